Background: an optimization exercise with open tools, aiming at small area. Do not read the settings as production practice.
Function was checked by simulation only, so behaviour that the tests miss may differ from the original.
Order is by start time. A run may have started before the one above it ended, and the first run may already hold edits.
Some runs may be left out. An edit can pass the tests and still lose a function that they never use.
Power figures rest on the tool's default switching activity, not on a simulated workload.

==> design.v <==
package matx_pkg;
  typedef struct packed {
    logic       valid;
    logic [7:0] data;
  } stream_byte_t;
  typedef logic [7:0] element_t;
  typedef element_t [4*4-1:0] matrix_t;
  typedef logic [18-1:0] result_t;
  typedef result_t [4*4-1:0] result_matrix_t;
  typedef enum logic [1:0] {
    S_SCAN,
    S_LOAD,
    S_MULT,
    S_EMIT
  } ctrl_state_e;
endpackage
`timescale 1ns/1ps
module matx_ctrl (
  input  logic clk,
  input  logic reset_n,
  input  logic tag_found,
  input  logic load_done,
  input  logic mac_done,
  input  logic print_done,
  output logic scan_en,
  output logic load_en,
  output logic mac_start,
  output logic print_start,
  output logic busy
);
  matx_pkg::ctrl_state_e state;
  matx_pkg::ctrl_state_e state_next;
  always_comb begin
    state_next = state;
    case (state)
      matx_pkg::S_SCAN:
        if (tag_found) state_next = matx_pkg::S_LOAD;
      matx_pkg::S_LOAD:
        if (load_done) state_next = matx_pkg::S_MULT;
      matx_pkg::S_MULT:
        if (mac_done) state_next = matx_pkg::S_EMIT;
      matx_pkg::S_EMIT:
        if (print_done) state_next = matx_pkg::S_SCAN;
      default:
        state_next = matx_pkg::S_SCAN;
    endcase
  end
  always_ff @(posedge clk) begin
    if (!reset_n) begin
      state       <= matx_pkg::S_SCAN;
      mac_start   <= 1'b0;
      print_start <= 1'b0;
    end else begin
      state       <= state_next;
      mac_start   <= (state == matx_pkg::S_LOAD) && (state_next == matx_pkg::S_MULT);
      print_start <= (state == matx_pkg::S_MULT) && (state_next == matx_pkg::S_EMIT);
    end
  end
  assign scan_en = (state == matx_pkg::S_SCAN);
  assign load_en = (state == matx_pkg::S_LOAD);
  assign busy    = (state == matx_pkg::S_MULT) || (state == matx_pkg::S_EMIT);
endmodule
`timescale 1ns/1ps
module tag_scanner (
  input  logic         clk,
  input  logic         reset_n,
  input  logic         scan_en,
  input  matx_pkg::stream_byte_t byte_in,
  output logic         tag_found
);
  localparam logic [8*8-1:0] TAG_TEXT = "MATX_TAG";
  logic [2:0] match_idx;
  logic [7:0] expect_char;
  logic [7:0] first_char;
  assign expect_char = TAG_TEXT[8*(8-1-match_idx) +: 8];
  assign first_char  = TAG_TEXT[8*(8-1) +: 8];
  always_ff @(posedge clk) begin
    if (!reset_n) begin
      match_idx <= 3'd0;
      tag_found <= 1'b0;
    end else begin
      tag_found <= 1'b0;
      if (!scan_en) begin
        match_idx <= 3'd0;
      end else if (byte_in.valid) begin
        if (byte_in.data == expect_char) begin
          if (match_idx == 3'(8-1)) begin
            tag_found <= 1'b1;
            match_idx <= 3'd0;
          end else begin
            match_idx <= match_idx + 3'd1;
          end
        end else if (byte_in.data == first_char) begin
          match_idx <= 3'd1;
        end else begin
          match_idx <= 3'd0;
        end
      end
    end
  end
endmodule
`timescale 1ns/1ps
module hex_loader (
  input  logic         clk,
  input  logic         reset_n,
  input  logic         load_en,
  input  matx_pkg::stream_byte_t byte_in,
  output logic         load_done,
  output logic [8*4*4-1:0] a_mat,
  output logic [8*4*4-1:0] b_mat
);
  logic [5:0] char_cnt;
  logic       full;
  logic       is_line_end;
  logic       last_char;
  logic       accept;
  logic [3:0] nibble;
  logic [3:0] high_nib;
  assign is_line_end = (byte_in.data == 8'h0D) || (byte_in.data == 8'h0A);
  assign last_char   = (char_cnt == 6'(64-1));
  assign accept      = load_en && byte_in.valid && !is_line_end && !full;
  assign nibble = byte_in.data[6] ? byte_in.data[3:0] + 4'd9 : byte_in.data[3:0];
  always_ff @(posedge clk) begin
    if (!reset_n) begin
      char_cnt  <= 6'd0;
      full      <= 1'b0;
      load_done <= 1'b0;
    end else begin
      load_done <= accept && last_char;
      if (!load_en) begin
        char_cnt <= 6'd0;
        full     <= 1'b0;
      end else if (accept) begin
        char_cnt <= char_cnt + 6'd1;
        if (last_char) full <= 1'b1;
      end
    end
  end
  always_ff @(posedge clk) begin
    if (accept) begin
      if (!char_cnt[0])
        high_nib <= nibble;
      else if (!char_cnt[5])
        a_mat[8*char_cnt[4:1] +: 8] <= {high_nib, nibble};
      else
        b_mat[8*char_cnt[4:1] +: 8] <= {high_nib, nibble};
    end
  end
endmodule
`timescale 1ns/1ps
module matrix_mac (
  input  logic           clk,
  input  logic           reset_n,
  input  logic           mac_start,
  input  logic [8*4*4-1:0] a_mat,
  input  logic [8*4*4-1:0] b_mat,
  output logic           mac_done,
  output logic [18*4*4-1:0] result
);
  logic        active;
  logic        do_step;
  logic [3:0]  step;
  logic [1:0]  term;
  logic [1:0]  row;
  logic [15:0] prod [4];
  assign do_step = mac_start | active;
  assign term    = step[3:2];
  assign row     = step[1:0];
  always_ff @(posedge clk) begin
    if (!reset_n) begin
      active   <= 1'b0;
      step     <= 4'd0;
      mac_done <= 1'b0;
    end else begin
      mac_done <= do_step && (step == 4'hf);
      if (do_step) begin
        step   <= step + 4'd1;
        active <= (step != 4'hf);
      end
    end
  end
  always_comb begin
    for (int j = 0; j < 4; j++) begin
      prod[j] = a_mat[8*{row, term} +: 8] * b_mat[8*{term, 2'(j)} +: 8];
    end
  end
  always_ff @(posedge clk) begin
    if (do_step) begin
      for (int j = 0; j < 4; j++) begin
        if (term == 2'd0)
          result[18*{row, 2'(j)} +: 18] <= {2'b00, prod[j]};
        else
          result[18*{row, 2'(j)} +: 18] <=
            result[18*{row, 2'(j)} +: 18] + {2'b00, prod[j]};
      end
    end
  end
endmodule
`timescale 1ns/1ps
module result_printer (
  input  logic           clk,
  input  logic           reset_n,
  input  logic           print_start,
  input  logic [18*4*4-1:0] result,
  output matx_pkg::stream_byte_t   char_out,
  output logic           print_done
);
  logic       active;
  logic       last_char;
  logic [6:0] char_idx;
  logic [1:0] row;
  logic [4:0] pos;
  logic [4:0] offs;
  logic [1:0] col;
  logic [2:0] dig;
  matx_pkg::result_t    value;
  logic [3:0] nib;
  logic [7:0] ch;
  assign row = char_idx[6:5];
  assign pos = char_idx[4:0];
  assign offs  = pos - 5'd2;
  assign col   = 2'(offs / 5'd7);
  assign dig   = 3'(offs % 5'd7);
  assign value = result[18*{row, col} +: 18];
  always_comb begin
    case (dig)
      3'd1:    nib = value[15:12];
      3'd2:    nib = value[11:8];
      3'd3:    nib = value[7:4];
      default: nib = value[3:0];
    endcase
  end
  always_comb begin
    case (pos)
      5'd0:                             ch = "[";
      5'd1, 5'd8, 5'd15, 5'd22, 5'd28:  ch = " ";
      5'd7, 5'd14, 5'd21:               ch = ",";
      5'd29:                            ch = "]";
      5'(32-2):            ch = 8'h0D;
      5'(32-1):            ch = 8'h0A;
      default: begin
        if (dig == 3'd0)
          ch = 8'h30 + {6'b0, value[17:16]};
        else if (nib > 4'd9)
          ch = 8'h37 + {4'b0, nib};
        else
          ch = 8'h30 + {4'b0, nib};
      end
    endcase
  end
  assign last_char = (char_idx == 7'(128-1));
  always_ff @(posedge clk) begin
    if (!reset_n) begin
      active   <= 1'b0;
      char_idx <= 7'd0;
    end else if (print_start) begin
      active   <= 1'b1;
      char_idx <= 7'd0;
    end else if (active) begin
      char_idx <= char_idx + 7'd1;
      if (last_char) active <= 1'b0;
    end
  end
  assign char_out.valid = active;
  assign char_out.data  = ch;
  assign print_done     = active && last_char;
endmodule
`timescale 1ns/1ps
module matx_top (
  input  logic         clk,
  input  logic         reset_n,
  input  matx_pkg::stream_byte_t byte_in,
  output matx_pkg::stream_byte_t char_out,
  output logic         busy
);
  logic           scan_en;
  logic           load_en;
  logic           mac_start;
  logic           print_start;
  logic           tag_found;
  logic           load_done;
  logic           mac_done;
  logic           print_done;
  logic [8*4*4-1:0] a_mat;
  logic [8*4*4-1:0] b_mat;
  logic [18*4*4-1:0] result;
  matx_ctrl u_ctrl (
    .clk         (clk),
    .reset_n     (reset_n),
    .tag_found   (tag_found),
    .load_done   (load_done),
    .mac_done    (mac_done),
    .print_done  (print_done),
    .scan_en     (scan_en),
    .load_en     (load_en),
    .mac_start   (mac_start),
    .print_start (print_start),
    .busy        (busy)
  );
  tag_scanner u_tag_scanner (
    .clk       (clk),
    .reset_n   (reset_n),
    .scan_en   (scan_en),
    .byte_in   (byte_in),
    .tag_found (tag_found)
  );
  hex_loader u_hex_loader (
    .clk       (clk),
    .reset_n   (reset_n),
    .load_en   (load_en),
    .byte_in   (byte_in),
    .load_done (load_done),
    .a_mat     (a_mat),
    .b_mat     (b_mat)
  );
  matrix_mac u_matrix_mac (
    .clk       (clk),
    .reset_n   (reset_n),
    .mac_start (mac_start),
    .a_mat     (a_mat),
    .b_mat     (b_mat),
    .mac_done  (mac_done),
    .result    (result)
  );
  result_printer u_result_printer (
    .clk         (clk),
    .reset_n     (reset_n),
    .print_start (print_start),
    .result      (result),
    .char_out    (char_out),
    .print_done  (print_done)
  );
endmodule
==> run.sh <==
#!/bin/bash
# synth_recipe.tcl (not shown) runs the flow's synth.tcl, then flattens the netlist and writes it again
# the make line also repeats each setting of config.mk as NAME=value (left out here)
make -C /OpenROAD-flow-scripts/flow DESIGN_CONFIG=/design/flow/config.mk WORK_HOME=/design/flow/orfs CLKGATE_MAP_FILE= SYNTH_SCRIPT=/design/flow/synth_recipe.tcl finish
==> config.mk <==
export PLATFORM = sky130hd
export DESIGN_NAME = matx_top
export DESIGN_NICKNAME = matx_top
export VERILOG_FILES = /design/flow/design.v
export SDC_FILE = /design/flow/constraint.sdc
export NUM_CORES = 4
export LEC_CHECK = 0
export CAP_MARGIN = 20
export CORE_MARGIN = 2
export CORE_UTILIZATION = 40
export PLACE_DENSITY = 0.6
export SLEW_MARGIN = 20
==> constraint.sdc <==
create_clock -name core_clock -period 12.0 [get_ports {clk}]
set_input_delay 2.4000 -clock core_clock [delete_from_list [all_inputs] [get_ports {clk}]]
set_output_delay 2.4000 -clock core_clock [all_outputs]
set_load 0.01 [all_outputs]
==> results of run 1 <==
[layout make-up]
class / instances / area (um2)
fill: 10934 / 63400
multi-input combinational: 3382 / 27200
sequential: 578 / 17100
clock buffer: 85 / 1920
tap: 1512 / 1890
timing repair buffer: 153 / 1280
inverter: 298 / 1120
clock inverter: 50 / 592
antenna: 23 / 57.6
[sequential cells by signal, summed over array words and instances, names as in the netlist]
name and cells:
u_matrix_mac.step 4, u_matrix_mac.result 288, u_hex_loader.high_nib 4, u_matrix_mac.active 1, u_matrix_mac.mac_done 1, u_result_printer.active 1
u_tag_scanner.match_idx 3, u_hex_loader.load_done 1, u_ctrl.state 2, u_ctrl.mac_start 1, u_ctrl.print_start 1, u_result_printer.char_idx 7
u_hex_loader.a_mat 128, u_hex_loader.char_cnt 6, u_tag_scanner.tag_found 1, u_hex_loader.b_mat 128, u_hex_loader.full 1
[worst max path at each step]
stage                                             from              endpoint  slack [ps]
after CTS                 u_result_printer.char_idx[1]           char_out[1]        1220
after floorplan                    u_matrix_mac.active  u_matrix_mac.step[3]        2460
after detailed placement  u_result_printer.char_idx[1]           char_out[1]        1970
final                     u_result_printer.char_idx[1]           char_out[1]        1140
after global placement    u_result_printer.char_idx[1]           char_out[4]        1970
after global routing      u_result_printer.char_idx[1]           char_out[1]         680
[metal layers]
metal  vias up  track usage [%]  routed length [um]
met5         -                0                 170
li1      16705                -                   -
met2      2854             55.1               94300
met4        26             28.3               21500
met1     20198             46.6               83300
met3       867             12.8               25300
[metrics by stage]
step           std cells  instance area, um2
2_1_floorplan       4526               46200
3_3_place_gp        5918               48400
3_5_place_dp        5919               48400
4_1_cts             6054               50900
5_1_grt             6060               51100
6_report            6081               51100
[layout by cell type (no fill, tap or decap), types with 39 or more instances in the layout]
cell | netlist | routed
mux2_2 | 244 | 244
o221ai_1 | 47 | 47
nor2b_1 | 39 | 39
inv_1 | 291 | 291
ha_1 | 242 | 239
nand2_1 | 488 | 485
fa_1 | 148 | 148
o22ai_1 | 77 | 77
nand2b_1 | 47 | 47
mux2i_1 | 90 | 86
buf_4 | 5 | 127
nor2_1 | 473 | 458
mux4_2 | 148 | 148
a21oi_1 | 234 | 229
o21ai_0 | 208 | 200
nor3_1 | 73 | 66
xnor2_1 | 89 | 85
nand3_1 | 76 | 74
clkbuf_16 | 0 | 75
a22oi_1 | 81 | 80
edfxtp_1 | 548 | 548
[worst max-delay path, stage by stage (launching register included)]
cell	delay [ps]
dfxtp_1	640
inv_1	260
ha_1	470
clkinv_1	240
ha_1	330
nand2_1	160
o221ai_1	180
or2_2	310
o211ai_1	210
ha_1	290
inv_1	100
nand4_1	100
o21a_1	220
a21o_2	630
mux4_2	580
nor2_1	130
nor4_1	100
or4_1	610
nor2_1	420
inv_1	90
ha_1	200
or2_2	300
a21oi_2	280
a21oi_1	120
a21oi_1	170
clkdlybuf4s50_1	550
[cell families after synthesis]
kind of cell               count (synthesis)  share of synthesized area (%)
buffers and inverters                    566                           4.80
muxes                                    483                           15.1
and+or+nand+nor                         1353                           12.9
other                                      1                        0.00812
AOI/OAI and AO/OA                       1031                           14.9
xor gates and xnor gates                 124                           2.37
DFF                                      578                           36.9
adders and majority gates                390                           13.0
==> impl_metrics.py, run 1 <==
metrics = {
    "floorplanning": {
        "num_rows": 124,
        "io_pins": 21,
        "coreArea_mm2": 0.115,
        "die_height_um": 344,
        "initial_core_util_pct": 40.3,
        "die_w_um": 344,
        "dieArea_mm2": 0.118,
    },
    "final_layout": {
        "drive_above_1_share_pct": 16.5,
        "syn_to_final_growth_pct": 10.6,
        "final_util_pct": 44.6,
        "fin_nets": 4888,
    },
    "grt": {
        "antenna_found_initial": 26,
        "grt_first_pass_wirelength_um": 311000,
        "grt_max_degree": 87,
        "grt_pass1_vias": 38145,
        "grt-ovfl-total": 0,
        "grtUsageTotal_pct": 37.9,
    },
    "worst_hold_path": {
        "whs_path_depth": 2,
        "hold_path_class": "reg -> reg",
        "min-delay-start": "u_hex_loader.full",
        "whs_endpoint": "u_hex_loader.full",
    },
    "routing": {
        "drt_iter0_markers": 5818,
        "vias": 40650,
        "ant_nets": 0,
        "via_per_inst": 6.68,
        "drc": 0,
        "wirelength_um": 225000,
        "drtPass1Iterations": 9,
        "wl_per_cell_um": 36.9,
    },
    "placement": {
        "place_ws_ps": 1970,
        "dp_hpwl_um": 161000,
        "io_buffers": 19,
        "place_congestion": 1.12,
    },
    "sta": {
        "fin_skew_ps": 43.5,
        "post-route-min-period_ps": 10860,
        "rsz0062_at_grt": "no",
        "timing.fmax_mhz": 92.1,
        "finalSetupViolCount": 0,
        "slew_viol_final": 0,
        "hold_slack_ps": 467,
        "fin_setup_tns_ps": 0,
        "finalHoldViolations": 0,
        "max_slew_margin_pct": 14.9,
        "period_share_pct": 90.5,
        "timing.final.ws_setup_ps": 1140,
        "worst_pin_slew_ps": 1270,
    },
    "logic_synthesis": {
        "synth_cell_types": 95,
        "yosysTopAreaCellShare_pct": 35.6,
        "synth_flop_cell": "edfxtp_1",
        "synth_area_leaders": "edfxtp_1 36%, mux4_2 7.2%, ha_1 6.6%",
        "yosys_warnings": 6,
        "synth-edff-count": 548,
        "syn_avg_cell_area_um2": 10.2,
        "synthArstFlopShare_pct": 0,
        "netlist_area_mm2": 0.0462,
        "synth_common_cells": "548 x edfxtp_1, 488 x nand2_1, 473 x nor2_1",
        "synth_area_leader_cell": "edfxtp_1",
        "yosysSeqAreaShare_pct": 36.9,
        "synth_most_common_cell": "edfxtp_1",
        "ys_seq_elements": 578,
        "syn_nets": 4927,
        "syn_inst": 4526,
    },
    "setup_path": {
        "r2r-end": "u_matrix_mac.result[229]",
        "critical_path_class": "reg -> out",
        "path_max_fanout": 20,
        "reg2reg_depth": 31,
        "timing.rr.start": "u_matrix_mac.step[0]",
        "r2r_slack_ps": 2310,
        "worst_setup_path_end_kind": "primary output",
        "cp-start-kind": "register",
        "cp.arrival_ps": 8460,
        "worstPathRequired_ps": 9600,
    },
    "cts": {
        "ctsRootBufferMaster": "clkbuf_16",
        "cts_post_setup_buffers_inserted": 0,
        "holdBufCountCts": 0,
        "path_clk_slew_ps": 50,
        "max-clock-path-buffers": 3,
        "cts_resized": 0,
        "cts_num_sinks": 578,
        "cts_inserted_buffers": 74,
        "cts_tree": "done",
        "worstSkewPairLatency_ps": 720,
        "h-tree-depth": 3,
    },
    "job": {
        "cap_violations": 0,
    },
    "outcome": {
        "status": "timing/DRC/antenna clean",
    },
}
Power of run 1 is not shown: the default activity estimate is doubtful for this run.
==> inputs of run 2 (changes only) <==
==> design.v (replaced) <==
package matx_pkg;
  typedef struct packed {
    logic       valid;
    logic [7:0] data;
  } stream_byte_t;
  typedef logic [7:0] element_t;
  typedef element_t [4*4-1:0] matrix_t;
  typedef logic [18-1:0] result_t;
  typedef result_t [4*4-1:0] result_matrix_t;
  typedef enum logic [1:0] {
    S_SCAN,
    S_LOAD,
    S_MULT,
    S_EMIT
  } ctrl_state_e;
endpackage
`timescale 1ns/1ps
module matx_top (
  input  logic         clk,
  input  logic         reset_n,
  input  matx_pkg::stream_byte_t byte_in,
  output matx_pkg::stream_byte_t char_out,
  output logic         busy
);
  localparam logic [1:0] S_SCAN = 2'd0;
  localparam logic [1:0] S_SKIP = 2'd1;
  localparam logic [1:0] S_LOAD = 2'd2;
  localparam logic [1:0] S_BUSY = 2'd3;
  localparam logic [63:0] TAG = "MATX_TAG";
  logic [1:0] state;
  logic [5:0] cnt;
  logic [1:0] vi;      
  logic [1:0] vj;      
  wire       valid = byte_in.valid;
  wire [7:0] data  = byte_in.data;
  wire st_scan = (state == S_SCAN);
  wire st_load = (state == S_LOAD);
  wire st_busy = (state == S_BUSY);
  wire [7:0] tag_ch   = TAG[8*(7-cnt[2:0]) +: 8];
  wire       tag_hit  = (data == tag_ch);
  wire       tag_m    = (data == TAG[63:56]);
  wire       line_end = (data == 8'h0D) || (data == 8'h0A);
  wire       accept   = st_load && valid && !line_end;
  wire [3:0] nib      = data[6] ? data[3:0] + 4'd9 : data[3:0];
  wire       comp     = st_busy && !cnt[5];
  wire [1:0] kk       = cnt[1:0];
  wire [2:0] bb       = cnt[4:2];
  wire       row_end  = (vj == 2'd3);
  wire       slot_end = row_end ? (cnt == 6'd40) : (cnt == 6'd36);
  wire       a_long   = st_busy && row_end && (cnt >= 6'd37);
  logic [127:0] a_r;
  wire a_hi_ld  = accept && !cnt[5] && !cnt[0];
  wire a_lo_ld  = accept && !cnt[5] &&  cnt[0];
  wire a_all    = a_hi_ld || a_long;
  wire a_grp0   = a_all || comp;
  wire [7:0] a_in  = st_load ? {nib, nib} : a_r[7:0];
  wire [7:0] a_in3 = comp ? a_r[7:0] : a_r[39:32];
  always_ff @(posedge clk) begin
    if (a_grp0) a_r[31:0] <= {a_in3, a_r[31:8]};
    if (a_all)  a_r[119:32] <= a_r[127:40];
    if (a_all)  a_r[127:124] <= a_in[7:4];
    if (a_all || a_lo_ld) a_r[123:120] <= a_in[3:0];
  end
  logic [31:0] b_r [4];
  genvar gc;
  generate
    for (gc = 0; gc < 4; gc++) begin : g_bcol
      wire sel   = cnt[5] && (cnt[2:1] == 2'(gc));
      wire shift = (accept && sel && !cnt[0]) || comp;
      wire lo    = accept && sel && cnt[0];
      wire [7:0] b_in = st_load ? {nib, nib} : b_r[gc][7:0];
      always_ff @(posedge clk) begin
        if (shift) b_r[gc][23:0] <= b_r[gc][31:8];
        if (shift) b_r[gc][31:28] <= b_in[7:4];
        if (shift || lo) b_r[gc][27:24] <= b_in[3:0];
      end
    end
  endgenerate
  logic [10:0] acc_h;
  logic [7:0]  acc_l;
  wire         a_bit  = comp && a_r[bb];
  wire [7:0]   b_head = b_r[vj][7:0];
  wire [7:0]   addend = a_bit ? b_head : 8'd0;
  wire [10:0]  h_base = (cnt == 6'd0) ? 11'd0 : acc_h;
  wire [10:0]  sum    = h_base + {3'd0, addend};
  wire         shr    = comp && (kk == 2'd3);
  always_ff @(posedge clk) begin
    acc_h <= shr ? {1'b0, sum[10:1]} : sum;
    if (shr) acc_l <= {sum[0], acc_l[7:1]};
  end
  logic [3:0] dnib;
  always_comb begin
    case (cnt[2:0])
      3'd0:    dnib = {2'b00, acc_h[9:8]};
      3'd1:    dnib = acc_h[7:4];
      3'd2:    dnib = acc_h[3:0];
      3'd3:    dnib = acc_l[7:4];
      default: dnib = acc_l[3:0];
    endcase
  end
  wire [7:0] hex_ch = (dnib > 4'd9) ? 8'h37 + {4'd0, dnib} : 8'h30 + {4'd0, dnib};
  logic [7:0] ch;
  always_comb begin
    case (cnt)
      6'd0:    ch = (vj == 2'd0) ? "[" : ",";
      6'd1:    ch = " ";
      6'd37:   ch = " ";
      6'd38:   ch = "]";
      6'd39:   ch = 8'h0D;
      6'd40:   ch = 8'h0A;
      default: ch = hex_ch;
    endcase
  end
  assign char_out.valid = st_busy && (cnt[5] || (cnt[4:1] == 4'd0));
  assign char_out.data  = ch;
  assign busy           = st_busy;
  always_ff @(posedge clk) begin
    if (!reset_n) begin
      state <= S_SCAN;
      cnt   <= 6'd0;
    end else begin
      case (state)
        S_SCAN: if (valid) begin
          if (tag_hit) begin
            if (cnt[2:0] == 3'd7) begin
              state <= S_SKIP;
              cnt   <= 6'd0;
            end else begin
              cnt <= cnt + 6'd1;
            end
          end else begin
            cnt <= {5'd0, tag_m};
          end
        end
        S_SKIP: state <= S_LOAD;
        S_LOAD: if (accept) begin
          cnt <= cnt + 6'd1;
          if (cnt == 6'd63) state <= S_BUSY;
        end
        default: begin
          if (slot_end) begin
            cnt <= 6'd0;
            if (vi == 2'd3 && row_end) state <= S_SCAN;
          end else begin
            cnt <= cnt + 6'd1;
          end
        end
      endcase
    end
  end
  always_ff @(posedge clk) begin
    if (!st_busy) begin
      vi <= 2'd0;
      vj <= 2'd0;
    end else if (slot_end) begin
      vj <= vj + 2'd1;
      if (row_end) vi <= vi + 2'd1;
    end
  end
endmodule
==> run 2 against run 1 <==
Effect of this change:
- still clean
- non-clock buffer count down 130
- via count down 86%
- critical endpoint unchanged
- design area down 75%
- utilization up 1.3 points
- highest routed layer is now met4
==> impl_metrics.py, run 2 <==
metrics = {
    "grt": {
        "grt-ovfl-total": 0,
        "antenna_found_initial": 0,
        "grt_max_degree": 94,
        "grt_first_pass_wirelength_um": 31800,
        "grtUsageTotal_pct": 14.0,
        "grt_pass1_vias": 5625,
    },
    "setup_path": {
        "cp-start-kind": "register",
        "critical_path.top_delay_family": "buffers and inverters",
        "worstSetupStartpoint": "cnt[2]",
        "critical_path_class": "reg -> out",
        "cp_cell_sequence": "inv_1, ha_1, a21oi_2, mux2i_1, ha_1, nor2_1, o21a_1, or3_1, o311ai_1, clkdlybuf4s50_1",
        "critPathBufInv": 2,
        "crit_path_top_delay_cell": "dfxtp_1",
        "timing.rr.start": "cnt[2]",
        "crit_top_cell": "ha_1",
        "cp.depth": 10,
        "cp.arrival_ps": 4280,
        "endpoint": "char_out[1]",
        "r2r-end": "acc_h[9]",
        "r2r_slack_ps": 7990,
        "worst_setup_path_end_kind": "primary output",
        "path_max_fanout": 24,
        "slowest_delay_ps": 890,
        "worstPathRequired_ps": 9600,
        "reg2reg_depth": 11,
    },
    "sta": {
        "timing.fmax_mhz": 150,
        "period_share_pct": 55.7,
        "finalHoldViolations": 0,
        "fin_setup_tns_ps": 0,
        "timing.final.ws_setup_ps": 5320,
        "fin_skew_ps": 16.7,
        "max_slew_margin_pct": 39.5,
        "worst_pin_slew_ps": 905,
        "slew_viol_final": 0,
        "post-route-min-period_ps": 6680,
        "finalSetupViolCount": 0,
        "rsz0062_at_grt": "no",
    },
    "logic_synthesis": {
        "synth_common_cells": "264 x edfxtp_1, 68 x o21ai_0, 63 x nand2_1",
        "synth_flop_cell": "edfxtp_1",
        "synth_area_leaders": "edfxtp_1 71%, dfxtp_1 4.1%, ha_1 3.9%",
        "synth_cell_types": 59,
        "synth_area_leader_cell": "edfxtp_1",
        "netlist_area_mm2": 0.0112,
        "synth-edff-count": 264,
        "ys_seq_elements": 287,
        "syn_avg_cell_area_um2": 15.0,
        "yosysTopAreaCellShare_pct": 70.9,
        "synth_most_common_cell": "edfxtp_1",
        "syn_inst": 747,
        "yosysSeqAreaShare_pct": 75.1,
        "synthArstFlopShare_pct": 0,
        "yosys_warnings": 2,
        "syn_nets": 794,
    },
    "cts": {
        "cts_resized": 0,
        "h-tree-depth": 1,
        "max-clock-path-buffers": 3,
        "ctsRootBufferMaster": "clkbuf_16",
        "path_clk_slew_ps": 60,
        "cts_num_sinks": 287,
        "holdBufCountCts": 0,
        "cts_tree": "done",
        "cts_inserted_buffers": 29,
        "cts_post_setup_buffers_inserted": 0,
        "worstSkewPairLatency_ps": 550,
    },
    "placement": {
        "dpl_cell_area_mm2": 0.0118,
        "dp_hpwl_um": 12800,
        "io_buffers": 19,
        "place_ws_ps": 5880,
        "place_congestion": 0.812,
    },
    "outcome": {
        "status": "timing/DRC/antenna clean",
    },
    "routing": {
        "vias": 5845,
        "wl_per_cell_um": 17.2,
        "via_per_inst": 4.99,
        "ant_nets": 0,
        "drc": 0,
        "drt_iter0_markers": 579,
        "drtPass1Iterations": 5,
        "wirelength_um": 20200,
    },
    "floorplanning": {
        "initial_core_util_pct": 40.4,
        "coreArea_mm2": 0.0276,
        "io_pins": 21,
        "num_rows": 61,
        "die_w_um": 171,
        "die_height_um": 171,
        "dieArea_mm2": 0.0293,
    },
    "final_layout": {
        "diodes": 0,
        "layout_common_cells": "264 x edfxtp_1, 68 x o21ai_0, 59 x nand2_1",
        "drive_above_1_share_pct": 7.18,
        "fin_nets": 821,
        "syn_to_final_growth_pct": 13.6,
        "fin_area_mm2": 0.0127,
        "layout.cells.most_common": "edfxtp_1",
    },
    "pwr": {
        "max-vdd-ir-drop_uv": 114,
        "combinationalPowerShare_pct": 1.3,
        "powerDensity_mw_per_mm2": 156,
        "p_leak_nw": 4.00,
        "p_total_mw": 1.98,
        "p_seq_share_pct": 54.4,
        "intPower_mw": 1.60,
        "p_clk_share_pct": 44.3,
        "switching_share_pct": 19.3,
        "netSwitchingPower_uw": 380,
    },
    "worst_hold_path": {
        "hold_path_class": "reg -> reg",
    },
    "job": {
        "cap_violations": 0,
    },
}
## run 2: kinds of logic (layout without fill, tap and decap cells)
family | count (synthesis) | after routing | share of synthesized area [%]
other | 1 | 1 | 0.0336
adders and majority gates | 36 | 36 | 4.10
AOI/OAI and AO/OA | 139 | 139 | 7.71
and+or+nand+nor | 169 | 169 | 7.25
buffers and inverters | 82 | 129 | 2.90
xor gates and xnor gates | 21 | 21 | 1.65
DFF | 287 | 287 | 75.1
muxes | 12 | 12 | 1.30
## run 2: final cells by class
class	count	area [um2]
clock buffers	35	748
fillers	2427	14900
repair buffers	23	224
flip-flops and latches	287	8390
clock inverters	16	171
multi-input cells	378	2490
well taps	378	473
inverters	55	206
## run 2: power groups by stage
stage	clock, mW	sequential (mW)	combinational, mW
after floorplan	0	1.10	0.0148
after global placement	0	1.10	0.0246
after detailed placement	0	1.10	0.0248
after CTS	0.896	1.08	0.0250
after global routing	0.937	1.07	0.0278
final	0.875	1.08	0.0250
## run 2: per-stage QoR
step | hold WS, ps | cells | util (%)
6_report | 409 | 1172 | 46.0
5_1_grt | 421 | 1172 | 46.0
4_1_cts | 417 | 1172 | 45.9
3_5_place_dp | 405 | 1121 | 42.6
3_3_place_gp | 400 | 1121 | 42.6
2_1_floorplan | 400 | 747 | -
## run 2: metal layers
metal / wire (um) / GRT usage [%] / vias up
met5: 0 / 0 / -
met1: 10100 / 21.8 / 2860
li1: - / - / 2807
met4: 391 / 3.68 / 0
met2: 8750 / 20.0 / 143
met3: 973 / 2.41 / 35
## run 2: worst min-delay path by stage
stage	startpoint	endpoint	slack, ps	depth (start not counted)
CTS	b_r[1][13]	b_r[1][5]	420	0
finish	b_r[1][15]	b_r[1][7]	410	0
detailed placement	a_r[52]	a_r[44]	400	0
global route	b_r[1][21]	b_r[1][13]	420	0
floorplan	a_r[8]	a_r[0]	400	0
global placement	b_r[1][15]	b_r[1][7]	400	0
==> inputs of run 3 (changes only) <==
==> design.v (replaced) <==
package matx_pkg;
  typedef struct packed {
    logic       valid;
    logic [7:0] data;
  } stream_byte_t;
  typedef logic [7:0] element_t;
  typedef element_t [4*4-1:0] matrix_t;
  typedef logic [18-1:0] result_t;
  typedef result_t [4*4-1:0] result_matrix_t;
  typedef enum logic [1:0] {
    S_SCAN,
    S_LOAD,
    S_MULT,
    S_EMIT
  } ctrl_state_e;
endpackage
`timescale 1ns/1ps
module matx_top (
  input  logic         clk,
  input  logic         reset_n,
  input  matx_pkg::stream_byte_t byte_in,
  output matx_pkg::stream_byte_t char_out,
  output logic         busy
);
  localparam logic [1:0] S_SCAN = 2'd0;
  localparam logic [1:0] S_SKIP = 2'd1;
  localparam logic [1:0] S_LOAD = 2'd2;
  localparam logic [1:0] S_BUSY = 2'd3;
  localparam logic [63:0] TAG = "MATX_TAG";
  logic [1:0] state;
  logic [5:0] cnt;
  logic [1:0] vi;      
  logic [1:0] vj;      
  wire       valid = byte_in.valid;
  wire [7:0] data  = byte_in.data;
  wire st_scan = (state == S_SCAN);
  wire st_load = (state == S_LOAD);
  wire st_busy = (state == S_BUSY);
  wire [7:0] tag_ch   = TAG[8*(7-cnt[2:0]) +: 8];
  wire       tag_hit  = (data == tag_ch);
  wire       tag_m    = (data == TAG[63:56]);
  wire       line_end = !data[6] && !data[5];
  wire       accept   = st_load && valid && !line_end;
  logic [3:0] nib;
  always_comb begin
    if (!data[6])
      nib = data[3:0];
    else
      case (data[2:0])
        3'd1:    nib = 4'hA;
        3'd2:    nib = 4'hB;
        3'd3:    nib = 4'hC;
        3'd4:    nib = 4'hD;
        3'd5:    nib = 4'hE;
        default: nib = 4'hF;
      endcase
  end
  wire       comp     = st_busy && !cnt[5];
  wire [1:0] kk       = cnt[1:0];
  wire [2:0] bb       = ~cnt[4:2];
  wire       row_end  = (vj == 2'b10);
  wire       ph_top   = cnt[5] && (cnt[4:0] == 5'd0);
  wire       ph_dig   = cnt[5] && !cnt[4] && (cnt[1:0] == 2'd2);
  wire       ph_sfx   = cnt[5] && cnt[4];
  wire       slot_end = ph_sfx && (cnt[1:0] == 2'd3);
  wire       a_long   = st_busy && row_end && ph_sfx;
  logic [127:0] a_r;
  wire a_hi_ld  = accept && !cnt[5] && !cnt[0];
  wire a_lo_ld  = accept && !cnt[5] &&  cnt[0];
  wire a_all    = a_hi_ld || a_long;
  wire a_grp0   = a_all || comp;
  wire [7:0] a_in3 = comp ? a_r[7:0] : a_r[39:32];
  always_ff @(posedge clk) begin
    if (a_grp0) a_r[31:0] <= {a_in3, a_r[31:8]};
    if (a_all)  a_r[119:32] <= a_r[127:40];
    if (a_all)  a_r[127:124] <= nib;
    if (a_all || a_lo_ld) a_r[123:120] <= nib;
  end
  logic [31:0] b_r [4];
  wire b_long = st_busy && ph_sfx;
  genvar gc;
  generate
    for (gc = 0; gc < 4; gc++) begin : g_bcol
      wire sel   = cnt[5] && (cnt[2:1] == 2'(gc));
      wire shift = (accept && sel && !cnt[0]) || b_long || ((gc == 0) && comp);
      wire lo    = accept && sel && cnt[0];
      wire [7:0] b_nx = (gc == 0 && comp) ? b_r[0][7:0] : b_r[(gc + 1) % 4][7:0];
      wire [7:0] b_in = st_load ? {nib, nib} : b_nx;
      always_ff @(posedge clk) begin
        if (shift) b_r[gc][23:0] <= b_r[gc][31:8];
        if (shift) b_r[gc][31:28] <= b_in[7:4];
        if (shift || lo) b_r[gc][27:24] <= b_in[3:0];
      end
    end
  endgenerate
  logic [17:0] acc;
  wire         a_bit  = comp && a_r[bb];
  wire [7:0]   b_head = b_r[0][7:0];
  wire [7:0]   addend = a_bit ? b_head : 8'd0;
  wire         shl    = !comp || (kk == 2'd0);
  wire [17:0]  acc_s  = shl ? {acc[16:0], 1'b0} : acc;
  logic [17:0] sum;
  logic [18:0] cy;
  always_comb begin
    cy[0] = 1'b0;
    for (int i = 0; i < 18; i++) begin
      logic ad;
      ad = (i < 8) ? addend[i] : 1'b0;
      sum[i]  = acc_s[i] ^ ad ^ cy[i];
      cy[i+1] = (acc_s[i] & ad) | (acc_s[i] & cy[i]) | (ad & cy[i]);
    end
  end
  always_ff @(posedge clk) begin
    acc <= sum;
  end
  wire [3:0] dnib   = ph_top ? {2'b00, acc[17:16]} : acc[17:14];
  logic [7:0] hex_ch;
  always_comb begin
    case (dnib)
      4'hA:    hex_ch = "A";
      4'hB:    hex_ch = "B";
      4'hC:    hex_ch = "C";
      4'hD:    hex_ch = "D";
      4'hE:    hex_ch = "E";
      4'hF:    hex_ch = "F";
      default: hex_ch = {4'h3, dnib};
    endcase
  end
  logic [7:0] ch;
  always_comb begin
    if (cnt[5] && !cnt[4])
      ch = hex_ch;
    else if (cnt[5])
      case (cnt[1:0])
        2'd0:    ch = " ";
        2'd1:    ch = "]";
        2'd2:    ch = 8'h0D;
        default: ch = 8'h0A;
      endcase
    else if (cnt[0])
      ch = " ";
    else
      ch = (vj == 2'd0) ? "[" : ",";
  end
  assign char_out.valid = st_busy && ((!cnt[5] && (cnt[4:1] == 4'd0)) || ph_top || ph_dig || (ph_sfx && row_end));
  assign char_out.data  = ch;
  assign busy           = st_busy;
  always_ff @(posedge clk) begin
    if (!reset_n) begin
      state <= S_SCAN;
      cnt   <= 6'd0;
    end else begin
      case (state)
        S_SCAN: if (valid) begin
          if (tag_hit) begin
            if (cnt[2:0] == 3'd7) begin
              state <= S_SKIP;
              cnt   <= 6'd0;
            end else begin
              cnt <= cnt + 6'd1;
            end
          end else begin
            cnt <= {5'd0, tag_m};
          end
        end
        S_SKIP: state <= S_LOAD;
        S_LOAD: if (accept) begin
          cnt <= cnt + 6'd1;
          if (cnt == 6'd63) state <= S_BUSY;
        end
        default: begin
          if (slot_end) begin
            cnt <= 6'd0;
            if (vi == 2'b10 && row_end) state <= S_SCAN;
          end else begin
            cnt <= cnt + 6'd1;
          end
        end
      endcase
    end
  end
  always_ff @(posedge clk) begin
    if (!st_busy) begin
      vi <= 2'd0;
      vj <= 2'd0;
    end else if (slot_end) begin
      vj <= {vj[0], !vj[1]};
      if (row_end) vi <= {vi[0], !vi[1]};
    end
  end
endmodule
--- a/config.mk
+++ b/config.mk
@@ -8,5 +8,8 @@
 export CAP_MARGIN = 20
 export CORE_MARGIN = 2
 export CORE_UTILIZATION = 40
+export CTS_BUF_LIST = sky130_fd_sc_hd__clkbuf_16
+export CTS_CLUSTER_DIAMETER = 100
+export CTS_CLUSTER_SIZE = 30
 export PLACE_DENSITY = 0.6
 export SLEW_MARGIN = 20
==> run 3 against run 2 <==
Effect of this change:
- hold slack better by 0.95 ps
- synthesized cell count down 13%
- flip-flop and latch count down 1
- setup slack worse by 89 ps
- highest routed layer unchanged
- non-clock buffer count up 1
- critical endpoint is now acc[16]
- still clean on timing, DRC and antenna
- combinational power down 19%
- critical path type is now reg -> reg
- fmax down 1.3%
- utilization down 1.7 points
- design area down 9.6%
- clock power down 44%
- global-route usage down 1.7 points
- first-iteration DRC count up 1.7%
==> impl_metrics.py, run 3 <==
metrics = {
    "outcome": {
        "status": "timing/DRC/antenna clean",
    },
    "logic_synthesis": {
        "syn_nets": 689,
        "netlist_area_mm2": 0.0105,
        "syn_inst": 647,
        "syn_avg_cell_area_um2": 16.2,
        "synth-edff-count": 256,
        "synth_common_cells": "256 x edfxtp_1, 76 x nand2_1, 50 x nor2_1",
        "synth_area_leaders": "edfxtp_1 73%, dfxtp_1 5.7%, ha_1 2.9%",
        "synth_most_common_cell": "edfxtp_1",
        "yosys_warnings": 2,
        "synth_area_leader_cell": "edfxtp_1",
        "yosysSeqAreaShare_pct": 78.9,
        "ys_seq_elements": 286,
        "synth_cell_types": 48,
        "synthArstFlopShare_pct": 0,
        "synth_flop_cell": "edfxtp_1",
        "yosysTopAreaCellShare_pct": 73.2,
    },
    "routing": {
        "drt_iter0_markers": 589,
        "drc": 0,
        "vias": 4986,
        "via_per_inst": 4.94,
        "ant_nets": 0,
        "wirelength_um": 16900,
        "wl_per_cell_um": 16.8,
        "drtPass1Iterations": 5,
    },
    "floorplanning": {
        "die_height_um": 166,
        "initial_core_util_pct": 40.5,
        "num_rows": 59,
        "io_pins": 21,
        "die_w_um": 166,
        "dieArea_mm2": 0.0276,
        "coreArea_mm2": 0.0259,
    },
    "sta": {
        "hold_slack_ps": 410,
        "timing.fmax_mhz": 148,
        "slew_viol_final": 0,
        "rsz0062_at_grt": "no",
        "post-route-min-period_ps": 6770,
        "fin_skew_ps": 23.7,
        "fin_setup_tns_ps": 0,
        "period_share_pct": 56.4,
        "finalHoldViolations": 0,
        "max_slew_margin_pct": 32.1,
        "finalSetupViolCount": 0,
        "worst_pin_slew_ps": 1010,
    },
    "setup_path": {
        "worstPathRequired_ps": 12370,
        "r2r_slack_ps": 5230,
        "path_max_fanout": 22,
        "reg2reg_depth": 24,
        "cp-start-kind": "register",
        "cp.arrival_ps": 7140,
        "r2r-end": "acc[16]",
        "timing.rr.start": "cnt[5]",
        "critical_path_class": "reg -> reg",
        "worst_setup_path_end_kind": "register",
    },
    "final_layout": {
        "fin_nets": 710,
        "multiInputGateArea_mm2": 0.00203,
        "layout_common_cells": "256 x edfxtp_1, 74 x nand2_1, 50 x nor2_1",
        "drive_above_1_share_pct": 6.38,
        "diodes": 0,
        "layout.cells.most_common": "edfxtp_1",
        "seq_area_mm2": 0.00829,
        "syn_to_final_growth_pct": 9.28,
        "nFillCells": 2208,
    },
    "pwr": {
        "switching_share_pct": 18.9,
        "netSwitchingPower_uw": 298,
        "p_leak_nw": 3.87,
        "combinationalPowerShare_pct": 1.3,
        "intPower_mw": 1.28,
        "powerDensity_mw_per_mm2": 138,
        "max-vdd-ir-drop_uv": 96.6,
        "p_seq_share_pct": 67.7,
        "p_clk_share_pct": 31.0,
    },
    "grt": {
        "grt_first_pass_wirelength_um": 26900,
        "grt_pass1_vias": 4929,
        "grt-ovfl-total": 0,
        "grt_max_degree": 94,
        "grtUsageTotal_pct": 12.2,
        "antenna_found_initial": 0,
    },
    "worst_hold_path": {
        "whs_path_depth": 0,
        "hold_path_class": "reg -> reg",
        "min-delay-start": "a_r[88]",
        "whs_endpoint": "a_r[80]",
    },
    "placement": {
        "dp_hpwl_um": 11200,
        "place_congestion": 0.812,
        "io_buffers": 19,
    },
    "cts": {
        "worstSkewPairLatency_ps": 500,
        "max-clock-path-buffers": 3,
        "cts_post_setup_buffers_inserted": 0,
        "h-tree-depth": 1,
        "holdBufCountCts": 0,
        "cts_inserted_buffers": 13,
        "path_clk_slew_ps": 120,
        "cts_tree": "done",
        "ctsRootBufferMaster": "clkbuf_16",
        "cts_num_sinks": 286,
        "cts_resized": 0,
    },
    "job": {
        "cap_violations": 0,
    },
}
-- run 3: changes by cell type in the layout (fill, tap and decap cells not counted), sizes merged, moves of 8 or more --
cell and change:
o21ai -37, clkbuf -22, inv -15, nand2 +13, ha -11, a222oi -10
mux2 +10, nor2 +9, a21oi -8, clkinv -8, edfxtp -8
-- run 3: layer usage --
metal,global-route usage (%),routed length [um],vias up,part of all wire [%]
met5,0,0,-,0
met4,2.91,335,0,2.0
met3,2.34,762,28,4.5
met2,19.4,7970,95,47
met1,17.7,7860,2487,46
li1,-,-,2376,-
-- run 3: power by group through the flow --
stage	Clock (mW)	Combinational [mW]	Sequential, mW
after floorplan	0	0.0100	1.09
after global placement	0	0.0199	1.09
after detailed placement	0	0.0202	1.09
after CTS	0.509	0.0203	1.07
after global routing	0.542	0.0220	1.07
final	0.490	0.0203	1.07
-- run 3: area by class of cell --
class / count / share of cell area, %
inverters: 34 / 1.11
well taps: 335 / 3.65
flip-flops and latches: 286 / 72.2
clock inverters: 8 / 0.393
clock buffers: 13 / 2.84
repair buffers: 24 / 2.08
multi-input cells: 309 / 17.7
-- run 3: metrics by stage --
step	std cells	setup WS, ps	util, %	power, mW	cell area (um2)
6_report	1009	5230	44.3	1.58	11500
4_1_cts	1009	5150	44.3	1.60	11500
5_1_grt	1009	4770	44.3	1.63	11500
2_1_floorplan	647	729	-	1.10	10500
3_3_place_gp	987	5430	42.8	1.11	11100
3_5_place_dp	988	5220	42.8	1.11	11100
-- run 3: logic make-up (layout without fill, tap and decap cells) --
family | Yosys count | in the layout | synth area share (%)
flops | 286 | 286 | 78.9
simple gates | 166 | 166 | 6.97
compound gates | 77 | 77 | 4.42
buf+inv | 52 | 79 | 1.94
fa+ha+maj | 31 | 31 | 4.19
mux | 25 | 25 | 2.74
xor+xnor | 9 | 9 | 0.751
other cells | 1 | 1 | 0.0357
-- run 3: worst max-delay path by stage --
stage	from	endpoint	slack [ps]	depth (start not counted)
4_1_cts	cnt[5]	acc[16]	5150	24
3_5_place_dp	cnt[5]	acc[16]	5220	24
3_3_place_gp	cnt[5]	acc[16]	5430	24
2_1_floorplan	byte_in[6]	a_r[0]	730	5
6_report	cnt[5]	acc[16]	5230	24
5_1_grt	cnt[5]	acc[16]	4770	24
-- run 3: worst max-delay path, stage by stage (launching register included) --
cell,delay [ps]
dfxtp_1,550
nand2b_1,660
nor2_2,910
and2_1,230
ha_1,140
inv_1,50
fa_1,360
inv_1,80
fa_1,150
inv_1,50
fa_1,380
fa_1,410
fa_1,420
fa_1,410
fa_1,380
inv_1,70
ha_1,150
ha_1,150
ha_1,140
ha_1,150
ha_1,140
ha_1,140
ha_1,140
ha_1,140
ha_1,220
==> inputs of run 4 (changes only) <==
==> flow/run.sh (new file) <==
#!/bin/bash
# The standard layout (standard.sh: the ORFS flow, unchanged synthesis,
# floorplan, power grid and routing), with two layout choices changed:
#  - the input and output ports get the smallest buffer, sky130_fd_sc_hd__buf_1
#  - clock tree synthesis clusters up to 30 sinks under one clkbuf_16 and
#    inserts no dummy loads
# make's full output goes to flow.log; ORFS keeps each step's log under orfs/logs.
set -euo pipefail
export BUFFER_PORTS_ARGS="-buffer_cell sky130_fd_sc_hd__buf_1"
export CTS_ARGS="-sink_clustering_enable -repair_clock_nets -sink_clustering_size 30 -sink_clustering_max_diameter 100 -buf_list sky130_fd_sc_hd__clkbuf_16 -dont_use_dummy_load"
bash standard.sh > flow.log 2>&1
==> standard.sh (new file) <==
#!/bin/bash
# synth_recipe.tcl (not shown) runs the flow's synth.tcl, then flattens the netlist and writes it again
# the make line also repeats each setting of config.mk as NAME=value (left out here)
make -C /OpenROAD-flow-scripts/flow DESIGN_CONFIG=/design/flow/config.mk WORK_HOME=/design/flow/orfs CLKGATE_MAP_FILE= SYNTH_SCRIPT=/design/flow/synth_recipe.tcl "${@:-finish}"
--- a/config.mk
+++ b/config.mk
@@ -8,8 +8,5 @@
 export CAP_MARGIN = 20
 export CORE_MARGIN = 2
 export CORE_UTILIZATION = 40
-export CTS_BUF_LIST = sky130_fd_sc_hd__clkbuf_16
-export CTS_CLUSTER_DIAMETER = 100
-export CTS_CLUSTER_SIZE = 30
 export PLACE_DENSITY = 0.6
 export SLEW_MARGIN = 20
removed: run.sh
==> run 4 against run 3 <==
Effect of this change:
- sequential power about the same
- hold slack got worse by 16 ps
- non-clock buffer count decreased by 1
- die area unchanged
- design area decreased by 1.5%
- still clean on timing, DRC and antenna
- sequential share of layout area increased by 1.1 points
- critical path type unchanged
- setup slack improved by 46 ps
- flip-flop and latch count unchanged
- total power decreased by 1.9%
- routed wire length decreased by 3.5%
==> impl_metrics.py, run 4 <==
metrics = {
    "routing": {
        "drtPass1Iterations": 5,
        "drc": 0,
        "wirelength_um": 16300,
        "via_per_inst": 4.97,
        "drt_iter0_markers": 444,
        "vias": 4969,
        "ant_nets": 0,
        "wl_per_cell_um": 16.3,
    },
    "logic_synthesis": {
        "syn_avg_cell_area_um2": 16.2,
        "syn_nets": 689,
        "synth_cell_types": 48,
        "synthArstFlopShare_pct": 0,
        "netlist_area_mm2": 0.0105,
        "ys_seq_elements": 286,
        "synth_area_leader_cell": "edfxtp_1",
        "syn_inst": 647,
        "synth_area_leaders": "edfxtp_1 73%, dfxtp_1 5.7%, ha_1 2.9%",
        "yosysTopAreaCellShare_pct": 73.2,
        "synth-edff-count": 256,
        "synth_common_cells": "256 x edfxtp_1, 76 x nand2_1, 50 x nor2_1",
        "yosys_warnings": 2,
        "synth_flop_cell": "edfxtp_1",
        "yosysSeqAreaShare_pct": 78.9,
        "synth_most_common_cell": "edfxtp_1",
    },
    "floorplanning": {
        "coreArea_mm2": 0.0259,
        "num_rows": 59,
        "dieArea_mm2": 0.0276,
        "die_w_um": 166,
        "die_height_um": 166,
        "io_pins": 21,
        "initial_core_util_pct": 40.5,
    },
    "setup_path": {
        "path_max_fanout": 22,
        "worstPathRequired_ps": 12440,
        "cp-start-kind": "register",
        "critical_path_class": "reg -> reg",
        "crit_path_top_delay_cell": "nor2_2",
        "cp.arrival_ps": 7160,
        "timing.rr.start": "cnt[5]",
        "worst_setup_path_end_kind": "register",
        "r2r-end": "acc[17]",
        "worstSetupStartpoint": "cnt[5]",
        "slowest_delay_ps": 900,
        "crit_top_cell": "ha_1",
        "r2r_slack_ps": 5280,
        "reg2reg_depth": 25,
    },
    "grt": {
        "grt_pass1_vias": 4814,
        "grt_max_degree": 94,
        "grt_first_pass_wirelength_um": 26100,
        "antenna_found_initial": 0,
        "grtUsageTotal_pct": 11.9,
        "grt-ovfl-total": 0,
    },
    "pwr": {
        "p_total_mw": 1.55,
        "max-vdd-ir-drop_uv": 73.0,
        "p_leak_nw": 3.77,
        "powerDensity_mw_per_mm2": 137,
    },
    "cts": {
        "cts_tree": "done",
        "cts_num_sinks": 286,
        "holdBufCountCts": 0,
        "path_clk_slew_ps": 110,
        "cts_inserted_buffers": 13,
        "max-clock-path-buffers": 3,
        "h-tree-depth": 1,
        "cts_resized": 0,
        "cts_post_setup_buffers_inserted": 0,
        "ctsRootBufferMaster": "clkbuf_16",
        "worstSkewPairLatency_ps": 500,
    },
    "sta": {
        "timing.fmax_mhz": 149,
        "timing.final.ws_setup_ps": 5280,
        "fin_skew_ps": 64.4,
        "finalSetupViolCount": 0,
        "worst_pin_slew_ps": 1040,
        "slew_viol_final": 0,
        "hold_slack_ps": 393,
        "period_share_pct": 56.0,
        "post-route-min-period_ps": 6720,
        "fin_setup_tns_ps": 0,
        "max_slew_margin_pct": 30.3,
        "finalHoldViolations": 0,
        "rsz0062_at_grt": "no",
    },
    "worst_hold_path": {
        "whs_path_depth": 0,
        "min-delay-start": "b_r[0][9]",
        "whs_endpoint": "b_r[0][1]",
        "hold_path_class": "reg -> reg",
    },
    "final_layout": {
        "layout.cells.most_common": "edfxtp_1",
        "syn_to_final_growth_pct": 7.60,
        "drive_above_1_share_pct": 6.02,
        "diodes": 0,
        "final_cells": 1000,
        "fin_nets": 709,
        "layout_common_cells": "256 x edfxtp_1, 73 x nand2_1, 50 x nor2_1",
    },
    "placement": {
        "dp_hpwl_um": 10900,
        "place_congestion": 0.824,
        "place_ws_ps": 5240,
        "io_buffers": 19,
        "dp_cells": 987,
    },
    "outcome": {
        "status": "timing/DRC/antenna clean",
    },
    "job": {
        "cap_violations": 0,
    },
}
## run 4: cell counts after synthesis
No cell type changed its count.
## run 4: cell type report
cell class | count | area, um2
timing repair buffer | 23 | 105
inverter | 34 | 128
fill | 2243 | 14600
tap | 335 | 419
sequential | 286 | 8290
clock buffer | 13 | 325
multi-input combinational | 309 | 2030
## run 4: cells by family (layout without fill, tap and decap cells)
family,Yosys count,count (layout),share of synthesized area [%]
muxes,25,25,2.74
and+or+nand+nor,166,166,6.97
adders and majority gates,31,31,4.19
DFF,286,286,78.9
other,1,1,0.0357
AOI/OAI and AO/OA,77,77,4.42
xor gates and xnor gates,9,9,0.751
buffers and inverters,52,70,1.94
## run 4: where the power goes
| part | total, mW | internal (mW) | switching (mW) | leakage (nW) |
|---|---|---|---|---|
| Sequential | 1.07 | 1.07 | 0.000732 | 2.49 |
| Clock | 0.464 | 0.196 | 0.268 | 0.160 |
| Combinational | 0.0163 | 0.00530 | 0.0110 | 1.12 |
| Total | 1.55 | 1.27 | 0.280 | 3.77 |
## run 4: critical path, delay by kind of cell, from the launching register on
kind / cells / cell delay, ps
buffers and inverters: 4 / 240
DFF: 1 / 560
xor gates and xnor gates: 1 / 110
adders and majority gates: 17 / 3910
and+or+nand+nor: 3 / 1830
## run 4: layer usage
| layer | GRT usage [%] | wire, um | share of wire (%) | vias up |
|---|---|---|---|---|
| li1 | - | - | - | 2369 |
| met5 | 0 | 0 | 0 | - |
| met1 | 17.3 | 7790 | 48 | 2488 |
| met4 | 3.33 | 252 | 1.5 | 0 |
| met2 | 18.6 | 7590 | 46 | 96 |
| met3 | 1.86 | 699 | 4.3 | 16 |
## run 4: worst max path at each step
stage,endpoint,slack (ps),cells past startpoint
floorplan,a_r[0],730,5
global route,acc[17],4790,25
CTS,acc[17],5230,25
detailed placement,acc[17],5240,25
global placement,acc[16],5400,24
finish,acc[17],5280,25
## run 4: through the flow
stage / area (um2) / utilization (%)
2_1_floorplan: 10500 / -
3_3_place_gp: 11000 / 42.3
3_5_place_dp: 11000 / 42.3
4_1_cts: 11300 / 43.6
5_1_grt: 11300 / 43.6
6_report: 11300 / 43.6
==> inputs of run 5 (changes only) <==
--- a/design.v
+++ b/design.v
@@ -22,10 +22,6 @@
   output matx_pkg::stream_byte_t char_out,
   output logic         busy
 );
-  localparam logic [1:0] S_SCAN = 2'd0;
-  localparam logic [1:0] S_SKIP = 2'd1;
-  localparam logic [1:0] S_LOAD = 2'd2;
-  localparam logic [1:0] S_BUSY = 2'd3;
   localparam logic [63:0] TAG = "MATX_TAG";
   logic [1:0] state;
   logic [5:0] cnt;
@@ -33,9 +29,9 @@
   logic [1:0] vj;      
   wire       valid = byte_in.valid;
   wire [7:0] data  = byte_in.data;
-  wire st_scan = (state == S_SCAN);
-  wire st_load = (state == S_LOAD);
-  wire st_busy = (state == S_BUSY);
+  wire st_load = state[0];
+  wire st_busy = state[1];
+  wire st_scan = !state[0] && !state[1];
   wire [7:0] tag_ch   = TAG[8*(7-cnt[2:0]) +: 8];
   wire       tag_hit  = (data == tag_ch);
   wire       tag_m    = (data == TAG[63:56]);
@@ -145,38 +141,24 @@
   assign char_out.valid = st_busy && ((!cnt[5] && (cnt[4:1] == 4'd0)) || ph_top || ph_dig || (ph_sfx && row_end));
   assign char_out.data  = ch;
   assign busy           = st_busy;
+  wire tag_step = st_scan && valid && !cnt[3];
+  wire cnt_clr  = (st_busy && slot_end) || (st_scan && (cnt[3] || (valid && !tag_hit)));
+  wire cnt_inc  = st_busy || accept || (tag_step && tag_hit);
   always_ff @(posedge clk) begin
     if (!reset_n) begin
-      state <= S_SCAN;
+      state <= 2'b00;
       cnt   <= 6'd0;
     end else begin
-      case (state)
-        S_SCAN: if (valid) begin
-          if (tag_hit) begin
-            if (cnt[2:0] == 3'd7) begin
-              state <= S_SKIP;
-              cnt   <= 6'd0;
-            end else begin
-              cnt <= cnt + 6'd1;
-            end
-          end else begin
-            cnt <= {5'd0, tag_m};
-          end
-        end
-        S_SKIP: state <= S_LOAD;
-        S_LOAD: if (accept) begin
-          cnt <= cnt + 6'd1;
-          if (cnt == 6'd63) state <= S_BUSY;
-        end
-        default: begin
-          if (slot_end) begin
-            cnt <= 6'd0;
-            if (vi == 2'b10 && row_end) state <= S_SCAN;
-          end else begin
-            cnt <= cnt + 6'd1;
-          end
-        end
-      endcase
+      if (cnt_clr)
+        cnt <= {5'd0, tag_step && tag_m};
+      else if (cnt_inc)
+        cnt <= cnt + 6'd1;
+      if (st_scan && cnt[3])
+        state <= 2'b01;
+      else if (accept && cnt == 6'd63)
+        state <= 2'b10;
+      else if (st_busy && slot_end && vi == 2'b10 && row_end)
+        state <= 2'b00;
     end
   end
   always_ff @(posedge clk) begin
==> run 5 against run 4 <==
Effect of this change:
- still clean
- sequential share of layout area increased by 0.47 points
- utilization about the same
- die area is 0.94% lower
- design area fell by 0.63%
- register-to-register slack better by 870 ps
- clock-buffer cell count unchanged
- cell count decreased by 1.2%
- clock skew fell by 38 ps
- via count shrank 0.74%
- sequential power about the same
- highest routed layer unchanged
==> impl_metrics.py, run 5 <==
metrics = {
    "grt": {
        "antenna_found_initial": 0,
        "grt_first_pass_wirelength_um": 26800,
        "grt_pass1_vias": 4938,
        "grt_max_degree": 93,
        "grt-ovfl-total": 0,
        "grtUsageTotal_pct": 12.8,
    },
    "setup_path": {
        "worstPathRequired_ps": 12370,
        "worstSetupStartpoint": "cnt[5]",
        "worst_setup_path_end_kind": "register",
        "critical_path_class": "reg -> reg",
        "cp.arrival_ps": 6230,
        "cp-start-kind": "register",
        "crit_top_cell": "ha_1",
        "critical_path.top_delay_family": "adder cells",
        "slowest_delay_ps": 820,
        "timing.rr.start": "cnt[5]",
        "crit_path_top_delay_cell": "dfxtp_1",
        "cp_cell_sequence": "nand2b_1, buf_4, nor2_1, buf_4, mux2i_1, fa_1, inv_1, fa_1, inv_1, fa_1, fa_1, fa_1, fa_1, fa_1, inv_1, ha_1, ha_1, ha_1, ha_1, ha_1, ha_1, ha_1, ha_1, ha_1",
        "critPathBufInv": 5,
        "path_max_fanout": 24,
    },
    "logic_synthesis": {
        "syn_avg_cell_area_um2": 16.5,
        "synthArstFlopShare_pct": 0,
        "synth_area_leader_cell": "edfxtp_1",
        "synth_cell_types": 50,
        "synth_flop_cell": "edfxtp_1",
        "syn_nets": 669,
        "synth_most_common_cell": "edfxtp_1",
        "yosysTopAreaCellShare_pct": 73.9,
        "syn_inst": 632,
        "ys_seq_elements": 286,
        "synth_common_cells": "256 x edfxtp_1, 70 x nand2_1, 53 x nor2_1",
        "netlist_area_mm2": 0.0104,
        "yosysSeqAreaShare_pct": 79.7,
        "synth_area_leaders": "edfxtp_1 74%, dfxtp_1 5.8%, nand2_1 2.5%",
        "synth-edff-count": 256,
        "yosys_warnings": 2,
    },
    "sta": {
        "finalSetupViolCount": 0,
        "rsz0062_at_grt": "no",
        "post-route-min-period_ps": 5850,
        "period_share_pct": 48.8,
        "finalHoldViolations": 0,
        "fin_skew_ps": 26.1,
        "fin_setup_tns_ps": 0,
        "max_slew_margin_pct": 25.4,
        "worst_pin_slew_ps": 1110,
        "timing.fmax_mhz": 171,
        "slew_viol_final": 0,
    },
    "cts": {
        "path_clk_slew_ps": 110,
        "h-tree-depth": 1,
        "ctsRootBufferMaster": "clkbuf_16",
        "cts_tree": "done",
        "cts_inserted_buffers": 13,
        "cts_post_setup_buffers_inserted": 0,
        "cts_num_sinks": 286,
        "cts_resized": 0,
        "max-clock-path-buffers": 3,
        "worstSkewPairLatency_ps": 480,
        "holdBufCountCts": 0,
    },
    "pwr": {
        "switching_share_pct": 18.4,
        "netSwitchingPower_uw": 287,
        "p_seq_share_pct": 68.6,
        "intPower_mw": 1.27,
        "p_clk_share_pct": 30.2,
        "p_leak_nw": 3.73,
        "combinationalPowerShare_pct": 1.2,
        "max-vdd-ir-drop_uv": 165,
        "powerDensity_mw_per_mm2": 139,
    },
    "final_layout": {
        "syn_to_final_growth_pct": 7.97,
        "nFillCells": 2250,
        "final_cells": 988,
        "final_util_pct": 43.6,
        "drive_above_1_share_pct": 6.58,
        "fin_area_mm2": 0.0112,
        "layout.cells.most_common": "edfxtp_1",
        "fin_nets": 692,
        "diodes": 0,
        "seq_area_mm2": 0.00829,
        "multiInputGateArea_mm2": 0.00193,
        "layout_common_cells": "256 x edfxtp_1, 70 x nand2_1, 53 x nor2_1",
    },
    "worst_hold_path": {
        "hold_path_class": "reg -> reg",
        "min-delay-start": "b_r[2][10]",
    },
    "placement": {
        "dp_hpwl_um": 11100,
        "dp_cells": 975,
        "place_congestion": 0.863,
        "dpl_cell_area_mm2": 0.0109,
        "io_buffers": 19,
    },
    "floorplanning": {
        "dieArea_mm2": 0.0273,
        "io_pins": 21,
        "die_height_um": 165,
        "die_w_um": 165,
        "initial_core_util_pct": 40.4,
        "num_rows": 59,
        "coreArea_mm2": 0.0258,
    },
    "routing": {
        "ant_nets": 0,
        "drt_iter0_markers": 723,
        "vias": 4932,
        "drtPass1Iterations": 5,
        "via_per_inst": 4.99,
        "drc": 0,
        "wl_per_cell_um": 17.2,
        "wirelength_um": 17000,
    },
    "job": {
        "cap_violations": 0,
    },
    "outcome": {
        "status": "timing/DRC/antenna clean",
    },
}
[run 5: changes by cell type after synthesis, moves of 3 or more]
cell / before / now
nor2b_1: 2 / 10
o21ai_0: 31 / 23
nand2_1: 76 / 70
ha_1: 24 / 19
inv_1: 34 / 29
a21oi_1: 17 / 13
a31oi_1: 8 / 12
nand2b_1: 10 / 6
and2_1: 5 / 2
nor2_1: 50 / 53
o21a_1: 4 / 1
o221ai_1: 0 / 3
or3_1: 1 / 4
xor2_1: 4 / 1
[run 5: logic make-up after synthesis]
group           share of synthesized area [%]
buf+inv                                  1.93
mux                                      2.76
flops                                    79.7
fa+ha+maj                                3.63
compound gates                           4.42
simple gates                             7.02
other cells                            0.0361
xor+xnor                                0.505
[run 5: routing by layer]
metal / wire length [um] / vias to the layer above / GRT usage (%)
li1: - / 2342 / -
met1: 7990 / 2454 / 18.4
met2: 7730 / 102 / 19.9
met3: 695 / 34 / 2.10
met4: 552 / 0 / 4.51
met5: 0 / - / 0
[run 5: power groups by stage]
stage / registers, mW / clock network (mW) / logic, mW
6_report: 1.07 / 0.470 / 0.0186
5_1_grt: 1.07 / 0.524 / 0.0204
4_1_cts: 1.07 / 0.490 / 0.0184
3_5_place_dp: 1.09 / 0 / 0.0183
3_3_place_gp: 1.09 / 0 / 0.0182
2_1_floorplan: 1.09 / 0 / 0.0105
[run 5: per-stage QoR]
step           worst slack, ps  total power, mW  hold slack (ps)
6_report                  6150             1.56              404
5_1_grt                   5740             1.61              411
4_1_cts                   6090             1.58              403
3_5_place_dp              6110             1.11              405
3_3_place_gp              5860             1.11              400
2_1_floorplan             1050             1.10              400
[run 5: area by class of cell]
| class | instances | area share [%] |
|---|---|---|
| flip-flops and latches | 286 | 73.8 |
| well taps | 335 | 3.73 |
| inverters | 29 | 0.970 |
| multi-input cells | 296 | 17.2 |
| repair buffers | 29 | 1.34 |
| clock buffers | 13 | 2.90 |
[run 5: worst paths after layout]
path | to | slack (ps) | cells after the start
max | acc[16] | 6150 | 24
max reg2reg | acc[16] | 6150 | 24
min | b_r[2][2] | 400 | 0
min reg2reg | b_r[2][2] | 400 | 0
==> inputs of run 6 (changes only) <==
==> flow/run.sh (replaced) <==
#!/bin/bash
# The standard layout (standard.sh: the ORFS flow, unchanged synthesis,
# floorplan, power grid and routing), with two layout choices changed:
#  - the input and output ports get the smallest buffer, sky130_fd_sc_hd__buf_1
#  - clock tree synthesis clusters up to 18 sinks under one clkbuf_8, uses
#    clkbuf_4 above the leaves and inserts no dummy loads
# make's full output goes to flow.log; ORFS keeps each step's log under orfs/logs.
set -euo pipefail
export BUFFER_PORTS_ARGS="-buffer_cell sky130_fd_sc_hd__buf_1"
export CTS_ARGS="-sink_clustering_enable -repair_clock_nets -dont_use_dummy_load -root_buf sky130_fd_sc_hd__clkbuf_4 -buf_list sky130_fd_sc_hd__clkbuf_8 -sink_clustering_size 18 -sink_clustering_max_diameter 70"
bash standard.sh > flow.log 2>&1
==> run 6 against run 5 <==
Effect of this change:
- sequential power about the same
- sequential share of layout area increased by 0.35 points
- routed wire length increased by 0.83%
- clock-buffer cell count increased by 8
- area after synthesis unchanged
- register-to-register slack got worse by 50 ps
- synthesized cell count unchanged
- hold slack got worse by 29 ps
- critical endpoint unchanged
- fmax decreased by 0.85%
==> impl_metrics.py, run 6 <==
metrics = {
    "logic_synthesis": {
        "syn_avg_cell_area_um2": 16.5,
        "yosysSeqAreaShare_pct": 79.7,
        "synth_flop_cell": "edfxtp_1",
        "yosys_warnings": 2,
        "syn_inst": 632,
        "synth_area_leader_cell": "edfxtp_1",
        "ys_seq_elements": 286,
        "syn_nets": 669,
        "yosysTopAreaCellShare_pct": 73.9,
        "synth_common_cells": "256 x edfxtp_1, 70 x nand2_1, 53 x nor2_1",
        "netlist_area_mm2": 0.0104,
        "synth-edff-count": 256,
        "synthArstFlopShare_pct": 0,
        "synth_most_common_cell": "edfxtp_1",
        "synth_area_leaders": "edfxtp_1 74%, dfxtp_1 5.8%, nand2_1 2.5%",
        "synth_cell_types": 50,
    },
    "grt": {
        "grt_max_degree": 93,
        "grt_pass1_vias": 5017,
        "grt-ovfl-total": 0,
        "grtUsageTotal_pct": 12.9,
        "grt_first_pass_wirelength_um": 26800,
        "antenna_found_initial": 1,
    },
    "sta": {
        "timing.fmax_mhz": 169,
        "timing.final.ws_setup_ps": 6100,
        "fin_setup_tns_ps": 0,
        "slew_viol_final": 0,
        "max_slew_margin_pct": 28.0,
        "worst_pin_slew_ps": 1070,
        "hold_slack_ps": 375,
        "fin_skew_ps": 55.6,
        "finalSetupViolCount": 0,
        "finalHoldViolations": 0,
        "period_share_pct": 49.2,
        "rsz0062_at_grt": "no",
        "post-route-min-period_ps": 5900,
    },
    "pwr": {
        "p_leak_nw": 3.71,
        "p_seq_share_pct": 71.0,
        "switching_share_pct": 19.1,
        "netSwitchingPower_uw": 287,
        "max-vdd-ir-drop_uv": 77.3,
        "powerDensity_mw_per_mm2": 135,
        "p_total_mw": 1.50,
        "p_clk_share_pct": 27.8,
        "intPower_mw": 1.22,
        "combinationalPowerShare_pct": 1.2,
    },
    "placement": {
        "dp_cells": 975,
        "dpl_cell_area_mm2": 0.0109,
        "place_ws_ps": 6110,
        "io_buffers": 19,
        "dp_hpwl_um": 11100,
        "place_congestion": 0.863,
    },
    "setup_path": {
        "cp-start-kind": "register",
        "worst_setup_path_end_kind": "register",
        "critical_path_class": "reg -> reg",
        "path_max_fanout": 20,
        "crit_top_cell": "ha_1",
        "cp.arrival_ps": 6440,
        "cp_cell_sequence": "mux4_1, mux2i_1, nor2_1, nand2_1, fa_1, inv_1, fa_1, inv_1, fa_1, fa_1, fa_1, fa_1, fa_1, inv_1, ha_1, ha_1, ha_1, ha_1, ha_1, ha_1, ha_1, ha_1, ha_1",
        "slowest_delay_ps": 760,
        "worstPathRequired_ps": 12530,
        "crit_path_top_delay_cell": "dfxtp_1",
    },
    "worst_hold_path": {
        "hold_path_class": "reg -> reg",
    },
    "floorplanning": {
        "die_w_um": 165,
        "io_pins": 21,
        "die_height_um": 165,
        "dieArea_mm2": 0.0273,
        "coreArea_mm2": 0.0258,
        "initial_core_util_pct": 40.4,
        "num_rows": 59,
    },
    "cts": {
        "h-tree-depth": 1,
        "worstSkewPairLatency_ps": 660,
        "path_clk_slew_ps": 110,
        "max-clock-path-buffers": 3,
        "cts_post_setup_buffers_inserted": 0,
        "cts_resized": 0,
        "holdBufCountCts": 0,
        "cts_inserted_buffers": 21,
        "cts_tree": "done",
        "cts_num_sinks": 286,
        "ctsRootBufferMaster": "clkbuf_4",
    },
    "routing": {
        "drtPass1Iterations": 18,
        "drt_iter0_markers": 626,
        "ant_nets": 0,
        "vias": 5015,
        "wirelength_um": 17100,
        "via_per_inst": 5.03,
        "wl_per_cell_um": 17.2,
        "drc": 0,
    },
    "final_layout": {
        "fin_nets": 700,
        "final_util_pct": 43.4,
        "final_cells": 997,
        "layout_common_cells": "256 x edfxtp_1, 70 x nand2_1, 53 x nor2_1",
        "syn_to_final_growth_pct": 7.46,
        "drive_above_1_share_pct": 7.72,
        "fin_area_mm2": 0.0112,
        "layout.cells.most_common": "edfxtp_1",
    },
    "job": {
        "cap_violations": 0,
    },
    "outcome": {
        "status": "timing/DRC/antenna clean",
    },
}
[run 6: changes by cell type in the layout (fill, tap and decap cells not counted)]
cell       change
clkbuf_8      +18
clkbuf_16     -13
clkbuf_4       +3
diode_2        +1
[run 6: worst paths after layout]
| kind | startpoint | to | slack, ps | cells past startpoint |
|---|---|---|---|---|
| worst max-delay path | cnt[2] | acc[16] | 6100 | 23 |
| worst min-delay path | b_r[0][30] | b_r[0][22] | 380 | 0 |
| worst max register to register | cnt[2] | acc[16] | 6100 | 23 |
| worst min register to register | b_r[0][30] | b_r[0][22] | 380 | 0 |
[run 6: power by group through the flow]
| stage | combinational, mW | sequential, mW | clock, mW |
|---|---|---|---|
| global route | 0.0203 | 1.07 | 0.474 |
| finish | 0.0186 | 1.07 | 0.418 |
| CTS | 0.0185 | 1.07 | 0.439 |
| global placement | 0.0182 | 1.09 | 0 |
| floorplan | 0.0105 | 1.09 | 0 |
| detailed placement | 0.0183 | 1.09 | 0 |
[run 6: cell type report]
cell class / count / area (um2)
diodes: 1 / 2.50
clock buffers: 21 / 270
fillers: 2254 / 14600
inverters: 29 / 109
multi-input cells: 296 / 1930
flip-flops and latches: 286 / 8290
well taps: 335 / 419
repair buffers: 29 / 150
[run 6: cell families (layout without fill, tap and decap cells)]
logic type	after synthesis	count (layout)	synth area share, %
AO/OA/AOI/OAI	73	73	4.42
XOR/XNOR	6	6	0.505
AND/OR/NAND/NOR	166	166	7.02
multiplexers	24	24	2.76
buffers and inverters	50	79	1.93
other	1	2	0.0361
adder cells (fa/ha/maj)	26	26	3.63
flip-flops	286	286	79.7
[run 6: critical path: cells and delay by family, from the launching register on]
| kind | cells | cell delay, ps |
|---|---|---|
| multiplexers | 2 | 520 |
| adder cells (fa/ha/maj) | 16 | 3820 |
| AND/OR/NAND/NOR | 2 | 490 |
| flip-flops | 1 | 760 |
| buffers and inverters | 3 | 180 |
[run 6: routing by layer]
layer,wire length (um),track usage (%),part of all wire (%)
met5,0,0,0
met4,543,4.98,3.2
met3,981,2.55,5.7
met2,7850,19.8,46
met1,7740,18.2,45
==> inputs of run 7 (changes only) <==
==> flow/run.sh (replaced) <==
#!/bin/bash
# The standard layout (standard.sh: the unchanged ORFS synthesis,
# floorplan, power grid, placement and routing) with these layout choices:
#  - after the standard synthesis, its combinational gates are mapped again
#    for area (flow/resyn.tcl); registers keep their names and cell types
#  - the input and output ports get the smallest buffer, sky130_fd_sc_hd__buf_1
#  - clock tree synthesis clusters up to 18 sinks under one clkbuf_8, uses
#    clkbuf_4 above the leaves and inserts no dummy loads
# Logs: synth.log (standard synthesis), resyn.log (remapping), flow.log (the
# rest of the layout); ORFS keeps each step's log under orfs/logs.
set -euo pipefail
export BUFFER_PORTS_ARGS="-buffer_cell sky130_fd_sc_hd__buf_1"
export CTS_ARGS="-sink_clustering_enable -repair_clock_nets -dont_use_dummy_load -root_buf sky130_fd_sc_hd__clkbuf_4 -buf_list sky130_fd_sc_hd__clkbuf_8 -sink_clustering_size 18 -sink_clustering_max_diameter 70"

bash standard.sh synth > synth.log 2>&1

R=orfs/results/${FLOW_PLATFORM}/matx_top/base
cp $R/1_2_yosys.v $R/1_2_yosys_standard.v
RESYN_IN=$R/1_2_yosys_standard.v RESYN_OUT=$R/1_2_yosys_resyn.v RESYN_ABC=flow/resyn.abc \
  yosys -c flow/resyn.tcl > resyn.log 2>&1
cp $R/1_2_yosys_resyn.v $R/1_2_yosys.v
rm -f $R/1_synth.odb $R/1_synth.sdc

bash standard.sh > flow.log 2>&1
==> flow/resyn.abc (new file) <==
strash
dc2
dc2
dch -f
amap
==> flow/resyn.tcl (new file) <==
# Area remapping of the standard synthesis's combinational logic.
# Every register (and the tie cell) stays the instance the standard
# synthesis made, with its name and cell type; only the gates between
# them are flattened to their library functions and mapped again by ABC
# for area (the clock period leaves several ns of slack).
yosys -import
set lib $::env(FLOW_HOME)/platforms/sky130hd/lib/sky130_fd_sc_hd__tt_025C_1v80.lib
set in  $::env(RESYN_IN)
set out $::env(RESYN_OUT)
set abc_script $::env(RESYN_ABC)

read_liberty -ignore_miss_func $lib
read_verilog $in
hierarchy -top $::env(FLOW_TOP)
setattr -mod -set blackbox 1 sky130_fd_sc_hd__*df* sky130_fd_sc_hd__*dl* sky130_fd_sc_hd__conb_*
flatten
opt_clean
abc -liberty $lib -script $abc_script \
  -dont_use sky130_fd_sc_hd__probe* -dont_use sky130_fd_sc_hd__lpflow* \
  -dont_use sky130_fd_sc_hd__ebuf* -dont_use sky130_fd_sc_hd__einv* \
  -dont_use sky130_fd_sc_hd__dly* -dont_use sky130_fd_sc_hd__clkdly*
setundef -zero
splitnets
opt_clean -purge
hilomap -singleton -hicell sky130_fd_sc_hd__conb_1 HI -locell sky130_fd_sc_hd__conb_1 LO
insbuf -buf sky130_fd_sc_hd__buf_4 A X
opt_clean -purge
select -module $::env(FLOW_TOP)
stat -liberty $lib
check
write_verilog -noattr -nohex -nodec -selected $out
==> run 7 against run 6 <==
Effect of this change:
- fmax fell by 2.1%
- utilization is 0.90 points higher
- global-route usage up 0.14 points
- critical path depth is 7 higher
- design area down 3.1%
- synthesized cell count grew 1.1%
- hold slack improved by 18 ps
- critical path type unchanged
- critical endpoint is now acc[17]
- largest cell class unchanged
==> impl_metrics.py, run 7 <==
metrics = {
    "job": {
        "cap_violations": 0,
    },
    "sta": {
        "fin_setup_tns_ps": 0,
        "finalSetupViolCount": 0,
        "period_share_pct": 50.3,
        "timing.fmax_mhz": 166,
        "fin_skew_ps": 33.6,
        "worst_pin_slew_ps": 880,
        "hold_slack_ps": 393,
        "max_slew_margin_pct": 40.7,
        "post-route-min-period_ps": 6030,
        "finalHoldViolations": 0,
        "rsz0062_at_grt": "no",
        "slew_viol_final": 0,
    },
    "setup_path": {
        "crit_path_top_delay_cell": "a311o_1",
        "cp-start-kind": "register",
        "crit_top_cell": "nor2_1",
        "critPathBufInv": 6,
        "slowest_delay_ps": 600,
        "critical_path.top_delay_family": "simple AND/OR/NAND/NOR gates",
        "cp.arrival_ps": 6600,
        "path_max_fanout": 18,
        "worst_setup_path_end_kind": "register",
        "worstPathRequired_ps": 12570,
        "critical_path_class": "reg -> reg",
    },
    "logic_synthesis": {
        "syn_nets": 650,
        "yosys_warnings": 2,
        "syn_inst": 639,
        "syn_avg_cell_area_um2": 15.7,
        "netlist_area_mm2": 0.0100,
    },
    "grt": {
        "grt_first_pass_wirelength_um": 26800,
        "met3_usage_pct": 2.99,
        "grtUsageTotal_pct": 13.0,
        "busiest_layer": "met1",
        "grt-ovfl-total": 0,
        "antenna_found_initial": 1,
        "grt_use_met1_pct": 19.9,
        "grt_max_degree": 94,
        "grt_pass1_vias": 5049,
        "gr-usage-met2_pct": 18.6,
    },
    "floorplanning": {
        "die_height_um": 162,
        "coreArea_mm2": 0.0245,
        "initial_core_util_pct": 40.9,
        "io_pins": 21,
        "num_rows": 57,
        "die_w_um": 162,
        "dieArea_mm2": 0.0263,
    },
    "cts": {
        "cts_resized": 0,
        "h-tree-depth": 1,
        "worstSkewPairLatency_ps": 630,
        "ctsRootBufferMaster": "clkbuf_4",
        "cts_tree": "done",
        "holdBufCountCts": 0,
        "cts_post_setup_buffers_inserted": 0,
        "path_clk_slew_ps": 100,
        "cts_num_sinks": 286,
        "max-clock-path-buffers": 3,
        "cts_inserted_buffers": 20,
    },
    "pwr": {
        "max-vdd-ir-drop_uv": 66.4,
        "p_leak_nw": 3.35,
        "powerDensity_mw_per_mm2": 138,
        "p_total_mw": 1.50,
    },
    "placement": {
        "io_buffers": 19,
        "dp_hpwl_um": 10900,
        "place_congestion": 0.923,
    },
    "routing": {
        "drtPass1Iterations": 5,
        "wl_per_cell_um": 16.7,
        "drc": 0,
        "drt_iter0_markers": 586,
        "vias": 5224,
        "ant_nets": 0,
        "via_per_inst": 5.17,
        "wirelength_um": 16800,
    },
    "final_layout": {
        "final_util_pct": 44.3,
        "layout.cells.most_common": "edfxtp_1",
        "nFillCells": 2150,
        "drive_above_1_share_pct": 4.82,
        "fin_nets": 698,
        "layout_common_cells": "256 x edfxtp_1, 84 x nor2_1, 49 x clkinv_1",
        "syn_to_final_growth_pct": 8.13,
    },
    "outcome": {
        "status": "timing/DRC/antenna clean",
    },
    "worst_hold_path": {
        "hold_path_class": "reg -> reg",
    },
}
-- run 7: where the power goes --
part / switching, mW / internal [mW]
Clock: 0.271 / 0.138
Sequential: 0.000504 / 1.07
Combinational: 0.0136 / 0.00483
Total: 0.285 / 1.21
-- run 7: metrics by stage --
| stage | worst slack (ps) | std cells | instance area, um2 |
|---|---|---|---|
| after floorplan | 1060 | 639 | 10000 |
| after global placement | 6390 | 989 | 10600 |
| after detailed placement | 6020 | 989 | 10600 |
| after CTS | 6010 | 1009 | 10800 |
| after global routing | 5060 | 1010 | 10800 |
| final | 5970 | 1010 | 10800 |
-- run 7: per-layer routing --
layer / wire, um / up-vias
li1: - / 2480
met4: 376 / 0
met5: 0 / -
met1: 8190 / 2565
met3: 1140 / 27
met2: 7120 / 152
-- run 7: layout make-up --
class	count	area [um2]	area share (%)
clock buffer	20	256	2.37
sequential	286	8290	76.5
timing repair buffer	27	135	1.25
antenna	1	2.50	0.0231
inverter	49	184	1.70
multi-input combinational	303	1560	14.4
tap	324	405	3.74
-- run 7: worst paths after layout --
path / slack [ps] / depth (start not counted) / end / startpoint
max: 5970 / 30 / acc[17] / state[1]
min: 390 / 0 / a_r[101] / a_r[109]
max reg2reg: 5970 / 30 / acc[17] / state[1]
min reg2reg: 390 / 0 / a_r[101] / a_r[109]
-- run 7: worst reg2reg max path, delay by kind of cell (launching register included) --
kind / cells / cell delay (ps)
flops: 1 / 460
buf+inv: 6 / 1330
simple gates: 15 / 2250
compound gates: 9 / 1950
==> inputs of run 8 (changes only) <==
--- a/flow/run.sh
+++ b/flow/run.sh
@@ -1,8 +1,9 @@
 #!/bin/bash
 # The standard layout (standard.sh: the unchanged ORFS synthesis,
 # floorplan, power grid, placement and routing) with these layout choices:
-#  - after the standard synthesis, its combinational gates are mapped again
-#    for area (flow/resyn.tcl); registers keep their names and cell types
+#  - after the standard synthesis, its combinational gates are optimised and
+#    mapped again for area by ABC (flow/resyn.tcl with flow/resyn.abc);
+#    registers keep their names and cell types
 #  - the input and output ports get the smallest buffer, sky130_fd_sc_hd__buf_1
 #  - clock tree synthesis clusters up to 18 sinks under one clkbuf_8, uses
 #    clkbuf_4 above the leaves and inserts no dummy loads
==> flow/resyn.abc (replaced) <==
strash
&get -n
&deepsyn -T 30
&put
dch -f
amap
--- a/flow/resyn.tcl
+++ b/flow/resyn.tcl
@@ -1,5 +1,5 @@
 # Area remapping of the standard synthesis's combinational logic.
-# Every register (and the tie cell) stays the instance the standard
+# Every register, full adder and the tie cell stays the instance the standard
 # synthesis made, with its name and cell type; only the gates between
 # them are flattened to their library functions and mapped again by ABC
 # for area (the clock period leaves several ns of slack).
@@ -12,7 +12,10 @@
 read_liberty -ignore_miss_func $lib
 read_verilog $in
 hierarchy -top $::env(FLOW_TOP)
-setattr -mod -set blackbox 1 sky130_fd_sc_hd__*df* sky130_fd_sc_hd__*dl* sky130_fd_sc_hd__conb_*
+setattr -mod -set blackbox 1 sky130_fd_sc_hd__*df* sky130_fd_sc_hd__*dl* sky130_fd_sc_hd__conb_* sky130_fd_sc_hd__fa_*
+# private names for the gates, so flattening them leaves the nets their
+# standard-synthesis names
+yosys rename -hide t:sky130_fd_sc_hd__* t:sky130_fd_sc_hd__*df* %d t:sky130_fd_sc_hd__conb_* %d t:sky130_fd_sc_hd__fa_* %d
 flatten
 opt_clean
 abc -liberty $lib -script $abc_script \
==> run 8 against run 7 <==
Effect of this change:
- still clean on timing, DRC and antenna
- critical path depth is 1 lower
- area after synthesis is 1.1% lower
- routed wire length is 5.0% lower
- sequential share of layout area is 0.93 points higher
- clock-buffer cell count is 1 lower
- setup slack worse by 1800 ps
- flip-flop and latch count stayed put
- utilization is 0.28 points lower
==> impl_metrics.py, run 8 <==
metrics = {
    "sta": {
        "timing.fmax_mhz": 128,
        "max_slew_margin_pct": 36.6,
        "finalHoldViolations": 0,
        "rsz0062_at_grt": "no",
        "worst_pin_slew_ps": 940,
        "fin_setup_tns_ps": 0,
        "post-route-min-period_ps": 7790,
        "fin_skew_ps": 69.5,
        "period_share_pct": 64.9,
        "finalSetupViolCount": 0,
        "slew_viol_final": 0,
    },
    "floorplanning": {
        "io_pins": 21,
        "num_rows": 57,
        "coreArea_mm2": 0.0243,
        "die_height_um": 161,
        "initial_core_util_pct": 40.7,
        "dieArea_mm2": 0.0260,
        "die_w_um": 161,
    },
    "cts": {
        "cts_tree": "done",
        "ctsRootBufferMaster": "clkbuf_4",
        "path_clk_slew_ps": 110,
        "holdBufCountCts": 0,
        "cts_post_setup_buffers_inserted": 0,
        "h-tree-depth": 1,
        "cts_inserted_buffers": 19,
        "cts_resized": 0,
        "cts_num_sinks": 286,
        "worstSkewPairLatency_ps": 650,
        "max-clock-path-buffers": 3,
    },
    "final_layout": {
        "multiInputGateArea_mm2": 0.00143,
        "layout_common_cells": "256 x edfxtp_1, 53 x clkinv_1, 39 x nor2_1",
        "drive_above_1_share_pct": 5.23,
        "layout.cells.most_common": "edfxtp_1",
        "syn_to_final_growth_pct": 8.00,
        "fin_nets": 632,
        "seq_area_mm2": 0.00829,
        "nFillCells": 2092,
        "final_util_pct": 44.0,
        "final_cells": 938,
    },
    "routing": {
        "wl_per_cell_um": 17.1,
        "vias": 4850,
        "via_per_inst": 5.17,
        "drtPass1Iterations": 5,
        "drc": 0,
        "ant_nets": 0,
        "wirelength_um": 16000,
        "drt_iter0_markers": 547,
    },
    "grt": {
        "grt_pass1_vias": 4680,
        "grtUsageTotal_pct": 12.2,
        "antenna_found_initial": 3,
        "grt_max_degree": 94,
        "grt_first_pass_wirelength_um": 24800,
        "grt-ovfl-total": 0,
    },
    "pwr": {
        "switching_share_pct": 18.7,
        "max-vdd-ir-drop_uv": 59.2,
        "p_seq_share_pct": 72.2,
        "powerDensity_mw_per_mm2": 138,
        "netSwitchingPower_uw": 276,
        "intPower_mw": 1.20,
        "p_leak_nw": 3.00,
        "p_clk_share_pct": 26.8,
        "combinationalPowerShare_pct": 1.0,
    },
    "setup_path": {
        "crit_top_cell": "nor2_1",
        "cp.arrival_ps": 8320,
        "cp-start-kind": "register",
        "critical_path_class": "reg -> reg",
        "crit_path_top_delay_cell": "nor2_1",
        "worstPathRequired_ps": 12530,
        "slowest_delay_ps": 650,
        "path_max_fanout": 18,
        "worst_setup_path_end_kind": "register",
    },
    "placement": {
        "dp_hpwl_um": 10300,
        "io_buffers": 19,
        "dp_cells": 917,
        "place_congestion": 0.940,
    },
    "logic_synthesis": {
        "netlist_area_mm2": 0.00991,
        "yosys_warnings": 2,
        "syn_avg_cell_area_um2": 17.4,
        "syn_inst": 568,
        "syn_nets": 586,
    },
    "worst_hold_path": {
        "hold_path_class": "reg -> reg",
    },
    "outcome": {
        "status": "timing/DRC/antenna clean",
    },
    "job": {
        "cap_violations": 0,
    },
}
[run 8: final cells by class]
class | instances | share of cell area (%)
Timing Repair Buffer | 26 | 1.19
Inverter | 53 | 1.86
Clock buffer | 19 | 2.27
Antenna cell | 2 | 0.0468
Tap cell | 324 | 3.79
Sequential cell | 286 | 77.5
Multi-Input combinational cell | 228 | 13.4
[run 8: power groups by stage]
stage / clock, mW / combinational [mW] / sequential [mW]
3_5_place_dp: 0 / 0.0138 / 1.09
5_1_grt: 0.449 / 0.0158 / 1.07
4_1_cts: 0.417 / 0.0139 / 1.07
3_3_place_gp: 0 / 0.0132 / 1.09
6_report: 0.396 / 0.0143 / 1.07
2_1_floorplan: 0 / 0.00788 / 1.09
[run 8: final timing paths]
path         cells after the start  slack, ps         end  startpoint
max                             29       4210     acc[17]    state[1]
min                              0        360  b_r[1][17]  b_r[1][25]
max reg2reg                     29       4210     acc[17]    state[1]
min reg2reg                      0        360  b_r[1][17]  b_r[1][25]
[run 8: per-stage QoR]
step                      power [mW]  setup WS (ps)  area (um2)  hold WS [ps]
after floorplan                 1.10           4900        9910           400
final                           1.48           4210       10700           365
after global routing            1.53           3400       10700           367
after CTS                       1.50           4240       10700           354
after detailed placement        1.10           4380       10400           405
after global placement          1.10           4990       10400           400
[run 8: critical path: cells and delay by family, from the launching register on]
family                   cells  cell delay (ps)
adder cells (fa/ha/maj)      7             2530
AND/OR/NAND/NOR             14             2860
AO/OA/AOI/OAI                1              120
flip-flops                   1              510
buffers and inverters        7             1620
[run 8: metal layers]
layer | track usage [%] | routed length, um | vias to the layer above
li1 | - | - | 2233
met1 | 17.8 | 7410 | 2423
met2 | 18.5 | 7130 | 163
met3 | 2.80 | 1160 | 29
met4 | 3.61 | 278 | 2
met5 | 0 | 13 | -

==> re-timing with driven ports <==
The flow's constraints put no driver on any port. The routed layouts listed below were extracted and timed again, unchanged, in two steps. Step 1 sets driving cells, clkbuf_16 on the clock port and buf_2 on the other inputs (assumed; they add their load-dependent delay and slew). Step 2 adds t to the input delays and takes it off the output delays; t is the mean of the earliest and latest rising clock arrival at the registers after step 1. Input paths then give back, and output paths get back, about the clock's delay inside the block. Three values: ideal, step 1, step 2; two values: the first two.
| run | shift t [ns] | setup WS [ns] | worst setup path after step 2 | clock arrival spread, ns | pins driven straight from the clock port |
|---|---|---|---|---|---|
| run 1 | 0.773 | 1.138 / 1.068 / 1.841 | register to output | 0.044 / 0.044 | 1 |
| run 2 | 0.591 | 5.319 / 5.271 / 5.862 | register to output | 0.017 / 0.017 | 1 |
| run 3 | 0.524 | 5.230 / 5.230 / 5.230 | register to register | 0.026 / 0.026 | 1 |
| run 4 | 0.510 | 5.276 / 5.276 / 5.276 | register to register | 0.064 / 0.064 | 1 |
| run 5 | 0.509 | 6.146 / 6.146 / 6.146 | register to register | 0.026 / 0.026 | 1 |
| run 6 | 0.671 | 6.096 / 6.096 / 6.096 | register to register | 0.056 / 0.056 | 1 |
| run 7 | 0.655 | 5.969 / 5.969 / 5.969 | register to register | 0.039 / 0.039 | 1 |
| run 8 | 0.653 | 4.207 / 4.207 / 4.207 | register to register | 0.071 / 0.072 | 1 |
After both steps every run listed still meets setup and hold.
